Context: an optimization exercise on an open-source flow, tuned for a short achievable clock period and few clock cycles. The choices shown serve that exercise and are no tape-out recipe. Only simulation tests tie the RTL to the original design; equivalence was not proved. Runs are listed by start time; runs that overlapped did not see each other's results, and the first one shown may already differ from the original design. Not every run is shown, and edits may drop behaviour that the tests do not exercise. No activity file was given, so power comes from the tool's default toggle rates.

### flow/constraint.sdc
create_clock -name core_clock -period 11.0 [get_ports {clk}]
set_input_delay 2.2000 -clock core_clock [delete_from_list [all_inputs] [get_ports {clk}]]
set_output_delay 2.2000 -clock core_clock [all_outputs]
set_load 0.01 [all_outputs]
### flow/run.sh
#!/bin/bash
# synth_recipe.tcl (not shown) runs the flow's synth.tcl, then flattens the netlist and writes it again
# the make line also repeats each setting of config.mk as NAME=value (left out here)
make -C /OpenROAD-flow-scripts/flow DESIGN_CONFIG=/design/flow/config.mk WORK_HOME=/design/flow/orfs CLKGATE_MAP_FILE= SYNTH_SCRIPT=/design/flow/synth_recipe.tcl finish
### flow/config.mk
export PLATFORM = sky130hd
export DESIGN_NAME = mipsCore
export DESIGN_NICKNAME = mipsCore
export VERILOG_FILES = /design/flow/design.v
export SDC_FILE = /design/flow/constraint.sdc
export NUM_CORES = 4
export LEC_CHECK = 0
export CAP_MARGIN = 20
export CORE_MARGIN = 2
export CORE_UTILIZATION = 40
export SLEW_MARGIN = 20
### flow/design.v
package mipsIsaPkg;
    typedef logic [31:0] wordT;
    typedef logic [4:0]  regIdxT;
    typedef logic [5:0]  opcodeT;
    typedef logic [5:0]  functT;
    typedef logic [15:0] immT;
    typedef logic [25:0] jumpIdxT;
    localparam opcodeT OpRType = 6'h00;
    localparam opcodeT OpJ     = 6'h02;
    localparam opcodeT OpBeq   = 6'h04;
    localparam opcodeT OpOri   = 6'h0d;
    localparam opcodeT OpLui   = 6'h0f;
    localparam opcodeT OpLw    = 6'h23;
    localparam opcodeT OpSw    = 6'h2b;
    localparam functT FnAddu = 6'h21;
    localparam functT FnSubu = 6'h23;
    localparam wordT ResetPc = 32'h0000_3000;
endpackage
package coreUarchPkg;
    typedef enum logic [2:0] {
        StFetch,
        StWaitInstr,
        StDecode,
        StExecute,
        StMemAccess,
        StWaitMem,
        StWriteBack
    } ctrlStateT;
    typedef enum logic [1:0] {
        AluAdd,
        AluSub,
        AluOr,
        AluUpper
    } aluOpT;
    typedef enum logic [1:0] {
        PcSeq,
        PcBranch,
        PcJump
    } pcSelT;
    typedef struct packed {
        logic              valid;
        logic              write;
        logic [31:0]       addr;
        logic [31:0]       writeData;
    } busReqT;
    typedef struct packed {
        logic              valid;
        logic [31:0]       readData;
    } busRspT;
    localparam int NumCredits = 2;
    typedef logic [$clog2(NumCredits + 1)-1:0] creditCntT;
endpackage
`timescale 1ns/10ps
module coreControl (
    input  logic                 clk,
    input  logic                 rstN,
    input  mipsIsaPkg::wordT     instr,
    input  logic                 zero,
    input  logic                 canIssue,
    input  logic                 rspValid,
    output logic                 issueFetch,
    output logic                 issueLoad,
    output logic                 issueStore,
    output logic                 pcWrite,
    output logic                 irWrite,
    output coreUarchPkg::pcSelT  pcSel,
    output logic                 regWrite,
    output logic                 writeSel,
    output logic                 wbSel,
    output coreUarchPkg::aluOpT  aluOp,
    output logic                 immSigned,
    output logic                 useImm
);
    coreUarchPkg::ctrlStateT state;
    coreUarchPkg::ctrlStateT stateNext;
    mipsIsaPkg::opcodeT      opcode;
    mipsIsaPkg::functT       funct;
    logic isRType;
    logic isAddu;
    logic isSubu;
    logic isOri;
    logic isLui;
    logic isLw;
    logic isSw;
    logic isBeq;
    logic isJ;
    logic isAluOp;
    assign opcode  = instr[31:26];
    assign funct   = instr[5:0];
    assign isRType = opcode == mipsIsaPkg::OpRType;
    assign isAddu  = isRType && (funct == mipsIsaPkg::FnAddu);
    assign isSubu  = isRType && (funct == mipsIsaPkg::FnSubu);
    assign isOri   = opcode == mipsIsaPkg::OpOri;
    assign isLui   = opcode == mipsIsaPkg::OpLui;
    assign isLw    = opcode == mipsIsaPkg::OpLw;
    assign isSw    = opcode == mipsIsaPkg::OpSw;
    assign isBeq   = opcode == mipsIsaPkg::OpBeq;
    assign isJ     = opcode == mipsIsaPkg::OpJ;
    assign isAluOp = isAddu || isSubu || isOri || isLui;
    always_comb begin
        aluOp     = coreUarchPkg::AluAdd;
        useImm    = isOri || isLui || isLw || isSw;
        immSigned = isLw || isSw;
        if (isSubu || isBeq) begin
            aluOp = coreUarchPkg::AluSub;
        end else if (isOri) begin
            aluOp = coreUarchPkg::AluOr;
        end else if (isLui) begin
            aluOp = coreUarchPkg::AluUpper;
        end
    end
    assign writeSel = isOri || isLui || isLw;
    assign wbSel    = isLw;
    always_ff @(posedge clk) begin
        if (!rstN) begin
            state <= coreUarchPkg::StFetch;
        end else begin
            state <= stateNext;
        end
    end
    always_comb begin
        stateNext  = state;
        issueFetch = 1'b0;
        issueLoad  = 1'b0;
        issueStore = 1'b0;
        pcWrite    = 1'b0;
        irWrite    = 1'b0;
        pcSel      = coreUarchPkg::PcSeq;
        regWrite   = 1'b0;
        case (state)
            coreUarchPkg::StFetch: begin
                issueFetch = canIssue;
                if (canIssue) begin
                    stateNext = coreUarchPkg::StWaitInstr;
                end
            end
            coreUarchPkg::StWaitInstr: begin
                irWrite = rspValid;
                if (rspValid) begin
                    stateNext = coreUarchPkg::StDecode;
                end
            end
            coreUarchPkg::StDecode: begin
                stateNext = coreUarchPkg::StExecute;
            end
            coreUarchPkg::StExecute: begin
                if (isAluOp) begin
                    stateNext = coreUarchPkg::StWriteBack;
                end else if (isLw || isSw) begin
                    stateNext = coreUarchPkg::StMemAccess;
                end else begin
                    pcWrite   = 1'b1;
                    stateNext = coreUarchPkg::StFetch;
                    if (isJ) begin
                        pcSel = coreUarchPkg::PcJump;
                    end else if (isBeq && zero) begin
                        pcSel = coreUarchPkg::PcBranch;
                    end
                end
            end
            coreUarchPkg::StMemAccess: begin
                if (canIssue) begin
                    issueLoad  = isLw;
                    issueStore = isSw;
                    pcWrite    = isSw;
                    stateNext  = isLw ? coreUarchPkg::StWaitMem : coreUarchPkg::StFetch;
                end
            end
            coreUarchPkg::StWaitMem: begin
                if (rspValid) begin
                    stateNext = coreUarchPkg::StWriteBack;
                end
            end
            coreUarchPkg::StWriteBack: begin
                regWrite  = 1'b1;
                pcWrite   = 1'b1;
                stateNext = coreUarchPkg::StFetch;
            end
            default: begin
                stateNext = coreUarchPkg::StFetch;
            end
        endcase
    end
endmodule
`timescale 1ns/10ps
module fetchUnit (
    input  logic                 clk,
    input  logic                 rstN,
    input  logic                 pcWrite,
    input  logic                 irWrite,
    input  coreUarchPkg::pcSelT  pcSel,
    input  mipsIsaPkg::wordT     rspData,
    output mipsIsaPkg::wordT     pc,
    output mipsIsaPkg::wordT     instr
);
    mipsIsaPkg::wordT    pcPlus4;
    mipsIsaPkg::wordT    pcNext;
    mipsIsaPkg::immT     offset;
    mipsIsaPkg::jumpIdxT jumpIdx;
    assign offset  = instr[15:0];
    assign jumpIdx = instr[25:0];
    assign pcPlus4 = pc + 32'd4;
    always_comb begin
        case (pcSel)
            coreUarchPkg::PcBranch: pcNext = pcPlus4 + {{14{offset[15]}}, offset, 2'b00};
            coreUarchPkg::PcJump:   pcNext = {pcPlus4[31:28], jumpIdx, 2'b00};
            default:                pcNext = pcPlus4;
        endcase
    end
    always_ff @(posedge clk) begin
        if (!rstN) begin
            pc    <= mipsIsaPkg::ResetPc;
            instr <= '0;
        end else begin
            if (pcWrite) begin
                pc <= pcNext;
            end
            if (irWrite) begin
                instr <= rspData;
            end
        end
    end
endmodule
`timescale 1ns/10ps
module registerFile (
    input  logic                clk,
    input  logic                rstN,
    input  mipsIsaPkg::regIdxT  rs,
    input  mipsIsaPkg::regIdxT  rt,
    input  mipsIsaPkg::regIdxT  writeIdx,
    input  logic                writeEn,
    input  mipsIsaPkg::wordT    writeData,
    output mipsIsaPkg::wordT    rsData,
    output mipsIsaPkg::wordT    rtData
);
    mipsIsaPkg::wordT regs [32];
    always_ff @(posedge clk) begin
        if (!rstN) begin
            for (int i = 0; i < 32; i++) begin
                regs[i] <= '0;
            end
        end else if (writeEn && (writeIdx != '0)) begin
            regs[writeIdx] <= writeData;
        end
    end
    assign rsData = regs[rs];
    assign rtData = regs[rt];
endmodule
`timescale 1ns/10ps
module aluUnit (
    input  mipsIsaPkg::wordT     rsData,
    input  mipsIsaPkg::wordT     rtData,
    input  mipsIsaPkg::immT      imm,
    input  coreUarchPkg::aluOpT  aluOp,
    input  logic                 immSigned,
    input  logic                 useImm,
    output mipsIsaPkg::wordT     result,
    output logic                 zero
);
    mipsIsaPkg::wordT extImm;
    mipsIsaPkg::wordT opB;
    assign extImm = immSigned ? {{16{imm[15]}}, imm} : {16'b0, imm};
    assign opB    = useImm ? extImm : rtData;
    always_comb begin
        case (aluOp)
            coreUarchPkg::AluAdd:   result = rsData + opB;
            coreUarchPkg::AluSub:   result = rsData - opB;
            coreUarchPkg::AluOr:    result = rsData | opB;
            coreUarchPkg::AluUpper: result = {imm, 16'b0};
            default:                result = '0;
        endcase
    end
    assign zero = result == '0;
endmodule
`timescale 1ns/10ps
module memPort (
    input  logic                  clk,
    input  logic                  rstN,
    input  logic                  issueFetch,
    input  logic                  issueLoad,
    input  logic                  issueStore,
    input  mipsIsaPkg::wordT      pc,
    input  mipsIsaPkg::wordT      addr,
    input  mipsIsaPkg::wordT      storeData,
    output coreUarchPkg::busReqT  memReq,
    input  logic                  memCredit,
    input  coreUarchPkg::busRspT  memRsp,
    output logic                  canIssue,
    output logic                  rspValid,
    output mipsIsaPkg::wordT      rspData
);
    coreUarchPkg::creditCntT credits;
    logic issue;
    assign canIssue = credits != '0;
    assign issue    = issueFetch || issueLoad || issueStore;
    always_ff @(posedge clk) begin
        if (!rstN) begin
            credits <= coreUarchPkg::creditCntT'(coreUarchPkg::NumCredits);
        end else if (issue && !memCredit) begin
            credits <= credits - 1'b1;
        end else if (!issue && memCredit) begin
            credits <= credits + 1'b1;
        end
    end
    always_ff @(posedge clk) begin
        if (!rstN) begin
            memReq.valid <= 1'b0;
            rspValid     <= 1'b0;
        end else begin
            memReq.valid <= issue;
            rspValid     <= memRsp.valid;
        end
        if (issue) begin
            memReq.write     <= issueStore;
            memReq.addr      <= issueFetch ? pc : addr;
            memReq.writeData <= storeData;
        end
        if (memRsp.valid) begin
            rspData <= memRsp.readData;
        end
    end
endmodule
`timescale 1ns/10ps
module mipsCore (
    input  logic                  clk,
    input  logic                  rstN,
    output logic                  memReqValid,
    output logic                  memReqWrite,
    output logic [31:0]           memReqAddr,
    output logic [31:0]           memReqWdata,
    input  logic                  memCredit,
    input  logic                  memRspValid,
    input  logic [31:0]           memRspData
);
    coreUarchPkg::busReqT memReq;
    coreUarchPkg::busRspT memRsp;
    assign memReqValid   = memReq.valid;
    assign memReqWrite   = memReq.write;
    assign memReqAddr    = memReq.addr;
    assign memReqWdata   = memReq.writeData;
    assign memRsp.valid    = memRspValid;
    assign memRsp.readData = memRspData;
    mipsIsaPkg::wordT    instr;
    mipsIsaPkg::wordT    pc;
    mipsIsaPkg::wordT    rsData;
    mipsIsaPkg::wordT    rtData;
    mipsIsaPkg::wordT    aluResult;
    mipsIsaPkg::wordT    writeData;
    mipsIsaPkg::wordT    rspData;
    mipsIsaPkg::regIdxT  rs;
    mipsIsaPkg::regIdxT  rt;
    mipsIsaPkg::regIdxT  rd;
    mipsIsaPkg::regIdxT  writeIdx;
    mipsIsaPkg::immT     imm;
    coreUarchPkg::pcSelT pcSel;
    coreUarchPkg::aluOpT aluOp;
    logic issueFetch;
    logic issueLoad;
    logic issueStore;
    logic pcWrite;
    logic irWrite;
    logic regWrite;
    logic writeSel;
    logic wbSel;
    logic immSigned;
    logic useImm;
    logic zero;
    logic canIssue;
    logic rspValid;
    assign rs  = instr[25:21];
    assign rt  = instr[20:16];
    assign rd  = instr[15:11];
    assign imm = instr[15:0];
    assign writeIdx  = writeSel ? rt : rd;
    assign writeData = wbSel ? rspData : aluResult;
    coreControl ctrl_i (
        .clk        (clk),
        .rstN       (rstN),
        .instr      (instr),
        .zero       (zero),
        .canIssue   (canIssue),
        .rspValid   (rspValid),
        .issueFetch (issueFetch),
        .issueLoad  (issueLoad),
        .issueStore (issueStore),
        .pcWrite    (pcWrite),
        .irWrite    (irWrite),
        .pcSel      (pcSel),
        .regWrite   (regWrite),
        .writeSel   (writeSel),
        .wbSel      (wbSel),
        .aluOp      (aluOp),
        .immSigned  (immSigned),
        .useImm     (useImm)
    );
    fetchUnit fetch_i (
        .clk     (clk),
        .rstN    (rstN),
        .pcWrite (pcWrite),
        .irWrite (irWrite),
        .pcSel   (pcSel),
        .rspData (rspData),
        .pc      (pc),
        .instr   (instr)
    );
    registerFile regs_i (
        .clk       (clk),
        .rstN      (rstN),
        .rs        (rs),
        .rt        (rt),
        .writeIdx  (writeIdx),
        .writeEn   (regWrite),
        .writeData (writeData),
        .rsData    (rsData),
        .rtData    (rtData)
    );
    aluUnit alu_i (
        .rsData    (rsData),
        .rtData    (rtData),
        .imm       (imm),
        .aluOp     (aluOp),
        .immSigned (immSigned),
        .useImm    (useImm),
        .result    (aluResult),
        .zero      (zero)
    );
    memPort mem_i (
        .clk        (clk),
        .rstN       (rstN),
        .issueFetch (issueFetch),
        .issueLoad  (issueLoad),
        .issueStore (issueStore),
        .pc         (pc),
        .addr       (aluResult),
        .storeData  (rtData),
        .memReq     (memReq),
        .memCredit  (memCredit),
        .memRsp     (memRsp),
        .canIssue   (canIssue),
        .rspValid   (rspValid),
        .rspData    (rspData)
    );
endmodule
==> run notes, run 1 <==
outcome no timing/DRC/antenna violations; Clock Latency Late Sink 0.80 ns; first-pass GRT wire length 347000 um; Synth Warn # 5; Worst Tran Pin Value 1.24 ns; gr usage total 30.3%; CTS Sinks 1200; hold depth 2; count of final setup violators 0; FMAX approximately 96 MHz; I/O Buffers 101; most frequent cells in the layout nor2_1 (1159), edfxtp_1 (1121), mux4_2 (418); adder-cell share of the synthesized area under 10%; Yosys cell types 78; Iter 0 DRT Violations 8464; Critical R2R Capture fetch_i.pc[24]$_SDFFE_PN0P_; sequential share of the synthesized area 55.2%; mux cell area share after synthesis 21.5%; clk_skew 0.0372 ns; Reg area 0.0353 mm2; Post-synth EDFFs 1121; Synth Area per Inst 12.7 um2; R2R setup slack 0.63 ns; global routing's busiest layer met2; Rows 146; DRC violations left 0; GP Congestion 0.913; HPWL after DPL 146000 um; Cell Area, Synth around 0.064 mm2; crit share post-route 94.3%; hold buffers post-CTS 0; Crit path max-delay family simple AND/OR/NAND/NOR gates; Power Dens Cells ~200 mW/mm2; GR Layer Usage met2 45.3%; die height ~400 um; met3 Usage GRT 8.66%; Area growth syn-to-layout 13.0%; Crit Path Category flop to flop; Finished Core Util about 46%; Syn Inst Count 5030; CP max-delay cell nor2b_4; CTS resizes 0; VDD IR max around 0.00015 V; commonest register cell after synthesis edfxtp_1; Die ar. 0.163 mm2; CP endpoint kind flop; DR vias roughly 48000; Compound-Gate Fraction of Synth Area 6.75%; max cap viols 0; FF+latch count, synth 1200; commonest non-fill, non-tap cell in the layout nor2_1; crit-path max FO 25; leakage power ~24 nW; CP most frequent cell or4_1; # Post-CTS Setup Buffers 0; vias in the first global route 45300; CTS H-Tree Depth 4; worst min-delay path startpoint fetch_i.instr[26]$_SDFFE_PN0P_; Final Hold Fails 0; Worst setup SP type flop; simple-gate share of the synthesized area about a tenth; clk root buf clkbuf_16; min Tclk post-route between 10 and 15 ns; antenna violations before repair 3; Final nets 5122; GRT overflow 0; I/O pin cnt 102; met1 usage 39.8%; CTS tree built; xor/xnor share of the synthesized area 1.52%; total chip power 14.3 mW; max incr delay on CP 0.89 ns; pin count of the biggest net entering global routing 106; WP data arrival 11.03 ns; WHS Endpoint fetch_i.instr[26]$_SDFFE_PN0P_; Setup WS pre-CTS 0.870 ns; Max-slew headroom 16.6%; 1st-pass router iterations 8; Reg clk slew, reported paths ~0.070 ns; async set-reset flop share out of synthesis 0%; Worst Hold Class flop to flop; DRT Wirelength between 200000 and 300000 um; Antenna Violating Nets Remaining 0; setup TNS 0 ns; CP bufs+invs 2; R2R cell count 27; RSZ-0062 raised after global routing false; main combinational cell family by area after synthesis multiplexers; total CTS buffers 132; fillers around 14000; drt wl/cell 34.9 um; vias per cell 6.60; share of cells above drive strength 1 18.6%; hold_ws 0.482 ns; setup ws final 0.632 ns; die width 404 um; Core Region between 0.15 and 0.2 mm2; Multi-input gate area 0.0273 mm2; fin. max-slew vios 0; CP Data Required Time 11.66 ns; Clock Path Buffers 3; Initial Util 40.3%
layer usage:
layer	vias up	routed length, um
met5	-	58
met4	4	15900
met3	762	34100
met2	3829	110000
met1	24000	90400
li1	18900	-
worst max-delay path by stage:
stage,startpoint,endpoint,slack [ns],cells past startpoint
after global routing,flop,fetch_i.pc[22]$_SDFFE_PN0P_,0.22,29
after floorplan,flop,fetch_i.pc[11]$_SDFFE_PN0P_,0.72,35
after detailed placement,flop,fetch_i.pc[24]$_SDFFE_PN0P_,0.87,27
after CTS,flop,fetch_i.pc[24]$_SDFFE_PN0P_,0.82,27
after global placement,flop,fetch_i.pc[24]$_SDFFE_PN0P_,0.64,27
final,flop,fetch_i.pc[24]$_SDFFE_PN0P_,0.63,27
stage by stage:
step,cells,cell area (um2)
finish,7194,72200
global route,7193,72200
CTS,7190,72100
detailed placement,6953,67900
global placement,6947,67700
floorplan,5061,64000
where the power goes:
part / total [mW] / internal [mW] / switching, mW
combinational: 4.34 / 1.34 / 3.00
sequential: 5.51 / 5.32 / 0.184
clock: 4.44 / 2.52 / 1.92
total: 14.3 / 9.19 / 5.11
state kept, by name, summed over array words and instances (netlist names), named ones only:
signal	cells
regs_i.regs	1024
mem_i.memReq	66
fetch_i.instr	32
mem_i.rspData	32
fetch_i.pc	30
ctrl_i.state	3
mem_i.credits	2
mem_i.rspValid	1
logic make-up (layout without fill, tap and decap cells):
kind of cell / after synthesis / count (layout)
AOI/OAI and AO/OA: 665 / 665
muxes: 840 / 840
xor gates and xnor gates: 109 / 109
and+or+nand+nor: 1649 / 1649
other: 1 / 33
DFF: 1200 / 1200
adders and majority gates: 68 / 68
buffers and inverters: 498 / 558
worst register-to-register path: stages (launching register included):
cell and delay, ns:
dfxtp_4 0.65, nor2b_4 0.90, buf_4 0.52, a22oi_1 0.15, a21oi_1 0.33, nor4_1 0.17
mux2i_1 0.25, nand4_1 0.24, nor2_1 0.40, a21oi_1 0.14, xor2_1 0.19, ha_1 0.43
a2111o_1 0.41, o211a_1 0.28, a221oi_1 0.66, o21ai_0 0.27, xnor2_1 0.25, o221ai_1 0.14
or4_1 0.43, or4_1 0.52, or4_1 0.39, or4_1 0.42, or4_1 0.49, ha_1 0.31
inv_1 0.56, nand2_1 0.32, a221oi_1 0.32, a21oi_1 0.11
Yosys cell counts (16+ instances only):
cell	number	share of area [%]
and3_1	18	0.18
xor2_1	38	0.52
buf_2	42	0.33
nand2_1	237	1.4
a22oi_1	182	2.1
nor2_1	1162	6.8
xnor2_1	70	0.96
and2_1	16	0.16
buf_1	51	0.30
mux4_2	418	15
a221oi_1	17	0.23
clkbuf_1	352	2.1
a21oi_1	192	1.5
dfxtp_1	79	2.5
o21ai_1	29	0.23
inv_1	42	0.25
a21o_1	29	0.34
o22ai_1	22	0.22
a31oi_1	24	0.24
o21ai_0	70	0.55
o211ai_1	18	0.21
nand3_1	50	0.39
nor4_1	24	0.24
mux2_2	37	0.65
nand4_1	22	0.22
ha_1	66	1.3
mux2i_1	379	5.9
edfxtp_1	1121	53
nor3_1	33	0.26
or3_1	17	0.17
layout make-up:
type / count / share of cell area [%]
Sequential cell: 1200 / 48.9
Multi-Input combinational cell: 3363 / 37.9
Clock buffer: 160 / 4.88
Antenna cell: 1 / 0.00347
Clock inverter: 77 / 0.969
Tap cell: 2072 / 3.59
Inverter: 45 / 0.238
Timing Repair Buffer: 276 / 3.54
Testbench counts, summed over its fixed seeds: cycles 197,622.
==> inputs of run 2 (changes only) <==
--- a/flow/design.v
+++ b/flow/design.v
@@ -248,28 +248,31 @@
 endmodule
 `timescale 1ns/10ps
-module aluUnit (
-    input  mipsIsaPkg::wordT     rsData,
-    input  mipsIsaPkg::wordT     rtData,
-    input  mipsIsaPkg::immT      imm,
-    input  coreUarchPkg::aluOpT  aluOp,
-    input  logic                 immSigned,
-    input  logic                 useImm,
-    output mipsIsaPkg::wordT     result,
-    output logic                 zero
+module fastAdd (
+    input  logic [31:0] a,
+    input  logic [31:0] b,
+    input  logic        cin,
+    output logic [31:0] s
 );
-    mipsIsaPkg::wordT extImm;
-    mipsIsaPkg::wordT opB;
-    assign extImm = immSigned ? {{16{imm[15]}}, imm} : {16'b0, imm};
-    assign opB    = useImm ? extImm : rtData;
+    logic [31:0] p;
+    logic [31:0] g [6];
+    logic [31:0] q [6];
     always_comb begin
-        case (aluOp)
-            coreUarchPkg::AluAdd:   result = rsData + opB;
-            coreUarchPkg::AluSub:   result = rsData - opB;
-            coreUarchPkg::AluOr:    result = rsData | opB;
-            coreUarchPkg::AluUpper: result = {imm, 16'b0};
-            default:                result = '0;
-        endcase
+        p    = a ^ b;
+        g[0] = a & b;
+        g[0][0] = (a[0] & b[0]) | (p[0] & cin);
+        q[0] = p;
+        for (int l = 0; l < 5; l++) begin
+            for (int i = 0; i < 32; i++) begin
+                if (i >= (1 << l)) begin
+                    g[l+1][i] = g[l][i] | (q[l][i] & g[l][i - (1 << l)]);
+                    q[l+1][i] = q[l][i] & q[l][i - (1 << l)];
+                end else begin
+                    g[l+1][i] = g[l][i];
+                    q[l+1][i] = q[l][i];
+                end
+            end
+        end
+        s = p ^ {g[5][30:0], cin};
     end
-    assign zero = result == '0;
 endmodule
 `timescale 1ns/10ps
@@ -333,111 +336,605 @@
     input  logic [31:0]           memRspData
 );
-    coreUarchPkg::busReqT memReq;
-    coreUarchPkg::busRspT memRsp;
-    assign memReqValid   = memReq.valid;
-    assign memReqWrite   = memReq.write;
-    assign memReqAddr    = memReq.addr;
-    assign memReqWdata   = memReq.writeData;
-    assign memRsp.valid    = memRspValid;
-    assign memRsp.readData = memRspData;
-    mipsIsaPkg::wordT    instr;
-    mipsIsaPkg::wordT    pc;
-    mipsIsaPkg::wordT    rsData;
-    mipsIsaPkg::wordT    rtData;
-    mipsIsaPkg::wordT    aluResult;
-    mipsIsaPkg::wordT    writeData;
-    mipsIsaPkg::wordT    rspData;
-    mipsIsaPkg::regIdxT  rs;
-    mipsIsaPkg::regIdxT  rt;
-    mipsIsaPkg::regIdxT  rd;
-    mipsIsaPkg::regIdxT  writeIdx;
-    mipsIsaPkg::immT     imm;
-    coreUarchPkg::pcSelT pcSel;
-    coreUarchPkg::aluOpT aluOp;
-    logic issueFetch;
-    logic issueLoad;
-    logic issueStore;
-    logic pcWrite;
-    logic irWrite;
-    logic regWrite;
-    logic writeSel;
-    logic wbSel;
-    logic immSigned;
-    logic useImm;
-    logic zero;
-    logic canIssue;
-    logic rspValid;
-    assign rs  = instr[25:21];
-    assign rt  = instr[20:16];
-    assign rd  = instr[15:11];
-    assign imm = instr[15:0];
-    assign writeIdx  = writeSel ? rt : rd;
-    assign writeData = wbSel ? rspData : aluResult;
-    coreControl ctrl_i (
-        .clk        (clk),
-        .rstN       (rstN),
-        .instr      (instr),
-        .zero       (zero),
-        .canIssue   (canIssue),
-        .rspValid   (rspValid),
-        .issueFetch (issueFetch),
-        .issueLoad  (issueLoad),
-        .issueStore (issueStore),
-        .pcWrite    (pcWrite),
-        .irWrite    (irWrite),
-        .pcSel      (pcSel),
-        .regWrite   (regWrite),
-        .writeSel   (writeSel),
-        .wbSel      (wbSel),
-        .aluOp      (aluOp),
-        .immSigned  (immSigned),
-        .useImm     (useImm)
-    );
-    fetchUnit fetch_i (
-        .clk     (clk),
-        .rstN    (rstN),
-        .pcWrite (pcWrite),
-        .irWrite (irWrite),
-        .pcSel   (pcSel),
-        .rspData (rspData),
-        .pc      (pc),
-        .instr   (instr)
-    );
-    registerFile regs_i (
-        .clk       (clk),
-        .rstN      (rstN),
-        .rs        (rs),
-        .rt        (rt),
-        .writeIdx  (writeIdx),
-        .writeEn   (regWrite),
-        .writeData (writeData),
-        .rsData    (rsData),
-        .rtData    (rtData)
-    );
-    aluUnit alu_i (
-        .rsData    (rsData),
-        .rtData    (rtData),
-        .imm       (imm),
-        .aluOp     (aluOp),
-        .immSigned (immSigned),
-        .useImm    (useImm),
-        .result    (aluResult),
-        .zero      (zero)
-    );
-    memPort mem_i (
-        .clk        (clk),
-        .rstN       (rstN),
-        .issueFetch (issueFetch),
-        .issueLoad  (issueLoad),
-        .issueStore (issueStore),
-        .pc         (pc),
-        .addr       (aluResult),
-        .storeData  (rtData),
-        .memReq     (memReq),
-        .memCredit  (memCredit),
-        .memRsp     (memRsp),
-        .canIssue   (canIssue),
-        .rspValid   (rspValid),
-        .rspData    (rspData)
-    );
+    localparam int CW = 6;             
+    localparam int NC = 1 << CW;
+    localparam int TW = 12 - CW;       
+    localparam int PW = 63;            
+    logic [1:0]    used;
+    logic [1:0]    tgRp;
+    logic [1:0]    tgWp;
+    logic [2:0]    tgV;
+    logic          tgLd [3];
+    logic [11:0]   tgPc [3];
+    logic [2:0]    tgE  [3];
+    logic          rqV;
+    logic          rqLd;
+    logic [11:0]   rqPc;
+    logic [2:0]    rqE;
+    logic [31:0]   rqW;
+    logic [1:0]    dqCnt;
+    logic          dqHd;
+    logic          dqW  [2];
+    logic          dqSkip [2];
+    logic [15:0]   dqOH [2];      
+    logic [31:0]   dqA  [2];
+    logic [31:0]   dqD  [2];
+    logic [1:0]    pqCnt;
+    logic          pqHd;
+    logic [11:0]   pqA  [2];
+    logic [2:0]    pqE  [2];      
+    logic [15:0]   dcV;
+    logic [7:0]    dcTag [16];
+    logic [31:0]   dcD   [16];
+    logic          dcqV;        
+    logic [31:0]   dcqW;
+    logic [11:0]   ldA;         
+    logic [15:0]   ldOH;        
+    logic          ldDirty;     
+    logic [NC-1:0] cV;
+    logic [TW-1:0] cTag  [NC];
+    logic [31:0]   cData [NC];
+    logic [2:0]    cPre  [NC];    
+    logic [11:0]   ppc;
+    logic [2:0]    pEpoch;        
+    logic          p2V;
+    logic [11:0]   p2Pc;
+    logic          p2Hit;
+    logic [31:0]   fa;
+    logic          f2V;
+    logic [31:0]   f2Pc;
+    logic [31:0]   f2Pc4;
+    logic [31:0]   f2W;
+    logic [2:0]    f2Pre;
+    logic          f2Hit;
+    logic          sV;
+    logic [31:0]   sPc4;
+    logic [31:0]   sW;
+    logic          dV;
+    logic [31:0]   dPc4;
+    logic [31:0]   dW;
+    logic          eV;
+    logic          eWe;
+    logic [4:0]    eDest;
+    logic          eSub;
+    logic          eOr;
+    logic          eLoad;
+    logic          eStore;
+    logic          eBeq;
+    logic [31:0]   eA;
+    logic [31:0]   eB;
+    logic [31:0]   eY;        
+    logic [31:0]   eTarget;
+    logic          rdV;
+    logic          sbV;
+    logic [4:0]    sbRt;
+    logic [31:1]   sbOH;        
+    logic [31:1]   eWeOH;       
+    logic          dDep;        
+    logic [NC-1:0] rqOH;        
+    logic [31:0]   regs [32];
+    logic [31:1]   regW;
+    logic          wV;
+    logic [31:1]   wOH;
+    logic [4:0]    wDest;
+    logic [31:0]   wD;
+    logic rqLoad;
+    logic rqFetch;
+    logic ldDone;
+    logic [31:0] ldData;
+    assign ldDone  = (rqV && rqLd) || dcqV;
+    assign ldData  = dcqV ? dcqW : rqW;
+    assign rqLoad  = ldDone;
+    assign rqFetch = rqV && !rqLd;
+    logic        eVal;
+    logic [31:0] sum;
+    logic [31:0] eRes;
+    logic        eTaken;
+    logic        eMem;
+    logic        eStall;
+    logic        ePush;
+    assign eVal   = eV && !rdV;
+    fastAdd add_i (.a(eA), .b(eY), .cin(eSub), .s(sum));
+    assign eRes   = eOr ? (eA | eY) : sum;
+    assign eTaken = eVal && eBeq && (eA == eB);
+    assign eMem   = eVal && (eLoad || eStore);
+    assign eStall = eMem && dqCnt == 2'd2;
+    logic [13:0] eAL;
+    logic [3:0]  eIdx;
+    logic        eHit;
+    assign eAL    = eA[13:0] + eY[13:0];
+    assign eIdx   = eAL[5:2];
+    assign eHit   = eVal && eLoad && dqCnt == 2'd0 && dcV[eIdx] && dcTag[eIdx] == eAL[13:6];
+    assign ePush  = eMem && !eStall;
+    logic [5:0]  dOp;
+    logic [5:0]  dFn;
+    logic [4:0]  dRs;
+    logic [4:0]  dRt;
+    logic [4:0]  dRd;
+    logic dIsR, dAddu, dSubu, dOri, dLui, dLw, dSw, dBeq;
+    logic dUsesRs, dUsesRt;
+    logic [4:0]  dDest;
+    logic        dHaz;
+    logic        dGo;
+    logic        dAccept;
+    logic [31:0] rsVal;
+    logic [31:0] rtVal;
+    function automatic logic [13:0] decode(input logic [31:0] w);
+        logic [5:0] op;
+        logic [5:0] fn;
+        logic       addu, subu, ori, lui, lw, sw, beq;
+        op   = w[31:26];
+        fn   = w[5:0];
+        addu = op == 6'h00 && fn == 6'h21;
+        subu = op == 6'h00 && fn == 6'h23;
+        ori  = op == 6'h0d;
+        lui  = op == 6'h0f;
+        lw   = op == 6'h23;
+        sw   = op == 6'h2b;
+        beq  = op == 6'h04;
+        decode = {addu, subu, ori, lui, lw, sw, beq,
+                  addu || subu || ori || lw || sw || beq,
+                  addu || subu || sw || beq,
+                  (addu || subu) ? w[15:11] : (ori || lui || lw) ? w[20:16] : 5'd0};
+    endfunction
+    logic [13:0] dDec;
+    logic [4:0]  dRsN;        
+    logic [4:0]  dRtN;
+    assign dRs  = dW[25:21];
+    assign dRt  = dW[20:16];
+    assign {dAddu, dSubu, dOri, dLui, dLw, dSw, dBeq, dUsesRs, dUsesRt, dDest} = dDec;
+    assign dHaz = sbV && !rqLoad && (dLw || dDep);
+    assign dGo     = dV && !rdV && !dHaz && !eStall;
+    assign dAccept = !dV || dGo;
+    always_comb begin
+        rsVal = (dRs != 5'd0 && regW[dRs]) ? regs[~dRsN] : 32'd0;
+        rtVal = (dRt != 5'd0 && regW[dRt]) ? regs[~dRtN] : 32'd0;
+        if (rqLoad && sbRt == dRs) rsVal = ldData;
+        if (rqLoad && sbRt == dRt) rtVal = ldData;
+        if (wV && wDest == dRs) rsVal = wD;
+        if (wV && wDest == dRt) rtVal = wD;
+        if (eVal && eWe && eDest == dRs) rsVal = eRes;
+        if (eVal && eWe && eDest == dRt) rtVal = eRes;
+    end
+    logic [CW-1:0] fIdx;
+    logic          fLkHit;
+    logic [31:0]   fLkW;
+    logic [2:0]    fLkPre;
+    logic [2:0]    rqPre;
+    function automatic logic [2:0] predecode(input logic [31:0] w);
+        logic [5:0] op;
+        op = w[31:26];
+        predecode[0] = op == 6'h02;
+        predecode[1] = op == 6'h04 && w[25:21] == w[20:16];
+        predecode[2] = (op == 6'h00 && (w[5:0] == 6'h21 || w[5:0] == 6'h23) && w[15:11] != 5'd0) ||
+                       ((op == 6'h0d || op == 6'h0f || op == 6'h23) && w[20:16] != 5'd0) ||
+                       op == 6'h2b || op == 6'h04;
+    endfunction
+    assign rqPre = predecode(rqW);
+    logic [5:0]    f2Op;
+    logic          f2J;
+    logic          f2BeqSame;
+    logic          f2Useful;
+    logic [31:0]   f2Jt;
+    logic [31:0]   f2Bt;
+    logic          f2Ok;
+    logic          f2Miss;
+    logic          f2Turn;
+    logic          f2Pass;
+    logic          f2Load;
+    logic [31:0]   faNext;
+    logic [CW-1:0] fIdxN;     
+    assign fIdx   = ~fIdxN;
+    always_comb begin
+        if (rqFetch && rqPc == fa[13:2]) begin
+            fLkHit = 1'b1;
+            fLkW   = rqW;
+            fLkPre = rqPre;
+        end else begin
+            fLkHit = cV[fIdx] && cTag[fIdx] == fa[13:CW+2];
+            fLkW   = cData[fIdx];
+            fLkPre = cPre[fIdx];
+        end
+    end
+    assign f2Op      = f2W[31:26];
+    assign f2J       = f2Pre[0];
+    assign f2BeqSame = f2Pre[1];
+    assign f2Useful  = f2Pre[2];
+    logic [31:0]   fa4;
+    fastAdd faInc_i (.a(fa), .b(32'd4), .cin(1'b0), .s(fa4));
+    assign f2Jt      = {f2Pc4[31:28], f2W[25:0], 2'b00};
+    fastAdd f2Bt_i (.a(f2Pc4), .b({{14{f2W[15]}}, f2W[15:0], 2'b00}), .cin(1'b0), .s(f2Bt));
+    assign f2Ok      = f2V && f2Hit;
+    assign f2Miss    = f2V && !f2Hit;
+    assign f2Turn    = f2Ok && (f2J || f2BeqSame);
+    assign f2Pass    = f2Ok && !f2Turn && (!f2Useful || !sV);
+    assign f2Load    = !f2V || f2Pass;
+    always_comb begin
+        if (eTaken) begin
+            faNext = eTarget;
+        end else if (f2Turn) begin
+            faNext = f2J ? f2Jt : f2Bt;
+        end else if (f2Miss) begin
+            faNext = f2Pc;
+        end else if (f2Load) begin
+            faNext = fa4;
+        end else begin
+            faNext = fa;
+        end
+    end
+    logic [CW-1:0] pIdx;
+    logic          pLkHit;
+    logic [11:0]   pAhead;
+    logic          pInWin;
+    logic          pBehind;
+    logic          pPendP2;
+    logic          p2Push;
+    logic          p2Load;
+    logic          fMissPend;
+    logic          pReset;
+    logic [11:0]   pResetTo;
+    logic          pFollow;
+    logic [11:0]   pFollowTo;
+    logic [11:0]   rdAhead;
+    logic [CW-1:0] pIdxN;     
+    assign pIdx   = ~pIdxN;
+    assign pLkHit = (cV[pIdx] && cTag[pIdx] == ppc[11:CW]) || (rqFetch && rqPc == ppc);
+    function automatic logic pending(input logic [11:0] a);
+        pending = (pqCnt != 2'd0 && pqA[pqHd] == a) ||
+                  (pqCnt == 2'd2 && pqA[!pqHd] == a) ||
+                  (tgV[0] && !tgLd[0] && tgPc[0] == a) ||
+                  (tgV[1] && !tgLd[1] && tgPc[1] == a) ||
+                  (tgV[2] && !tgLd[2] && tgPc[2] == a) ||
+                  (rqFetch && rqPc == a);
+    endfunction
+    assign pAhead  = p2Pc - fa[13:2] + 12'd1;
+    assign pInWin  = pAhead <= 12'(PW);
+    assign pBehind = pAhead[11];
+    assign pPendP2 = pending(p2Pc);
+    assign p2Push  = p2V && !p2Hit && !pPendP2 && pInWin && !pBehind && pqCnt != 2'd2;
+    assign p2Load  = !p2V || p2Hit || p2Push || pPendP2 || pBehind;
+    assign fMissPend = pending(f2Pc[13:2]) || (p2V && p2Pc == f2Pc[13:2]) || ppc == f2Pc[13:2];
+    assign rdAhead   = ppc - eTarget[13:2];
+    logic        rqJ;
+    logic        rqB;
+    assign rqJ   = rqW[31:26] == 6'h02;
+    assign rqB   = rqW[31:26] == 6'h04 && rqW[25:21] == rqW[20:16];
+    assign pFollow   = rqFetch && rqE == pEpoch &&
+                       ((rqJ && rqW[11:0] > rqPc) || (rqB && !rqW[15]));
+    assign pFollowTo = rqJ ? rqW[11:0] : rqPc + 12'd1 + rqW[11:0];
+    logic pResetMiss;
+    always_comb begin
+        pReset   = 1'b0;
+        pResetMiss = 1'b0;
+        pResetTo = ppc;
+        if (eTaken && rdAhead > 12'(PW)) begin
+            pReset   = 1'b1;
+            pResetTo = eTarget[13:2];
+        end else if (f2Miss && !fMissPend) begin
+            pReset   = 1'b1;
+            pResetMiss = 1'b1;
+            pResetTo = f2Pc[13:2];
+        end else if (pFollow) begin
+            pReset   = 1'b1;
+            pResetTo = pFollowTo;
+        end
+    end
+    logic slotOK;
+    logic popD;
+    logic popP;
+    logic issue;
+    logic        dqBus;
+    logic [11:0] dqHA;
+    logic        dqSkipHd;
+    assign dqSkipHd = dqCnt != 2'd0 && dqSkip[dqHd];
+    assign dqBus  = dqCnt != 2'd0 && !dqSkip[dqHd];
+    assign dqHA   = dqA[dqHd][13:2];
+    assign slotOK = (used != 2'd2) || memCredit;
+    assign popD   = dqBus && slotOK;
+    assign popP   = !dqBus && pqCnt != 2'd0 && slotOK;
+    logic popX;
+    assign popX   = !dqBus && pqCnt == 2'd0 && p2Push && slotOK;
+    assign issue  = popD || popP || popX;
+    always_ff @(posedge clk) begin
+        if (!rstN) begin
+            memReqValid <= 1'b0;
+            used        <= 2'd0;
+        end else begin
+            memReqValid <= issue;
+            used        <= used + {1'b0, issue} - {1'b0, memCredit};
+        end
+        if (dqBus) begin
+            memReqWrite <= dqW[dqHd];
+            memReqAddr  <= dqA[dqHd];
+        end else begin
+            memReqWrite <= 1'b0;
+            memReqAddr  <= {18'b0, (pqCnt != 2'd0) ? pqA[pqHd] : p2Pc, 2'b00};
+        end
+        memReqWdata <= dqD[dqHd];
+    end
+    always_ff @(posedge clk) begin
+        if (!rstN) begin
+            dqCnt <= '0;
+            dqHd  <= 1'b0;
+            pqCnt <= '0;
+            pqHd  <= 1'b0;
+        end else begin
+            dqCnt <= dqCnt + {1'b0, ePush} - {1'b0, popD || dqSkipHd};
+            if (popD || dqSkipHd) dqHd <= !dqHd;
+            if (pReset) begin
+                pqCnt <= '0;
+                pqHd  <= 1'b0;
+            end else begin
+                pqCnt <= pqCnt + {1'b0, p2Push && !popX} - {1'b0, popP};
+                if (popP) pqHd <= !pqHd;
+            end
+        end
+        if (ePush) begin
+            dqW[dqHd ^ dqCnt[0]] <= eStore;
+            dqSkip[dqHd ^ dqCnt[0]] <= eHit;
+            for (int i = 0; i < 16; i++) begin
+                dqOH[dqHd ^ dqCnt[0]][i] <= eIdx == 4'(i);
+            end
+            dqA[dqHd ^ dqCnt[0]] <= sum;
+            dqD[dqHd ^ dqCnt[0]] <= eB;
+        end
+        if (p2Push && !popX) begin
+            pqA[pqHd ^ pqCnt[0]] <= p2Pc;
+            pqE[pqHd ^ pqCnt[0]] <= pEpoch;
+        end
+    end
+    logic issueRead;
+    assign issueRead = (popD && !dqW[dqHd]) || popP || popX;
+    always_ff @(posedge clk) begin
+        if (!rstN) begin
+            tgRp <= 2'd0;
+            tgWp <= 2'd0;
+            tgV  <= '0;
+            rqV  <= 1'b0;
+        end else begin
+            if (issueRead) begin
+                tgWp <= (tgWp == 2'd2) ? 2'd0 : tgWp + 2'd1;
+            end
+            if (memRspValid) begin
+                tgRp <= (tgRp == 2'd2) ? 2'd0 : tgRp + 2'd1;
+            end
+            for (int i = 0; i < 3; i++) begin
+                if (issueRead && tgWp == 2'(i)) begin
+                    tgV[i] <= 1'b1;
+                end else if (memRspValid && tgRp == 2'(i)) begin
+                    tgV[i] <= 1'b0;
+                end
+            end
+            rqV <= memRspValid;
+        end
+        tgLd[tgWp] <= dqBus;
+        tgPc[tgWp] <= (pqCnt != 2'd0) ? pqA[pqHd] : p2Pc;
+        tgE[tgWp]  <= (pqCnt != 2'd0) ? pqE[pqHd] : pEpoch;
+        rqLd <= tgLd[tgRp];
+        rqPc <= tgPc[tgRp];
+        rqE  <= tgE[tgRp];
+        rqW  <= memRspData;
+    end
+    logic        dcSt;
+    logic        dcLd;
+    logic [15:0] dqHOH;
+    assign dqHOH = dqOH[dqHd];
+    assign dcSt  = popD && dqW[dqHd];
+    assign dcLd  = rqV && rqLd && !ldDirty;
+    always_ff @(posedge clk) begin
+        if (!rstN) begin
+            dcV  <= '0;
+            dcqV <= 1'b0;
+        end else begin
+            dcqV <= eHit;
+            for (int i = 0; i < 16; i++) begin
+                if ((dcSt && dqHOH[i]) || (dcLd && ldOH[i])) begin
+                    dcV[i] <= 1'b1;
+                end
+            end
+        end
+        dcqW <= dcD[eIdx];
+        for (int i = 0; i < 16; i++) begin
+            if (dcSt && dqHOH[i]) begin
+                dcTag[i] <= dqHA[11:4];
+                dcD[i]   <= dqD[dqHd];
+            end else if (dcLd && ldOH[i]) begin
+                dcTag[i] <= ldA[11:4];
+                dcD[i]   <= rqW;
+            end
+        end
+        if (popD && !dqW[dqHd]) begin
+            ldA     <= dqHA;
+            ldOH    <= dqHOH;
+            ldDirty <= 1'b0;
+        end else if (dcSt && (dqHOH & ldOH) != 16'd0) begin
+            ldDirty <= 1'b1;
+        end
+    end
+    always_ff @(posedge clk) begin
+        if (!rstN) begin
+            cV   <= '0;
+            rqOH <= '0;
+        end else begin
+            for (int i = 0; i < NC; i++) begin
+                rqOH[i] <= memRspValid && !tgLd[tgRp] && tgPc[tgRp][CW-1:0] == CW'(i);
+                if (rqOH[i]) begin
+                    cV[i] <= 1'b1;
+                end
+            end
+        end
+        for (int i = 0; i < NC; i++) begin
+            if (rqOH[i]) begin
+                cTag[i]  <= rqPc[11:CW];
+                cData[i] <= rqW;
+                cPre[i]  <= rqPre;
+            end
+        end
+    end
+    always_ff @(posedge clk) begin
+        if (!rstN) begin
+            ppc <= 12'hc00;
+            p2V <= 1'b0;
+            pEpoch <= 3'd0;
+        end else if (pReset) begin
+            ppc <= pResetMiss ? pResetTo + 12'd1 : pResetTo;
+            p2V <= pResetMiss;
+            pEpoch <= pEpoch + 3'd1;
+        end else if (p2Load) begin
+            ppc <= ppc + 12'd1;
+            p2V <= 1'b1;
+        end
+        if (!rstN) begin
+            pIdxN <= ~CW'(12'hc00);
+        end else if (pReset) begin
+            pIdxN <= pResetMiss ? ~(pResetTo[CW-1:0] + CW'(1)) : ~pResetTo[CW-1:0];
+        end else if (p2Load) begin
+            pIdxN <= ~(ppc[CW-1:0] + CW'(1));
+        end
+        if (pReset) begin
+            p2Pc  <= pResetTo;
+            p2Hit <= 1'b0;
+        end else if (p2Load) begin
+            p2Pc  <= ppc;
+            p2Hit <= pLkHit;
+        end
+    end
+    logic [31:0] dBt;
+    fastAdd dBt_i (.a(dPc4), .b({{14{dW[15]}}, dW[15:0], 2'b00}), .cin(1'b0), .s(dBt));
+    logic [31:0] dWIn;
+    logic [13:0] dDecIn;
+    logic [4:0]  sbRtNext;
+    assign dWIn     = sV ? sW : f2W;
+    assign dDecIn   = decode(dWIn);
+    assign sbRtNext = (dGo && dLw) ? dRt : sbRt;
+    function automatic logic dep(input logic [31:0] w, input logic [4:0] r);
+        logic [13:0] d;
+        d   = decode(w);
+        dep = r != 5'd0 && ((d[6] && w[25:21] == r) || (d[5] && w[20:16] == r) || d[4:0] == r);
+    endfunction
+    logic depSD, depSS, depFD, depFS;
+    assign depSD = dep(sW, dRt);
+    assign depSS = dep(sW, sbRt);
+    assign depFD = dep(f2W, dRt);
+    assign depFS = dep(f2W, sbRt);
+    always_ff @(posedge clk) begin
+        if (!rstN) begin
+            fa  <= 32'h0000_3000;
+            fIdxN <= ~CW'(32'h0000_3000 >> 2);
+            f2V <= 1'b0;
+            dV  <= 1'b0;
+            sV  <= 1'b0;
+        end else begin
+            fa <= faNext;
+            fIdxN <= ~faNext[CW+1:2];
+            if (eTaken || f2Turn || f2Miss) begin
+                f2V <= 1'b0;
+            end else if (f2Load) begin
+                f2V <= 1'b1;
+            end
+            if (eTaken) begin
+                dV <= 1'b0;
+                sV <= 1'b0;
+            end else begin
+                if (dAccept) begin
+                    dV <= sV || (f2Pass && f2Useful);
+                end
+                if (sV) begin
+                    sV <= !dAccept || (f2Pass && f2Useful);
+                end else begin
+                    sV <= !dAccept && f2Pass && f2Useful;
+                end
+            end
+        end
+        if (f2Load) begin
+            f2Pc  <= fa;
+            f2Pc4 <= fa4;
+            f2W   <= fLkW;
+            f2Pre <= fLkPre;
+            f2Hit <= fLkHit;
+        end
+        if (dAccept) begin
+            dPc4 <= sV ? sPc4 : f2Pc4;
+            dW  <= sV ? sW  : f2W;
+            dDec <= dDecIn;
+            dRsN <= ~dWIn[25:21];
+            dRtN <= ~dWIn[20:16];
+            dDep <= sV ? ((dGo && dLw) ? depSD : depSS) : ((dGo && dLw) ? depFD : depFS);
+        end
+        if (!sV || dAccept) begin
+            sPc4 <= f2Pc4;
+            sW  <= f2W;
+        end
+    end
+    always_ff @(posedge clk) begin
+        if (!rstN) begin
+            eV  <= 1'b0;
+            rdV <= 1'b0;
+            sbV <= 1'b0;
+        end else begin
+            if (!eStall) begin
+                eV <= dGo;
+            end
+            rdV <= eTaken;
+            if (dGo && dLw) begin
+                sbV <= 1'b1;
+            end else if (rqLoad || (rdV && eV && eLoad)) begin
+                sbV <= 1'b0;
+            end
+        end
+        if (dGo && dLw) begin
+            sbRt <= dRt;
+            for (int i = 1; i < 32; i++) begin
+                sbOH[i] <= dRt == 5'(i);
+            end
+        end
+        if (!eStall) begin
+            eWe     <= (dAddu || dSubu || dOri || dLui) && dDest != 5'd0;
+            eDest   <= dDest;
+            for (int i = 1; i < 32; i++) begin
+                eWeOH[i] <= (dAddu || dSubu || dOri || dLui) && dDest == 5'(i);
+            end
+            eSub    <= dSubu;
+            eOr     <= dOri || dLui;
+            eLoad   <= dLw;
+            eStore  <= dSw;
+            eBeq    <= dBeq;
+            eA      <= dLui ? 32'd0 : rsVal;
+            eB      <= rtVal;
+            eY      <= dLui ? {dW[15:0], 16'b0} :
+                       dOri ? {16'b0, dW[15:0]} :
+                       (dLw || dSw) ? {{16{dW[15]}}, dW[15:0]} :
+                       dSubu ? ~rtVal : rtVal;
+            eTarget <= dBt;
+        end
+    end
+    logic eWrite;
+    assign eWrite = eV && !rdV;
+    always_ff @(posedge clk) begin
+        if (!rstN) begin
+            wV <= 1'b0;
+        end else begin
+            wV <= eWrite && eWe;
+        end
+        wOH   <= eWeOH;
+        wDest <= eDest;
+        wD    <= eRes;
+    end
+    always_ff @(posedge clk) begin
+        if (!rstN) begin
+            regW <= '0;
+        end else begin
+            for (int i = 1; i < 32; i++) begin
+                if ((wV && wOH[i]) || (rqLoad && sbOH[i])) begin
+                    regW[i] <= 1'b1;
+                end
+            end
+        end
+        for (int i = 1; i < 32; i++) begin
+            if (wV && wOH[i]) begin
+                regs[i] <= wD;
+            end else if (rqLoad && sbOH[i]) begin
+                regs[i] <= ldData;
+            end
+        end
+    end
 endmodule
--- a/flow/config.mk
+++ b/flow/config.mk
@@ -6,6 +6,10 @@
 export NUM_CORES = 4
 export LEC_CHECK = 0
+export ABC_CLOCK_PERIOD_IN_PS = 2500
 export CAP_MARGIN = 20
 export CORE_MARGIN = 2
-export CORE_UTILIZATION = 40
+export CORE_UTILIZATION = 30
+export PLACE_DENSITY = 0.35
+export SETUP_SLACK_MARGIN = 5
 export SLEW_MARGIN = 20
+export TNS_END_PERCENT = 10
==> run notes, run 2 <==
VDD IR max 0.000184 V (was 0.000145 V); DRT Wirelength 1370000 um (was 251000 um); min Tclk post-route 5.83 ns (was 10.37 ns); share of cells above drive strength 1 12.9% (was 18.6%); Core Region 0.768 mm2 (was 0.158 mm2); commonest non-fill, non-tap cell in the layout edfxtp_1 (was nor2_1); CP max-delay cell o32ai_1 (was nor2b_4); Reg clk slew, reported paths 0.06 ns (was 0.07 ns); vias per cell 6.21 (was 6.60); I/O Buffers 101 (unchanged); gr usage total 34.1% (was 30.3%); async set-reset flop share out of synthesis 0% (unchanged); Worst Tran Pin Value 1.33 ns (was 1.24 ns); cell taking the most area after synthesis edfxtp_1 (unchanged); hold depth 0 (was 2); CP most frequent cell buf_4 (was or4_1); most frequent cells in the layout edfxtp_1 (4898), nor2_1 (2301), a21oi_1 (1961) (was nor2_1 (1159), edfxtp_1 (1121), mux4_2 (418)); Power Dens Cells 246 mW/mm2 (was 198 mW/mm2); Compound-Gate Fraction of Synth Area 15.2% (was 6.75%); Initial Util 30.1% (was 40.3%); Sw Ratio 37.8% (was 35.7%); die width 881 um (was 404 um); sequential share of the synthesized area 67.7% (was 55.2%); Finished Core Util 35.0% (was 45.6%); CP Data Required Time 12.10 ns (was 11.66 ns); worst r2r src pIdxN[5]$_SDFFE_PN0P_; clock share of power 32.3% (was 31.1%); WP data arrival 6.93 ns (was 11.03 ns); Switching Power 25.0 mW (was 5.11 mW); CTS tree built (unchanged); commonest register cell after synthesis edfxtp_1 (unchanged); GP Congestion 0.890 (was 0.913); xor/xnor share of the synthesized area 1.80% (was 1.52%); WHS Endpoint wOH[11]$_DFF_P_ (was fetch_i.instr[26]$_SDFFE_PN0P_); Clock Latency Late Sink 1.18 ns (was 0.80 ns); CP endpoint kind flop (unchanged); Area growth syn-to-layout 16.3% (was 13.0%); vias in the first global route 167000 (was 45300); adder-cell share of the synthesized area 0.906% (was 1.36%); outcome no timing/DRC/antenna violations (unchanged); critical-path cell list buf_4, nand2b_1, nor2_1, a2111oi_1, nand3_1, or4_1, o32ai_1, buf_4, xor2_1, nand4_1, o41ai_1, and2_1; worst min-delay path startpoint eWeOH[11]$_DFFE_PN_ (was fetch_i.instr[26]$_SDFFE_PN0P_); Synth Warn # 42 (was 5); main combinational cell family by area after synthesis compound AO/OA/AOI/OAI gates (was multiplexers); CTS H-Tree Depth 6 (was 4); CTS Sinks 5357 (was 1200); Critical R2R Capture p2Hit$_SDFFE_PN0P_ (was fetch_i.pc[24]$_SDFFE_PN0P_); DRC violations left 0 (unchanged); max reg flops 2048 (was 1024); count of final setup violators 0 (unchanged); mux cell area share after synthesis 1.94% (was 21.5%); # Post-CTS Setup Buffers 0 (unchanged); Yosys cell types 102 (was 78); Yosys top cell area share 63.7% (was 52.7%); Clock Path Buffers 4 (was 3); commonest cells in the netlist edfxtp_1 (4898), nor2_1 (2385), a21oi_1 (1968) (was nor2_1 (1162), edfxtp_1 (1121), mux4_2 (418)); Cell Area, Synth 0.231 mm2 (was 0.0639 mm2); R2R setup slack 5.17 ns (was 0.63 ns); Worst Hold Class flop to flop (unchanged); Syn Inst Count 18200 (was 5030); GRT overflow 0 (unchanged); Crit path max-delay family simple AND/OR/NAND/NOR gates (unchanged); CP bufs+invs 2 (unchanged); FF+latch count, synth 5357 (was 1200); HPWL after DPL 827000 um (was 146000 um); Max-slew headroom 11.4% (was 16.6%); DR vias 180000 (was 47500); fin. max-slew vios 0 (unchanged); simple-gate share of the synthesized area 9.41% (was 10.6%); Die ar. 0.777 mm2 (was 0.163 mm2); RSZ-0062 raised after global routing false (unchanged); largest register by flop count cData (was regs_i.regs); first-pass GRT wire length 1760000 um (was 347000 um); Post-synth EDFFs 4898 (was 1121); FMAX 172 MHz (was 96.5 MHz); clk root buf clkbuf_16 (unchanged); pin count of the biggest net entering global routing 139 (was 106); max incr delay on CP 0.96 ns (was 0.89 ns); setup TNS 0 ns (unchanged); die height 881 um (was 404 um); total CTS buffers 649 (was 132); count leader, synth edfxtp_1 (was nor2_1); Crit Path Category flop to flop (unchanged); max cap viols 0 (unchanged); antenna violations before repair 118 (was 3); Final nets 18400 (was 5122); I/O pin cnt 102 (unchanged); leakage power 90.8 nW (was 24.4 nW); Cell Int Power 41.1 mW (was 9.19 mW); drt wl/cell 47.3 um (was 34.9 um); Synth Area per Inst 12.7 um2 (about the same); Final Hold Fails 0 (unchanged); Rows 322 (was 146); 1st-pass router iterations 8 (unchanged); sequential fraction of design power 39.0% (was 38.5%); crit share post-route 53.0% (was 94.3%); synth top area cells edfxtp_1 (64%), a22oi_1 (5.6%), a21oi_1 (4.3%), dfxtp_1 (4.0%), nor2_1 (3.9%) (was edfxtp_1 (53%), mux4_2 (15%), nor2_1 (6.8%), mux2i_1 (5.9%), dfxtp_1 (2.5%)); largest registers cData x2048, regs x992, dcD x512 (was regs_i.regs x1024, mem_i.memReq x66); Worst setup SP type flop (unchanged); crit-path max FO 20 (was 25); clk_skew 0.0618 ns (was 0.0372 ns); Antenna Violating Nets Remaining 0 (unchanged); hold buffers post-CTS 0 (unchanged); Iter 0 DRT Violations 30700 (was 8464); Comb power frac 28.7% (was 30.4%); R2R cell count 12 (was 27); CTS resizes 0 (unchanged)
run 2: cell count changes after synthesis, moves of 194 or more:
cell / change
a21oi_1: +1776
a221oi_1: +245
a22o_1: +297
a22oi_1: +1529
inv_1: +194
dfxtp_1: +380
nand2_1: +406
edfxtp_1: +3777
nand3_1: +453
mux4_2: -346
clkbuf_1: +861
nand4_1: +318
xnor2_1: +232
nor2_1: +1223
run 2: power by group through the flow:
stage               logic, mW  registers (mW)  clock network (mW)
floorplan                9.12            25.1                   0
global placement         18.5            26.2                   0
detailed placement       18.4            26.2                   0
CTS                      18.5            25.8                21.6
global route             19.4            25.9                22.3
finish                   19.0            25.8                21.4
run 2: logic make-up (layout without fill, tap and decap cells):
group,count (synthesis),in the layout
AO/OA/AOI/OAI,5238,5238
XOR/XNOR,475,475
adder cells (fa/ha/maj),163,163
buffers and inverters,1835,2362
flip-flops,5357,5357
multiplexers,348,348
other,0,72
AND/OR/NAND/NOR,4764,4764
run 2: area by class of cell:
| cell class | instances | area [um2] |
|---|---|---|
| clock buffers | 857 | 17700 |
| inverters | 239 | 902 |
| multi-input cells | 11000 | 70200 |
| repair buffers | 936 | 7610 |
| flip-flops and latches | 5357 | 157000 |
| clock inverters | 330 | 2700 |
| fillers | 74900 | 499000 |
| well taps | 10200 | 12800 |
| diodes | 72 | 180 |
run 2: worst max path at each step:
| stage | from | endpoint | slack (ns) | depth (start not counted) |
|---|---|---|---|---|
| final | pIdxN[5]$_SDFFE_PN0P_ | p2Hit$_SDFFE_PN0P_ | 5.17 | 12 |
| after global routing | ppc[0]$_SDFFE_PN0P_ | ppc[11]$_SDFFE_PN1P_ | 5.17 | 15 |
| after CTS | fIdxN[4]$_SDFF_PN0_ | f2Hit$_SDFFCE_PP1N_ | 5.46 | 13 |
| after detailed placement | memCredit | dcD[5][31]$_DFFE_PP_ | 5.00 | 7 |
| after global placement | memCredit | dcD[5][31]$_DFFE_PP_ | 5.01 | 7 |
| after floorplan | rdV$_SDFF_PN0_ | dDep$_DFFE_PP_ | 3.78 | 9 |
run 2: per-stage QoR:
stage | power (mW) | setup slack, ns | std cells | instance area (um2) | hold WS (ns)
6_report | 66.2 | 5.17 | 29000 | 269000 | 0.329
5_1_grt | 67.5 | 5.17 | 28900 | 269000 | 0.346
4_1_cts | 65.9 | 5.46 | 28900 | 268000 | 0.340
3_5_place_dp | 44.6 | 5.00 | 27700 | 248000 | 0.327
3_3_place_gp | 44.7 | 5.01 | 27700 | 248000 | 0.327
2_1_floorplan | 34.2 | 3.78 | 18200 | 231000 | 0.323
run 2: per-layer routing:
metal	up-vias	share of wire, %	track usage (%)
li1	70400	-	-
met1	95200	40	45.5
met2	11800	46	54.2
met3	2599	8.6	6.37
met4	10	5.3	14.8
met5	-	0.0053	0
Testbench counts for the RTL of run 2, summed over its fixed seeds: cycles 45,493.
==> inputs of run 3 (changes only) <==
--- a/flow/design.v
+++ b/flow/design.v
@@ -603,4 +603,6 @@
     assign pFollowTo = rqJ ? rqW[11:0] : rqPc + 12'd1 + rqW[11:0];
     logic pResetMiss;
+    logic [11:0] f2PcP1;      
+    assign f2PcP1 = f2Pc[13:2] + 12'd1;
     always_comb begin
         pReset   = 1'b0;
@@ -777,5 +779,5 @@
             pEpoch <= 3'd0;
         end else if (pReset) begin
-            ppc <= pResetMiss ? pResetTo + 12'd1 : pResetTo;
+            ppc <= pResetMiss ? f2PcP1 : pResetTo;
             p2V <= pResetMiss;
             pEpoch <= pEpoch + 3'd1;
@@ -787,5 +789,5 @@
             pIdxN <= ~CW'(12'hc00);
         end else if (pReset) begin
-            pIdxN <= pResetMiss ? ~(pResetTo[CW-1:0] + CW'(1)) : ~pResetTo[CW-1:0];
+            pIdxN <= pResetMiss ? ~f2PcP1[CW-1:0] : ~pResetTo[CW-1:0];
         end else if (p2Load) begin
             pIdxN <= ~(ppc[CW-1:0] + CW'(1));
==> flow/flow/run.sh (new file) <==
#!/bin/bash
set -uo pipefail
MARGIN=7.5
bash standard.sh synth > run_synth.log 2>&1 || { tail -40 run_synth.log; exit 1; }
bash standard.sh SETUP_SLACK_MARGIN=$MARGIN "BUFFER_PORTS_ARGS=-buffer_cell sky130_fd_sc_hd__buf_8" MATCH_CELL_FOOTPRINT=0 finish > run_layout.log 2>&1 || { tail -40 run_layout.log; exit 1; }
==> flow/standard.sh (new file) <==
#!/bin/bash
# synth_recipe.tcl (not shown) runs the flow's synth.tcl, then flattens the netlist and writes it again
# the make line also repeats each setting of config.mk as NAME=value (left out here)
make -C /OpenROAD-flow-scripts/flow DESIGN_CONFIG=/design/flow/config.mk WORK_HOME=/design/flow/orfs CLKGATE_MAP_FILE= SYNTH_SCRIPT=/design/flow/synth_recipe.tcl "${@:-finish}"
--- a/flow/config.mk
+++ b/flow/config.mk
@@ -11,5 +11,4 @@
 export CORE_UTILIZATION = 30
 export PLACE_DENSITY = 0.35
-export SETUP_SLACK_MARGIN = 5
 export SLEW_MARGIN = 20
 export TNS_END_PERCENT = 10
removed: flow/run.sh
==> run notes, run 3 <==
placed cells 27300 (was 27700); most frequent cells in the layout edfxtp_1 (4898), nor2_1 (2324), a21oi_1 (1924) (was edfxtp_1 (4898), nor2_1 (2301), a21oi_1 (1961)); DR vias 182000 (was 180000); max incr delay on CP 0.51 ns (was 0.96 ns); leakage power 92.8 nW (was 90.8 nW); commonest register cell after synthesis edfxtp_1 (unchanged); VDD IR max 0.000180 V (was 0.000184 V); critical-path cell list buf_4, nor3b_2, and2_4, buf_4, a22oi_1, nand3_1, nor3_1, or3b_2, o211ai_1, a31oi_1, a21o_1, mux2i_1, nand3_1 (was buf_4, nand2b_1, nor2_1, a2111oi_1, nand3_1, or4_1, o32ai_1, buf_4, xor2_1, nand4_1, o41ai_1, and2_1); fin. max-slew vios 0 (unchanged); Antenna Violating Nets Remaining 0 (unchanged); FMAX 250 MHz (was 172 MHz); Worst Hold Class flop to flop (unchanged); max reg flops 2048 (unchanged); async set-reset flop share out of synthesis 0% (unchanged); DRT Wirelength 1390000 um (was 1370000 um); Non-Filler Instances 28900 (was 29000); gr usage total 34.5% (was 34.1%); I/O pin cnt 102 (unchanged); crit share post-route 36.4% (was 53.0%); Clock Latency Late Sink 1.20 ns (was 1.18 ns); count leader, synth edfxtp_1 (unchanged); CTS H-Tree Depth 6 (unchanged); setup TNS 0 ns (unchanged); clk_skew 0.0756 ns (was 0.0618 ns); commonest cells in the netlist edfxtp_1 (4898), nor2_1 (2468), a21oi_1 (1948) (was edfxtp_1 (4898), nor2_1 (2385), a21oi_1 (1968)); Yosys cell types 99 (was 102); share of cells above drive strength 1 16.7% (was 12.9%); crit-path max FO 12 (was 20); vias in the first global route 166000 (was 167000); Placed Area 0.247 mm2 (was 0.248 mm2); count of final setup violators 0 (unchanged); Synth Area per Inst 12.8 um2 (was 12.7 um2); Crit Path Category flop to flop (unchanged); CTS tree built (unchanged); sequential share of the synthesized area 68.2% (was 67.7%); pin count of the biggest net entering global routing 81 (was 139); total CTS buffers 646 (was 649); Power Dens Cells 240 mW/mm2 (was 246 mW/mm2); GRT overflow 0 (unchanged); 1st-pass router iterations 12 (was 8); max cap viols 0 (unchanged); Die ar. 0.771 mm2 (was 0.777 mm2); FF+latch count, synth 5357 (unchanged); met1 usage 45.9% (was 45.5%); Synth Warn # 42 (unchanged); I/O Buffers 101 (unchanged); commonest non-fill, non-tap cell in the layout edfxtp_1 (unchanged); RSZ-0062 raised after global routing true (was false); Cell Area, Synth 0.229 mm2 (was 0.231 mm2); drt wl/cell 48.0 um (was 47.3 um); Yosys top cell area share 64.2% (was 63.7%); total chip power 65.9 mW (was 66.2 mW); CP max-delay cell or3b_2 (was o32ai_1); GR Layer Usage met2 54.5% (was 54.2%); R2R setup slack 7.00 ns (was 5.17 ns); Core Region 0.763 mm2 (was 0.768 mm2); Design Area, Final 0.275 mm2 (was 0.269 mm2); GP Congestion 0.990 (was 0.890); first-pass GRT wire length 1770000 um (was 1760000 um); Reg clk slew, reported paths 0.06 ns (about the same); largest register by flop count cData (unchanged); cell taking the most area after synthesis edfxtp_1 (unchanged); die width 878 um (was 881 um); Syn Inst Count 17900 (was 18200); Area growth syn-to-layout 19.8% (was 16.3%); synth top area cells edfxtp_1 (64%), a22oi_1 (5.7%), a21oi_1 (4.3%), nor2_1 (4.0%), dfxtp_1 (4.0%) (was edfxtp_1 (64%), a22oi_1 (5.6%), a21oi_1 (4.3%), dfxtp_1 (4.0%), nor2_1 (3.9%)); global routing's busiest layer met2 (unchanged); hold buffers post-CTS 0 (unchanged); vias per cell 6.28 (was 6.21); min Tclk post-route 4.00 ns (was 5.83 ns); met3 Usage GRT 7.03% (was 6.37%); Clock Path Buffers 4 (unchanged); die height 878 um (was 881 um); Worst Tran Pin Value 1.30 ns (was 1.33 ns); antenna violations before repair 121 (was 118); Rows 321 (was 322); Worst setup SP type flop (unchanged); HPWL after DPL 791000 um (was 827000 um); CTS Sinks 5357 (unchanged); largest registers cData x2048, regs x992, dcD x512 (unchanged); Iter 0 DRT Violations 32100 (was 30700); WP data arrival 4.86 ns (was 6.93 ns); outcome no timing/DRC/antenna violations (unchanged); CP Data Required Time 11.86 ns (was 12.10 ns); clk root buf clkbuf_16 (unchanged); DRC violations left 0 (unchanged); CP endpoint kind flop (unchanged); Post-synth EDFFs 4898 (unchanged); Final nets 18400 (about the same); Initial Util 30.0% (was 30.1%); Max-slew headroom 13.5% (was 11.4%); Final Hold Fails 0 (unchanged)
run 3: worst paths after layout:
path / startpoint / end / depth (start not counted)
setup / recovery: dRtN[2]$_DFFE_PP_ / eY[29]$_DFFE_PN_ / 13
hold / removal: eWeOH[19]$_DFFE_PN_ / wOH[19]$_DFF_P_ / 0
setup reg to reg: dRtN[2]$_DFFE_PP_ / eY[29]$_DFFE_PN_ / 13
hold reg to reg: eWeOH[19]$_DFFE_PN_ / wOH[19]$_DFF_P_ / 0
run 3: cell type report:
class	count	area, um2
fill	73400	488000
timing repair inverter	1	7.51
clock buffer	892	17900
multi-input combinational	10700	71400
antenna	54	135
tap	10200	12700
inverter	223	865
clock inverter	280	2220
timing repair buffer	1219	12600
sequential	5357	157000
run 3: per-layer routing:
metal,part of all wire [%],up-vias
li1,-,70000
met1,40,95500
met2,45,13100
met3,9.2,3053
met4,5.4,34
met5,0.024,-
run 3: what timing repair did:
action	in CTS	in global routing
cloned	31	11
setup buffers	334	27
setup endpoints to repair	1764	1619
gates resized for setup	850	78
pin swaps	195	43
run 3: critical path, delay by kind of cell (launching register included):
kind	cells	cell delay, ns
mux	1	0.15
compound gates	4	1.17
buf+inv	2	0.51
flops	1	0.35
simple gates	6	1.44
run 3: where the power goes:
part	switching, mW	internal [mW]
Combinational	13.2	5.91
Clock	9.19	11.9
Sequential	1.65	24.0
Total	24.1	41.8
run 3: stage by stage:
stage	setup WS, ns	utilization, %	hold WS [ns]
floorplan	3.95	-	0.323
global placement	5.53	32.3	0.324
detailed placement	5.50	32.3	0.327
CTS	7.04	35.9	0.334
global route	7.00	36.0	0.339
finish	7.00	36.0	0.335
run 3: cell families after synthesis:
family,share of synthesized area (%)
compound gates,15.6
flops,68.2
xor+xnor,1.89
simple gates,8.59
fa+ha+maj,0.913
mux,1.87
buf+inv,2.95
Testbench counts for the RTL of run 3, summed over its fixed seeds: cycles 45,493.
==> inputs of run 4 (changes only) <==
--- a/flow/config.mk
+++ b/flow/config.mk
@@ -12,3 +12,3 @@
 export PLACE_DENSITY = 0.35
 export SLEW_MARGIN = 20
-export TNS_END_PERCENT = 10
+export TNS_END_PERCENT = 30
==> run notes, run 4 <==
Clock Path Buffers 4 (unchanged); DRC violations left 0 (unchanged); gr usage total 34.6% (was 34.5%); CP bufs+invs 6 (was 2); Rows 321 (unchanged); vias per cell 6.25 (was 6.28); hold buffers post-CTS 0 (unchanged); Cell Area, Synth 0.229 mm2 (unchanged); count of final setup violators 0 (unchanged); commonest register cell after synthesis edfxtp_1 (unchanged); share of cells above drive strength 1 17.9% (was 16.7%); Antenna Violating Nets Remaining 0 (unchanged); DR vias 182000 (about the same); commonest cells in the netlist edfxtp_1 (4898), nor2_1 (2468), a21oi_1 (1948) (unchanged); CTS H-Tree Depth 6 (unchanged); Yosys cell types 99 (unchanged); critical-path cell list inv_2, ha_4, buf_12, buf_4, xnor2_1, buf_4, nand2_2, nor3_2, buf_6, and2_1, o41ai_4, xnor2_1, nand4_1, nor4_4, buf_4, and2_1 (was buf_4, nor3b_2, and2_4, buf_4, a22oi_1, nand3_1, nor3_1, or3b_2, o211ai_1, a31oi_1, a21o_1, mux2i_1, nand3_1); 1st-pass router iterations 10 (was 12); commonest non-fill, non-tap cell in the layout edfxtp_1 (unchanged); Iter 0 DRT Violations 31100 (was 32100); placed cells 27300 (about the same); outcome no timing/DRC/antenna violations (unchanged); Design Area, Final 0.277 mm2 (was 0.275 mm2); setup TNS 0 ns (unchanged); Non-Filler Instances 29100 (was 28900); clock share of power 31.3% (was 32.0%); largest registers cData x2048, regs x992, dcD x512 (unchanged); clk_skew 0.0618 ns (was 0.0756 ns); Cell Int Power 42.0 mW (was 41.8 mW); Yosys top cell area share 64.2% (unchanged); async set-reset flop share out of synthesis 0% (unchanged); GRT overflow 0 (unchanged); Syn Inst Count 17900 (unchanged); Area growth syn-to-layout 20.7% (was 19.8%); Initial Util 30.0% (unchanged); CTS Sinks 5357 (unchanged); DRT Wirelength 1400000 um (was 1390000 um); synth top area cells edfxtp_1 (64%), a22oi_1 (5.7%), a21oi_1 (4.3%), nor2_1 (4.0%), dfxtp_1 (4.0%) (unchanged); crit-path max FO 19 (was 12); Synth Area per Inst 12.8 um2 (unchanged); first-pass GRT wire length 1770000 um (about the same); min Tclk post-route 3.99 ns (was 4.00 ns); Core Region 0.763 mm2 (unchanged); pin count of the biggest net entering global routing 140 (was 81); max reg flops 2048 (unchanged); CP Data Required Time 12.07 ns (was 11.86 ns); Synth Warn # 42 (unchanged); Post-synth EDFFs 4898 (unchanged); Max-slew headroom 17.7% (was 13.5%); Placed Area 0.247 mm2 (about the same); hold_ws 0.330 ns (was 0.335 ns); Final nets 18600 (was 18400); CP max-delay cell edfxtp_1 (was or3b_2); Worst Tran Pin Value 1.23 ns (was 1.30 ns); crit share post-route 36.3% (was 36.4%); Clock Latency Late Sink 1.18 ns (was 1.20 ns); Comb power frac 30.4% (was 29.1%); cell taking the most area after synthesis edfxtp_1 (unchanged); clk root buf clkbuf_16 (unchanged); Worst setup SP type flop (unchanged); setup ws final 7.01 ns (was 7.00 ns); Crit path max-delay family simple AND/OR/NAND/NOR gates (unchanged); Power Dens Cells 241 mW/mm2 (was 240 mW/mm2); FMAX 251 MHz (was 250 MHz); FF+latch count, synth 5357 (unchanged); Crit Path Category flop to flop (unchanged); vias in the first global route 167000 (was 166000); CP endpoint kind flop (unchanged); I/O Buffers 101 (unchanged); CTS tree built (unchanged); Sw Ratio 37.1% (was 36.6%); most frequent cells in the layout edfxtp_1 (4898), nor2_1 (2311), a21oi_1 (1913) (was edfxtp_1 (4898), nor2_1 (2324), a21oi_1 (1924)); die height 878 um (unchanged); HPWL after DPL 801000 um (was 791000 um); WP data arrival 5.06 ns (was 4.86 ns); RSZ-0062 raised after global routing true (unchanged); leakage power 93.8 nW (was 92.8 nW); I/O pin cnt 102 (unchanged); fin. max-slew vios 0 (unchanged); GP Congestion 0.929 (was 0.990); Reg clk slew, reported paths 0.06 ns (about the same); CP most frequent cell buf_4; Worst Hold Class flop to flop (unchanged); drt wl/cell 48.0 um (about the same); count leader, synth edfxtp_1 (unchanged); Setup WS pre-CTS 5.35 ns (was 5.50 ns); fillers 73200 (was 73400); Die ar. 0.771 mm2 (unchanged); largest register by flop count cData (unchanged); sequential fraction of design power 38.3% (was 38.9%); max cap viols 0 (unchanged); max incr delay on CP 0.51 ns (about the same); total CTS buffers 646 (unchanged); die width 878 um (unchanged); Switching Power 24.7 mW (was 24.1 mW); Final Hold Fails 0 (unchanged); sequential share of the synthesized area 68.2% (unchanged); VDD IR max 0.000238 V (was 0.000180 V); antenna violations before repair 96 (was 121)
-- run 4: cell counts after synthesis --
No cell type changed its count.
-- run 4: final timing paths --
check,cells past startpoint,end,from,slack [ns]
setup reg to reg,16,dcqV$_SDFF_PN0_,eA[2]$_SDFFCE_PP0N_,7.01
hold / removal,0,wOH[11]$_DFF_P_,eWeOH[11]$_DFFE_PN_,0.33
hold reg to reg,0,wOH[11]$_DFF_P_,eWeOH[11]$_DFFE_PN_,0.33
setup / recovery,16,dcqV$_SDFF_PN0_,eA[2]$_SDFFCE_PP0N_,7.01
-- run 4: cells by family after synthesis --
family,Yosys count,share of synthesized area [%]
buf+inv,1776,2.95
xor+xnor,492,1.89
fa+ha+maj,163,0.913
flops,5357,68.2
mux,330,1.87
simple gates,4426,8.59
compound gates,5308,15.6
-- run 4: per-layer routing --
layer | track usage [%] | share of wire [%] | up-vias
met2 | 55.0 | 46 | 12500
met1 | 45.4 | 40 | 96200
met3 | 7.12 | 9.2 | 2987
met4 | 15.7 | 5.6 | 38
met5 | 0.394 | 0.045 | -
li1 | - | - | 70300
-- run 4: what timing repair did --
item	4_1_cts	5_1_grt
setup endpoints to repair	1838	1146
pin swaps	212	157
setup buffers	395	88
cloned	42	17
resized for setup	841	352
-- run 4: area by class of cell --
type,instances,area (um2),share of cell area [%]
Tap cell,10200,12700,4.60
Inverter,223,860,0.311
Multi-Input combinational cell,10700,72000,26.0
Timing Repair inverter,3,22.5,0.00814
Clock buffer,880,17600,6.38
Sequential cell,5357,157000,56.7
Timing Repair Buffer,1385,14300,5.15
Antenna cell,67,168,0.0606
Clock inverter,288,2130,0.771
-- run 4: stage by stage --
step | util [%] | power, mW
after detailed placement | 32.4 | 42.7
after global routing | 36.2 | 67.9
after global placement | 32.3 | 42.8
after CTS | 35.9 | 65.5
after floorplan | - | 33.4
final | 36.3 | 66.7
-- run 4: power by group through the flow --
stage / registers [mW] / clock network (mW) / logic, mW
final: 25.6 / 20.9 / 20.2
after global routing: 25.6 / 21.8 / 20.6
after CTS: 25.6 / 21.1 / 18.9
after detailed placement: 26.2 / 0 / 16.5
after global placement: 26.2 / 0 / 16.6
after floorplan: 25.0 / 0 / 8.40
==> inputs of run 5 (changes only) <==
==> flow/flow/run.sh (replaced) <==
#!/bin/bash
set -uo pipefail
MARGIN=8
bash standard.sh synth > run_synth.log 2>&1 || { tail -40 run_synth.log; exit 1; }
bash standard.sh SETUP_SLACK_MARGIN=$MARGIN "BUFFER_PORTS_ARGS=-buffer_cell sky130_fd_sc_hd__buf_8" MATCH_CELL_FOOTPRINT=0 finish > run_layout.log 2>&1 || { tail -40 run_layout.log; exit 1; }
==> run notes, run 5 <==
GP Congestion 0.940 (was 0.929); critical-path cell list ha_1, fa_2, a21o_1, a21oi_2, o211ai_1, a2111o_1, o211ai_1, and4_4, buf_6, buf_6, buf_6, nand2b_4, nor2_4, buf_12, clkinvlp_4, o211a_1 (was inv_2, ha_4, buf_12, buf_4, xnor2_1, buf_4, nand2_2, nor3_2, buf_6, and2_1, o41ai_4, xnor2_1, nand4_1, nor4_4, buf_4, and2_1); max incr delay on CP 0.49 ns (was 0.51 ns); VDD IR max 0.000218 V (was 0.000238 V); Worst Tran Pin Value 1.24 ns (was 1.23 ns); largest registers cData x2048, regs x992, dcD x512 (unchanged); Cell Area, Synth 0.229 mm2 (unchanged); Core Region 0.763 mm2 (unchanged); GRT overflow 0 (unchanged); clock share of power 30.0% (was 31.3%); CTS Sinks 5357 (unchanged); hold_ws 0.338 ns (was 0.330 ns); count of final setup violators 0 (unchanged); outcome no timing/DRC/antenna violations (unchanged); Power Dens Cells 239 mW/mm2 (was 241 mW/mm2); R2R cell count 16 (unchanged); CTS tree built (unchanged); max cap viols 0 (unchanged); Clock Path Buffers 4 (unchanged); CP max-delay cell edfxtp_1 (unchanged); Synth Area per Inst 12.8 um2 (unchanged); Reg clk slew, reported paths 0.06 ns (about the same); commonest register cell after synthesis edfxtp_1 (unchanged); CP most frequent cell buf_6 (was buf_4); Switching Power 26.1 mW (was 24.7 mW); crit share post-route 35.6% (was 36.3%); Initial Util 30.0% (unchanged); FF+latch count, synth 5357 (unchanged); R2R setup slack 7.08 ns (was 7.01 ns); gr usage total 36.1% (was 34.6%); min Tclk post-route 3.92 ns (was 3.99 ns); setup ws final 7.08 ns (was 7.01 ns); Final Hold Fails 0 (unchanged); commonest cells in the netlist edfxtp_1 (4898), nor2_1 (2468), a21oi_1 (1948) (unchanged); sequential fraction of design power 36.5% (was 38.3%); max reg flops 2048 (unchanged); Clock Latency Late Sink 1.19 ns (was 1.18 ns); Max-slew headroom 17.1% (was 17.7%); sequential share of the synthesized area 68.2% (unchanged); I/O Buffers 101 (unchanged); Area growth syn-to-layout 27.7% (was 20.7%); Yosys cell types 99 (unchanged); Synth Warn # 42 (unchanged); WHS Endpoint wOH[18]$_DFF_P_ (was wOH[11]$_DFF_P_); drt wl/cell 48.7 um (was 48.0 um); first-pass GRT wire length 1840000 um (was 1770000 um); largest register by flop count cData (unchanged); CP bufs+invs 5 (was 6); Worst setup SP type flop (unchanged); DRC violations left 0 (unchanged); clk_skew 0.0718 ns (was 0.0618 ns); CTS H-Tree Depth 6 (unchanged); hold depth 0 (unchanged); I/O pin cnt 102 (unchanged); count leader, synth edfxtp_1 (unchanged); CP Data Required Time 12.05 ns (was 12.07 ns); setup TNS 0 ns (unchanged); DRT Wirelength 1460000 um (was 1400000 um); synth top area cells edfxtp_1 (64%), a22oi_1 (5.7%), a21oi_1 (4.3%), nor2_1 (4.0%), dfxtp_1 (4.0%) (unchanged); most frequent cells in the layout edfxtp_1 (4898), nor2_1 (2301), a21oi_1 (1894) (was edfxtp_1 (4898), nor2_1 (2311), a21oi_1 (1913)); Crit path max-delay family compound AO/OA/AOI/OAI gates (was simple AND/OR/NAND/NOR gates); Yosys top cell area share 64.2% (unchanged); Iter 0 DRT Violations 33400 (was 31100); Die ar. 0.771 mm2 (unchanged); total CTS buffers 644 (was 646); share of cells above drive strength 1 24.1% (was 17.9%); HPWL after DPL 799000 um (was 801000 um); 1st-pass router iterations 10 (unchanged); async set-reset flop share out of synthesis 0% (unchanged); Final nets 19400 (was 18600); vias per cell 6.29 (was 6.25); RSZ-0062 raised after global routing true (unchanged); Post-synth EDFFs 4898 (unchanged); Setup WS pre-CTS 5.31 ns (was 5.35 ns); Cell Int Power 43.9 mW (was 42.0 mW); Antenna Violating Nets Remaining 0 (unchanged); WP data arrival 4.97 ns (was 5.06 ns); Rows 321 (unchanged); Comb power frac 33.4% (was 30.4%); Crit Path Category flop to flop (unchanged); fin. max-slew vios 0 (unchanged); Worst Hold Class flop to flop (unchanged); commonest non-fill, non-tap cell in the layout edfxtp_1 (unchanged); Syn Inst Count 17900 (unchanged); pin count of the biggest net entering global routing 101 (was 140); worst min-delay path startpoint eWeOH[18]$_DFFE_PN_ (was eWeOH[11]$_DFFE_PN_); DR vias 188000 (was 182000); FMAX 255 MHz (was 251 MHz); die width 878 um (unchanged); die height 878 um (unchanged); Critical R2R Capture ppc[1]$_SDFFE_PN0P_ (was dcqV$_SDFF_PN0_); crit-path max FO 5 (was 19); vias in the first global route 171000 (was 167000); Finished Core Util 38.4% (was 36.3%); CP endpoint kind flop (unchanged); Sw Ratio 37.3% (was 37.1%); cell taking the most area after synthesis edfxtp_1 (unchanged); worst r2r src p2Pc[2]$_DFFE_PP_ (was eA[2]$_SDFFCE_PP0N_); hold buffers post-CTS 0 (unchanged); total chip power 70.0 mW (was 66.7 mW); leakage power 101 nW (was 93.8 nW); clk root buf clkbuf_16 (unchanged); antenna violations before repair 117 (was 96)
-- run 5: changes by cell type in the layout (fill, tap and decap cells not counted), sizes merged, moves of 2 or more --
cell      before   now
clkbuf       912   964
bufinv        18    24
and2          42    45
buf         1353  2139
a21o          76    81
diode         67    34
and3          73    75
inv          238   247
clkinvlp      18    20
clkinv       240   228
-- run 5: worst reg2reg max path, cell delays in order, from the launching register on --
cell and delay, ns:
edfxtp_1 0.49, ha_1 0.39, fa_2 0.40, a21o_1 0.21
a21oi_2 0.15, o211ai_1 0.14, a2111o_1 0.42, o211ai_1 0.13
and4_4 0.31, buf_6 0.10, buf_6 0.08, buf_6 0.09
nand2b_4 0.10, nor2_4 0.20, buf_12 0.12, clkinvlp_4 0.21
o211a_1 0.28
-- run 5: final cells by class --
class                           instances  area (um2)
Fill cell                           72300      470000
Sequential cell                      5357      157000
Multi-Input combinational cell      10800       76000
Timing Repair Buffer                 2235       26300
Clock buffer                          869       17600
Tap cell                            10200       12700
Clock inverter                        293        2260
Inverter                              223         860
Antenna cell                           34        85.1
Timing Repair inverter                  3        22.5
-- run 5: stage by stage --
step	area, um2	instances
after global placement	247000	27300
after global routing	293000	29900
after floorplan	229000	17900
after detailed placement	247000	27300
after CTS	287000	29600
final	293000	30000
-- run 5: kinds of logic after synthesis --
family	share of synthesized area (%)
AND/OR/NAND/NOR	8.59
multiplexers	1.87
buffers and inverters	2.95
adder cells (fa/ha/maj)	0.913
flip-flops	68.2
AO/OA/AOI/OAI	15.6
XOR/XNOR	1.89
-- run 5: repair_timing --
action | in CTS | in global routing
setup buffers | 1009 | 262
gates resized for setup | 2260 | 534
endpoints found under the setup margin | 3327 | 2214
pin swaps | 625 | 348
cloned | 131 | 14
-- run 5: power groups by stage --
stage	Combinational, mW	Sequential (mW)	Clock, mW
3_5_place_dp	16.8	26.2	0
3_3_place_gp	16.9	26.2	0
2_1_floorplan	8.41	25.0	0
4_1_cts	21.6	25.6	21.2
6_report	23.4	25.6	21.0
5_1_grt	23.6	25.6	21.9
-- run 5: worst max path at each step --
stage / start / endpoint / cells past startpoint
final: p2Pc[2]$_DFFE_PP_ / ppc[1]$_SDFFE_PN0P_ / 16
after global routing: p2Pc[1]$_DFFE_PP_ / ppc[2]$_SDFFE_PN0P_ / 19
after CTS: memReqWdata[12]$_DFF_P_ / memReqWdata[12] / 1
after detailed placement: eA[3]$_SDFFCE_PP0N_ / dcqV$_SDFF_PN0_ / 14
after global placement: eA[3]$_SDFFCE_PP0N_ / dcqV$_SDFF_PN0_ / 14
after floorplan: eStore$_DFFE_PN_ / dDep$_DFFE_PP_ / 7
-- run 5: routing by layer --
metal  wire length, um  up-vias  global-route usage [%]  part of all wire [%]
met4             95800       52                    18.8                   6.6
met2            649000    13600                    56.1                    45
met1            573000    99300                    47.7                    39
li1                  -    72100                       -                     -
met5               396        -                  0.0246                 0.027
met3            140000     3317                    7.52                   9.6

==> port drivers added, routing unchanged <==
The results above use ideal ports. As a check the final layouts listed here were re-extracted and re-timed, cells and wires unchanged. Step 1, drivers: a clkbuf_16 drives clk and a buf_2 each remaining input, both assumed. Step 2 moves the port delays by t, midway between the first and last clock arrival at a register: inputs arrive t later, outputs are due t later. That takes back most of the time a late clock gives input paths. Three values: no drivers, after step 1, after step 2; two values: the first two.
run | t (ns) | setup slack, ns | hold slack, ns | worst setup path after step 2 | worst data-port slew with drivers (ns)
run 1 | 0.859 | 0.632 / 0.632 / 0.632 | 0.482 / 0.482 / 0.482 | register to register | 0.08
run 2 | 1.300 | 5.175 / 5.175 / 5.175 | 0.329 / 0.329 / 0.329 | register to register | 0.22
run 3 | 1.297 | 6.997 / 6.997 / 5.871 | 0.335 / 0.335 / 0.335 | input to register | 0.11
run 4 | 1.286 | 7.009 / 6.974 / 5.986 | 0.330 / 0.330 / 0.330 | input to register | 0.08
run 5 | 1.299 | 7.080 / 7.032 / 6.353 | 0.338 / 0.338 / 0.338 | input to register | 0.08
After both steps setup and hold are still met in every run listed. For run 3, which loses most, drivers alone change the setup slack by 0.000 ns; drivers and shift together by -1.126 ns.
